Background: an optimization exercise with open tools, aiming at small area. Do not read the settings as production practice.
Only simulation tests tie the RTL to the original design; equivalence was not proved.
The runs stand in the order in which they began. Some may have run side by side, so a run need not build on the results above it, and the first need not be the original design.
Some runs may be left out. An edit can pass the tests and still lose a function that they never use.
Power and IR drop assume default switching activity. The flow treats the clock pin as an ideal source, which a real chip does not have.

<file path="design.v">
module fb_line_prefetch #(
    parameter int unsigned WIDTH           = 256,
    parameter int unsigned HEIGHT          = 192,
    parameter int unsigned SCREEN_DIV      = 2,
    parameter int unsigned V_ACTIVE        = 384,
    parameter int unsigned DATA_BITS       = 4,
    parameter int unsigned FB_READ_LATENCY = 2,
    parameter int unsigned DIM_BITS        = $clog2(WIDTH)
) (
    input  logic                    clk_pixel,
    input  logic                    rst_n,
    input  logic [11:0]             vga_x,
    input  logic [11:0]             vga_y,
    input  logic                    video_active,
    input  logic                    vga_hsync,
    input  logic                    vga_vsync,
    output logic                    fb_read_en,
    output logic [2*DIM_BITS-1:0]   fb_read_addr,
    input  logic [DATA_BITS-1:0]    fb_read_data,
    output logic [DATA_BITS-1:0]    pix_index,
    output logic                    pix_active,
    output logic                    pix_hsync,
    output logic                    pix_vsync,
    output logic                    fill_busy,
    output logic                    underrun,
    output logic [15:0]             underrun_count
);
    logic                   rd_en_q;
    logic [7:0]             row_q, col_q;
    logic                   v0_q, v1_q;       
    logic                   underrun_q;
    logic [15:0]            ucnt_q;
    logic                   busy_c, trig_c, under_c, wr_c, last_c;
    logic [7:0]             trig_row_c;
    always_comb begin
        trig_c     = 1'b0;
        trig_row_c = '0;
        if (vga_x == 12'd0) begin
            if (vga_y == 12'(V_ACTIVE)) begin
                trig_c = 1'b1;
            end else if (video_active && !vga_y[0] && (vga_y < 12'(2*(HEIGHT-1)))) begin
                trig_c     = 1'b1;
                trig_row_c = vga_y[8:1] + 8'd1;
            end
        end
    end
    assign busy_c  = rd_en_q | v0_q | v1_q;
    assign under_c = trig_c & busy_c;
    assign wr_c    = v1_q & ~under_c;
    assign last_c  = wr_c & ~v0_q;
    always_ff @(posedge clk_pixel or negedge rst_n) begin
        if (!rst_n) begin
            rd_en_q    <= 1'b0;
            row_q      <= '0;
            col_q      <= '0;
            v0_q       <= 1'b0;
            v1_q       <= 1'b0;
            underrun_q <= 1'b0;
            ucnt_q     <= '0;
        end else begin
            if (trig_c) begin
                rd_en_q <= 1'b1;
                row_q   <= trig_row_c;
                col_q   <= '0;
            end else if (rd_en_q) begin
                rd_en_q <= (col_q != 8'd255);
                col_q   <= col_q + 8'd1;
            end
            v0_q <= rd_en_q & ~under_c;
            v1_q <= v0_q & ~under_c;
            if (under_c) begin
                underrun_q <= 1'b1;
                if (ucnt_q != 16'hFFFF) ucnt_q <= ucnt_q + 16'd1;
            end
        end
    end
    logic [255:0][3:0] ring0, ring1;
    logic [7:0]        ph0, ph1;
    logic              wr0_c, wr1_c;
    assign wr0_c = wr_c & ~row_q[0];
    assign wr1_c = wr_c &  row_q[0];
    always_ff @(posedge clk_pixel) begin
        ring0 <= {ring0[254:0], wr0_c ? fb_read_data : ring0[255]};
        ring1 <= {ring1[254:0], wr1_c ? fb_read_data : ring1[255]};
        ph0   <= (last_c & ~row_q[0]) ? 8'd0 : ph0 + 8'd1;
        ph1   <= (last_c &  row_q[0]) ? 8'd0 : ph1 + 8'd1;
    end
    logic       rd_half_c;
    logic [7:0] rd_pos_c;
    logic [3:0] rd_data_q;
    assign rd_half_c = vga_y[1];
    assign rd_pos_c  = (rd_half_c ? ph1 : ph0) + ~vga_x[8:1];
    always_ff @(posedge clk_pixel) begin
        rd_data_q <= rd_half_c ? ring1[rd_pos_c] : ring0[rd_pos_c];
    end
    logic act1_q, hs1_q, vs1_q;
    logic pix_active_q, pix_hsync_q, pix_vsync_q;
    logic [3:0] pix_index_q;
    always_ff @(posedge clk_pixel or negedge rst_n) begin
        if (!rst_n) begin
            act1_q       <= 1'b0;
            hs1_q        <= 1'b0;
            vs1_q        <= 1'b0;
            pix_active_q <= 1'b0;
            pix_hsync_q  <= 1'b0;
            pix_vsync_q  <= 1'b0;
            pix_index_q  <= '0;
        end else begin
            act1_q       <= video_active;
            hs1_q        <= vga_hsync;
            vs1_q        <= vga_vsync;
            pix_active_q <= act1_q;
            pix_hsync_q  <= hs1_q;
            pix_vsync_q  <= vs1_q;
            pix_index_q  <= act1_q ? rd_data_q : '0;
        end
    end
    assign fb_read_en     = rd_en_q;
    assign fb_read_addr   = {row_q, col_q};
    assign fill_busy      = busy_c;
    assign underrun       = underrun_q;
    assign underrun_count = ucnt_q;
    assign pix_index      = pix_index_q;
    assign pix_active     = pix_active_q;
    assign pix_hsync      = pix_hsync_q;
    assign pix_vsync      = pix_vsync_q;
endmodule
</file>
<file path="run.sh">
#!/bin/bash
# synth_recipe.tcl (not shown) runs the flow's synth.tcl, then flattens the netlist and writes it again
# the make line also repeats each setting of config.mk as NAME=value (left out here)
make -C /OpenROAD-flow-scripts/flow DESIGN_CONFIG=/design/flow/config.mk WORK_HOME=/design/flow/orfs CLKGATE_MAP_FILE= SYNTH_SCRIPT=/design/flow/synth_recipe.tcl finish
</file>
<file path="config.mk">
export PLATFORM = sky130hd
export DESIGN_NAME = fb_line_prefetch
export DESIGN_NICKNAME = fb_line_prefetch
export VERILOG_FILES = /design/flow/design.v
export SDC_FILE = /design/flow/constraint.sdc
export NUM_CORES = 4
export LEC_CHECK = 0
export CAP_MARGIN = 20
export CORE_MARGIN = 2
export CORE_UTILIZATION = 40
export SLEW_MARGIN = 20
</file>
<file path="constraint.sdc">
create_clock -name core_clock -period 10.0 [get_ports {clk_pixel}]
set_input_delay 2.0000 -clock core_clock [delete_from_list [all_inputs] [get_ports {clk_pixel}]]
set_output_delay 2.0000 -clock core_clock [all_outputs]
set_load 0.01 [all_outputs]
</file>
==> flow_metrics.py, run 1 <==
metrics = {
    "global_route": {
        "grt_pass1_vias": 31653,
        "grt_usage_pct": 15.8,
        "first_pass_grt_wire_length_um": 192000,
        "grt_max_degree": 103,
        "initial_antenna_violation_count": 3,
        "global_route.overflow_total": 0,
    },
    "run_status": {
        "outcome": "finished clean",
    },
    "timing": {
        "tightest_slew_ns": 0.955,
        "fin_skew_ns": 0.0230,
        "grt_setup_unrepaired": "false",
        "final_setup_violations": 0,
        "timing.final.hold_violations": 0,
        "achievable-frequency_mhz": 148,
        "hold-worst-slack_ns": 0.328,
        "finalCritPeriodShare_pct": 67.5,
        "period_needed_ns": 6.75,
        "setup-tns-final_ns": 0,
        "slew_viol_final": 0,
        "slew_headroom_pct": 36.3,
    },
    "die": {
        "starting_density_pct": 40.2,
        "placement_rows": 143,
        "area_of_the_die_um2": 156000,
        "die_h_um": 395,
        "floorplan.core_area_um2": 152000,
        "io_pins": 75,
        "die_width_um": 395,
    },
    "route": {
        "postRouteWirelength_um": 122000,
        "wl_per_cell_um": 20.6,
        "detail-route-antenna-nets": 0,
        "dr_vias": 29660,
        "route.detailed.vias_per_inst": 5.02,
        "drt_pass1_iterations": 8,
        "detail_route.iter0.violations": 1753,
        "detail_route.drc_violations": 0,
    },
    "place": {
        "place.detailed.hpwl_um": 72300,
        "inst_count_dp": 5548,
        "place.port_buffers": 74,
        "dpl-instance-area_um2": 63800,
        "routability_congestion_estimate": 0.757,
    },
    "critical_path": {
        "reg2reg_setup_slack_ns": 4.88,
        "critPathTopFamily": "adder cells",
        "timing.reg2reg.worst_path_depth": 12,
        "critical_path.n_buffers_inverters": 2,
        "most_frequent_cell_on_the_critical_path": "sky130_fd_sc_hd__a211oi_1",
        "critical_path_arrival_ns": 7.43,
        "timing.critical_path.to_type": "register",
        "slowest_stage": "sky130_fd_sc_hd__fa_4",
        "critical_path.reg2reg.startpoint": "ph0[0]",
        "cp_num_cells": 13,
        "cp_max_fo": 92,
        "rr_endpoint": "rd_data_q[0]",
        "worst_ep_required_time_ns": 10.68,
        "crit_path_max_incr_delay_ns": 1.32,
        "critical_path.startpoint_type": "input port",
        "crit_chain": "buf_8 -> mux2_2 -> ha_4 -> fa_4 -> buf_12 -> mux4_2 -> nor2b_1 -> a211oi_1 -> a211oi_1 -> a311oi_1 -> nor4_1 -> a31oi_1 -> nand3_1",
        "crit_type": "in -> reg",
    },
    "power": {
        "leakage_nw": 26.4,
        "power.share.clock_pct": 43.0,
        "power_frac_seq_pct": 48.1,
        "report.power.total_mw": 17.6,
        "power.density_nw_per_um2": 250,
        "irDropWorstVdd_uv": 192,
        "power_frac_comb_pct": 8.9,
        "internal-power_mw": 13.3,
        "p_sw_share_pct": 24.4,
        "p_switching_mw": 4.31,
    },
    "synth": {
        "synth_sequential_area_ratio_pct": 69.6,
        "synthesis.nets": 3631,
        "synth.cell_area_um2": 61100,
        "yosysUniqueCellTypes": 75,
        "synth_area_per_cell_um2": 17.1,
        "number_of_enable_type_register_cells_in_the_synthesized_netlist": 0,
        "dominantRegCellSynth": "sky130_fd_sc_hd__dfxtp_1",
        "ys_ff_latch": 2114,
        "synth_cells": 3584,
        "ys.warnings.count": 1,
        "post_synthesis_async_set_or_reset_flop_share_pct": 2.18,
    },
    "cts": {
        "ctsRootBufferMaster": "sky130_fd_sc_hd__clkbuf_16",
        "worst_setup_hold_path_clk_slew_ns": 0.06,
        "insertion_delay_ns": 0.83,
        "clk_path_buf_depth": 3,
        "cts.repair.resized": 0,
        "htree_levels": 4,
        "tritoncts": "done",
        "hold_bufs_inserted_after_cts": 0,
        "postCtsSetupRepairBufs": 0,
        "cts_made_buffers": 195,
        "numClockSinks": 2114,
    },
    "worst_hold_path": {
        "min_delay_path_depth": 0,
        "timing.hold.worst.class": "reg -> reg",
        "timing.hold.worst.start": "ring0[44]",
        "worst_hold_path_ep": "ring0[48]",
    },
    "finish": {
        "num-nets-final": 3762,
        "final_std_cell_area_no_fill_um2": 70500,
        "synthToLayoutAreaGrowth_pct": 15.4,
        "drive_gt1_share_pct": 25.2,
        "post_layout_nonfiller_instances": 5910,
    },
    "job": {
        "drv.max_cap_violation_count": 0,
    },
}
## per-layer routing
layer	vias to the layer above	track usage (%)	share of wire (%)
li1	13556	-	-
met1	15345	22.7	48
met2	557	23.7	45
met3	198	3.58	4.9
met4	4	5.17	2.3
met5	-	0.369	0.072
## state kept, by name, summed over array words and instances (netlist names)
register,count
ring0,1024
ring1,1024
ucnt_q,16
col_q,8
ph0,8
ph1,8
row_q,8
pix_index_q,4
rd_data_q,4
act1_q,1
hs1_q,1
pix_active_q,1
pix_hsync_q,1
pix_vsync_q,1
rd_en_q,1
underrun_q,1
v0_q,1
v1_q,1
vs1_q,1
## stage by stage
stage	utilization, %	setup WS (ns)
floorplan	-	3.18
global placement	42.0	2.42
detailed placement	42.0	2.38
CTS	46.4	3.28
global route	46.4	3.10
finish	46.4	3.25
## area by class of cell
type | instances | area (um2)
diodes | 1 | 2.50
clock buffers | 297 | 5900
clock inverters | 64 | 808
fillers | 12831 | 81400
inverters | 12 | 45.0
multi-input cells | 1273 | 17500
flip-flops and latches | 2114 | 42600
well taps | 2030 | 2540
repair buffers | 119 | 1170
## worst max-delay path by stage
stage / from / to / slack (ns)
after floorplan: vga_y[1] / rd_data_q[1] / 3.18
after global placement: vga_y[1] / rd_data_q[0] / 2.42
after detailed placement: vga_y[1] / rd_data_q[0] / 2.38
after CTS: vga_y[1] / rd_data_q[0] / 3.28
after global routing: vga_y[1] / rd_data_q[0] / 3.10
final: vga_y[1] / rd_data_q[0] / 3.25
## cells in the mapped netlist, drive strengths merged (16+ instances only)
cell    instances  area share [%]
nand4          27            0.28
nand3          36            0.29
clkbuf         47            0.29
nand2         154            0.96
dfxtp        2068              68
a211oi         19            0.23
a22oi          18            0.22
dfrtp          46             1.9
xnor2          28            0.40
mux4          567              21
a21oi          25            0.21
xor2           17            0.26
nor3           19            0.16
mux2           24            0.44
o21ai          26            0.22
nor2           56            0.34
mux2i          62             1.0
a31oi          16            0.16
buf           138             1.5
## power by group through the flow
stage	combinational, mW	clock, mW	sequential [mW]
after floorplan	0.921	0	8.65
after global placement	1.58	0	8.67
after detailed placement	1.59	0	8.67
after CTS	1.60	7.75	8.48
after global routing	1.67	8.11	8.48
final	1.58	7.59	8.48
## worst reg2reg max path: stages, from the launching register on
cell and delay, ns:
sky130_fd_sc_hd__dfxtp_1 0.35, sky130_fd_sc_hd__mux2_2 0.30, sky130_fd_sc_hd__ha_4 0.17, sky130_fd_sc_hd__fa_4 1.32, sky130_fd_sc_hd__buf_12 0.50, sky130_fd_sc_hd__mux4_2 0.51, sky130_fd_sc_hd__nor2b_1 0.14, sky130_fd_sc_hd__a211oi_1 0.23
sky130_fd_sc_hd__a211oi_1 0.08, sky130_fd_sc_hd__a311oi_1 0.73, sky130_fd_sc_hd__nor4_1 0.13, sky130_fd_sc_hd__a31oi_1 0.39, sky130_fd_sc_hd__nand3_1 0.14
## cell families after synthesis
family	after synthesis	share of synthesized area (%)
DFF	2114	69.6
muxes	653	22.4
and+or+nand+nor	358	2.75
AOI/OAI and AO/OA	203	2.40
buffers and inverters	197	1.91
xor gates and xnor gates	45	0.657
adders and majority gates	14	0.299
## placed cells by master (no fill, tap or decap), types with 10 or more instances in the layout
cell type	instances
sky130_fd_sc_hd__and2_1	10
sky130_fd_sc_hd__clkbuf_16	195
sky130_fd_sc_hd__nand4_1	27
sky130_fd_sc_hd__clkbuf_1	38
sky130_fd_sc_hd__xnor2_1	26
sky130_fd_sc_hd__xor2_1	16
sky130_fd_sc_hd__clkdlybuf4s50_1	72
sky130_fd_sc_hd__o21ai_0	25
sky130_fd_sc_hd__nand2_1	152
sky130_fd_sc_hd__nand3_1	36
sky130_fd_sc_hd__mux4_2	567
sky130_fd_sc_hd__a211oi_1	18
sky130_fd_sc_hd__clkbuf_8	64
sky130_fd_sc_hd__a31oi_1	16
sky130_fd_sc_hd__ha_1	12
sky130_fd_sc_hd__dfrtp_1	46
sky130_fd_sc_hd__buf_4	37
sky130_fd_sc_hd__dfxtp_1	2068
sky130_fd_sc_hd__a2111oi_0	10
sky130_fd_sc_hd__a21oi_1	24
sky130_fd_sc_hd__inv_1	11
sky130_fd_sc_hd__bufinv_16	12
sky130_fd_sc_hd__a22oi_1	18
sky130_fd_sc_hd__nor2_1	53
sky130_fd_sc_hd__and3_1	15
sky130_fd_sc_hd__clkinv_2	25
sky130_fd_sc_hd__nor4_1	12
sky130_fd_sc_hd__nor3_1	18
sky130_fd_sc_hd__mux2i_1	62
sky130_fd_sc_hd__nor2b_1	11
sky130_fd_sc_hd__o22ai_1	12
sky130_fd_sc_hd__mux2_2	22
==> run 2, diff against run 1 <==
--- a/config.mk
+++ b/config.mk
@@ -8,4 +8,5 @@
 export CAP_MARGIN = 20
 export CORE_MARGIN = 2
 export CORE_UTILIZATION = 40
+export CTS_BUF_LIST = sky130_fd_sc_hd__clkbuf_4
 export SLEW_MARGIN = 20
==> run 2 against run 1 <==
Wire length grew 2.4%. Clock skew grew 0.053 ns. Cell count grew 8.3%. Hold slack lost 0.050 ns. Fmax grew 7.7%. Non-clock buffer count is the same. Via count grew 6.2%. Critical path depth is the same. Clock-buffer cell count grew 438. Power shrank 4.5%. Critical path type unchanged.
==> flow_metrics.py, run 2 <==
metrics = {
    "finish": {
        "postLayoutCoreUtil_pct": 46.1,
        "num-nets-final": 4099,
        "layout_commonest_cell": "sky130_fd_sc_hd__dfxtp_1",
        "final_std_cell_area_no_fill_um2": 70000,
        "drive_gt1_share_pct": 32.6,
        "layout.cells.most_common_list": "sky130_fd_sc_hd__dfxtp_1 (2068), sky130_fd_sc_hd__clkbuf_4 (735), sky130_fd_sc_hd__mux4_2 (567)",
        "synthToLayoutAreaGrowth_pct": 14.6,
        "post_layout_nonfiller_instances": 6399,
        "fillerInstances": 13205,
        "regArea_um2": 42600,
        "reg.largest.list": "ring0 x1024, ring1 x1024, ucnt_q x16",
        "multi_input_logic_area_um2": 17500,
    },
    "route": {
        "detail_route.drc_violations": 0,
        "detail-route-antenna-nets": 0,
        "dr_vias": 31495,
        "wl_per_cell_um": 19.5,
        "postRouteWirelength_um": 125000,
        "detail_route.iter0.violations": 1751,
        "route.detailed.vias_per_inst": 4.92,
        "drt_pass1_iterations": 5,
    },
    "power": {
        "irDropWorstVdd_uv": 143,
        "internal-power_mw": 12.5,
        "leakage_nw": 26.8,
        "p_switching_mw": 4.31,
        "p_sw_share_pct": 25.6,
        "power.density_nw_per_um2": 241,
        "power.share.clock_pct": 40.3,
        "power_frac_comb_pct": 9.4,
        "power_frac_seq_pct": 50.3,
    },
    "run_status": {
        "outcome": "finished clean",
    },
    "global_route": {
        "global_route.overflow_total": 0,
        "grt_max_degree": 103,
        "grt_usage_pct": 16.2,
        "initial_antenna_violation_count": 4,
        "first_pass_grt_wire_length_um": 198000,
        "grt_pass1_vias": 34733,
    },
    "place": {
        "routability_congestion_estimate": 0.757,
        "dpl-instance-area_um2": 63800,
        "inst_count_dp": 5548,
        "place.detailed.hpwl_um": 72300,
        "place.port_buffers": 74,
    },
    "synth": {
        "synth_largest_area_cell": "sky130_fd_sc_hd__dfxtp_1",
        "synth_sequential_area_ratio_pct": 69.6,
        "synth_cells": 3584,
        "yosysUniqueCellTypes": 75,
        "synth.cell_area_um2": 61100,
        "yosys.cell_count.top_type": "sky130_fd_sc_hd__dfxtp_1",
        "synthTopCellsByCount": "sky130_fd_sc_hd__dfxtp_1 (2068), sky130_fd_sc_hd__mux4_2 (567), sky130_fd_sc_hd__nand2_1 (152)",
        "synthesis.nets": 3631,
        "ys_top_cells_by_area": "sky130_fd_sc_hd__dfxtp_1 (68%), sky130_fd_sc_hd__mux4_2 (21%), sky130_fd_sc_hd__dfrtp_1 (1.9%), sky130_fd_sc_hd__mux2i_1 (1.0%), sky130_fd_sc_hd__nand2_1 (0.93%)",
        "synth_area_per_cell_um2": 17.1,
        "number_of_enable_type_register_cells_in_the_synthesized_netlist": 0,
        "ys_ff_latch": 2114,
        "ys.warnings.count": 1,
        "post_synthesis_async_set_or_reset_flop_share_pct": 2.18,
        "synth_top_area_share_pct": 67.7,
        "dominantRegCellSynth": "sky130_fd_sc_hd__dfxtp_1",
    },
    "timing": {
        "timing.final.hold_violations": 0,
        "period_needed_ns": 6.27,
        "setup-tns-final_ns": 0,
        "grt_setup_unrepaired": "false",
        "fin_skew_ns": 0.0756,
        "final_setup_violations": 0,
        "tightest_slew_ns": 0.993,
        "achievable-frequency_mhz": 160,
        "slew_viol_final": 0,
        "finalCritPeriodShare_pct": 62.7,
        "slew_headroom_pct": 33.8,
    },
    "cts": {
        "worst_setup_hold_path_clk_slew_ns": 0.07,
        "ctsRootBufferMaster": "sky130_fd_sc_hd__clkbuf_4",
        "numClockSinks": 2114,
        "cts_made_buffers": 532,
        "hold_bufs_inserted_after_cts": 0,
        "insertion_delay_ns": 1.27,
        "clk_path_buf_depth": 4,
        "tritoncts": "done",
        "htree_levels": 6,
        "cts.repair.resized": 0,
        "postCtsSetupRepairBufs": 0,
    },
    "critical_path": {
        "most_frequent_cell_on_the_critical_path": "sky130_fd_sc_hd__a211oi_1",
        "cp_max_fo": 92,
        "reg2reg_setup_slack_ns": 4.90,
        "worst_ep_required_time_ns": 11.10,
        "critical_path_arrival_ns": 7.37,
        "crit_type": "in -> reg",
        "critical_path.reg2reg.startpoint": "ph0[0]",
        "crit_chain": "buf_8 -> mux2_2 -> ha_4 -> fa_4 -> buf_12 -> mux4_2 -> nor2b_1 -> a211oi_1 -> a211oi_1 -> a311oi_1 -> nor4_1 -> a31oi_1 -> nand3_1",
        "timing.critical_path.to_type": "register",
        "rr_endpoint": "rd_data_q[0]",
        "crit_path_max_incr_delay_ns": 1.31,
        "critical_path.startpoint_type": "input port",
        "slowest_stage": "sky130_fd_sc_hd__fa_4",
        "timing.reg2reg.worst_path_depth": 12,
    },
    "die": {
        "die_h_um": 395,
        "area_of_the_die_um2": 156000,
        "starting_density_pct": 40.2,
        "die_width_um": 395,
        "io_pins": 75,
        "placement_rows": 143,
        "floorplan.core_area_um2": 152000,
    },
    "worst_hold_path": {
        "worst_hold_path_ep": "ring1[731]",
        "timing.hold.worst.class": "reg -> reg",
        "timing.hold.worst.start": "ring1[727]",
        "min_delay_path_depth": 0,
    },
    "job": {
        "drv.max_cap_violation_count": 0,
    },
}
## run 2: cell counts after synthesis
No cell type changed its count.
## run 2: area by class of cell
cell class	instances	share of cell area [%]
diodes	10	0.0357
clock buffers	735	7.88
clock inverters	106	0.960
inverters	12	0.0643
multi-input cells	1273	25.0
flip-flops and latches	2114	60.8
well taps	2030	3.63
repair buffers	119	1.67
## run 2: stage by stage
| stage | hold slack (ns) | power, mW | setup slack, ns |
|---|---|---|---|
| after global placement | 0.328 | 10.3 | 2.42 |
| after CTS | 0.274 | 17.1 | 3.77 |
| after global routing | 0.299 | 17.6 | 3.61 |
| after detailed placement | 0.331 | 10.3 | 2.38 |
| after floorplan | 0.326 | 9.57 | 3.18 |
| final | 0.278 | 16.9 | 3.73 |
## run 2: logic make-up after synthesis
logic type | Yosys count | share of synthesized area, %
simple gates | 358 | 2.75
flops | 2114 | 69.6
compound gates | 203 | 2.40
mux | 653 | 22.4
fa+ha+maj | 14 | 0.299
xor+xnor | 45 | 0.657
buf+inv | 197 | 1.91
## run 2: power by group through the flow
stage	sequential, mW	clock (mW)	combinational [mW]
6_report	8.48	6.80	1.58
5_1_grt	8.47	7.50	1.67
4_1_cts	8.48	7.04	1.59
3_5_place_dp	8.67	0	1.59
3_3_place_gp	8.67	0	1.58
2_1_floorplan	8.65	0	0.921
## run 2: worst max path at each step
| stage | startpoint | endpoint | slack, ns | depth (start not counted) |
|---|---|---|---|---|
| after floorplan | vga_y[1] | rd_data_q[1] | 3.18 | 20 |
| after global placement | vga_y[1] | rd_data_q[0] | 2.42 | 13 |
| after detailed placement | vga_y[1] | rd_data_q[0] | 2.38 | 13 |
| after CTS | vga_y[1] | rd_data_q[0] | 3.77 | 13 |
| after global routing | vga_y[1] | rd_data_q[0] | 3.61 | 13 |
| final | vga_y[1] | rd_data_q[0] | 3.73 | 13 |
## run 2: worst max-delay path, delay by kind of cell
family / cells / cell delay (ns)
AOI/OAI and AO/OA: 4 / 1.40
buffers and inverters: 2 / 1.06
muxes: 2 / 0.83
and+or+nand+nor: 3 / 0.40
adders and majority gates: 2 / 1.48
## run 2: per-layer routing
layer / up-vias / track usage, % / part of all wire [%] / routed length, um
li1: 14482 / - / - / -
met3: 239 / 4.65 / 5.2 / 6440
met5: - / 0.369 / 0.070 / 87
met2: 764 / 24.1 / 45 / 56500
met4: 4 / 6.54 / 2.2 / 2700
met1: 16006 / 22.3 / 47 / 59200
==> run 3, diff against run 2 <==
--- a/design.v
+++ b/design.v
@@ -90,8 +90,21 @@
     logic [3:0] rd_data_q;
     assign rd_half_c = vga_y[1];
     assign rd_pos_c  = (rd_half_c ? ph1 : ph0) + ~vga_x[8:1];
+    logic [7:0]             lo_sel_c;
+    logic [63:0]            hi_sel_c;
+    logic [63:0][3:0]       grp_c;
+    logic [3:0]             rd_c;
+    always_comb begin
+        for (int j = 0; j < 8; j++) lo_sel_c[j] = (rd_pos_c[2:0] == 3'(j));
+        for (int g = 0; g < 64; g++) hi_sel_c[g] = ({rd_half_c, rd_pos_c[7:3]} == 6'(g));
+    end
+    for (genvar g = 0; g < 32; g++) begin : g_grp
+        fb_line_prefetch_sel8 u_sel0 (.words(ring0[g*8 +: 8]), .sel(lo_sel_c), .y(grp_c[g]));
+        fb_line_prefetch_sel8 u_sel1 (.words(ring1[g*8 +: 8]), .sel(lo_sel_c), .y(grp_c[32 + g]));
+    end
+    fb_line_prefetch_sel64 u_sel64 (.words(grp_c), .sel(hi_sel_c), .y(rd_c));
     always_ff @(posedge clk_pixel) begin
-        rd_data_q <= rd_half_c ? ring1[rd_pos_c] : ring0[rd_pos_c];
+        rd_data_q <= rd_c;
     end
     logic act1_q, hs1_q, vs1_q;
     logic pix_active_q, pix_hsync_q, pix_vsync_q;
@@ -125,3 +138,43 @@
     assign pix_hsync      = pix_hsync_q;
     assign pix_vsync      = pix_vsync_q;
 endmodule
+module fb_line_prefetch_sel8 (
+    input  logic [7:0][3:0] words,
+    input  logic [7:0]      sel,
+    output logic [3:0]      y
+);
+    logic [3:0] n0, n1, n2;
+    fb_line_prefetch_nsel3 u_a (.words(words[2:0]), .sel(sel[2:0]), .y_n(n0));
+    fb_line_prefetch_nsel3 u_b (.words(words[5:3]), .sel(sel[5:3]), .y_n(n1));
+    fb_line_prefetch_nsel2 u_c (.words(words[7:6]), .sel(sel[7:6]), .y_n(n2));
+    assign y = ~(n0 & n1 & n2);
+endmodule
+module fb_line_prefetch_nsel3 (
+    input  logic [2:0][3:0] words,
+    input  logic [2:0]      sel,
+    output logic [3:0]      y_n
+);
+    assign y_n = ~((words[0] & {4{sel[0]}}) | (words[1] & {4{sel[1]}}) | (words[2] & {4{sel[2]}}));
+endmodule
+module fb_line_prefetch_nsel2 (
+    input  logic [1:0][3:0] words,
+    input  logic [1:0]      sel,
+    output logic [3:0]      y_n
+);
+    assign y_n = ~((words[0] & {4{sel[0]}}) | (words[1] & {4{sel[1]}}));
+endmodule
+module fb_line_prefetch_sel64 (
+    input  logic [63:0][3:0] words,
+    input  logic [63:0]      sel,
+    output logic [3:0]       y
+);
+    logic [20:0][3:0] n;
+    for (genvar i = 0; i < 21; i++) begin : g_n
+        fb_line_prefetch_nsel3 u_n (.words(words[i*3 +: 3]), .sel(sel[i*3 +: 3]), .y_n(n[i]));
+    end
+    always_comb begin
+        y = ~(words[63] & {4{sel[63]}});
+        for (int i = 0; i < 21; i++) y = y & n[i];
+        y = ~y;
+    end
+endmodule
--- a/config.mk
+++ b/config.mk
@@ -8,5 +8,8 @@
 export CAP_MARGIN = 20
 export CORE_MARGIN = 2
 export CORE_UTILIZATION = 40
-export CTS_BUF_LIST = sky130_fd_sc_hd__clkbuf_4
+export CTS_CLUSTER_DIAMETER = 60
+export CTS_CLUSTER_SIZE = 30
 export SLEW_MARGIN = 20
+export SYNTH_HIERARCHICAL = 1
+export SYNTH_MINIMUM_KEEP_SIZE = 0
==> run 3 against run 2 <==
Clock skew is 0.048 ns lower. Highest routed layer unchanged. Wire length is 4.7% higher. First-iteration DRC count grew to 2.9 times the previous value. Clock power is 21% lower. Critical path type unchanged. Sequential power hardly changed. Still clean. Fmax is 19% lower.
==> flow_metrics.py, run 3 <==
metrics = {
    "cts": {
        "tritoncts": "done",
        "ctsRootBufferMaster": "sky130_fd_sc_hd__clkbuf_16",
        "cts_made_buffers": 109,
        "clk_path_buf_depth": 3,
        "numClockSinks": 2114,
        "cts.repair.resized": 0,
        "hold_bufs_inserted_after_cts": 0,
        "worst_setup_hold_path_clk_slew_ns": 0.10,
        "insertion_delay_ns": 0.75,
        "postCtsSetupRepairBufs": 0,
        "htree_levels": 3,
    },
    "worst_hold_path": {
        "worst_hold_path_ep": "ring1[194]",
        "min_delay_path_depth": 0,
        "timing.hold.worst.start": "ring1[190]",
        "timing.hold.worst.class": "reg -> reg",
    },
    "power": {
        "p_switching_mw": 3.85,
        "internal-power_mw": 11.0,
        "power_frac_comb_pct": 7.0,
        "power.density_nw_per_um2": 240,
        "irDropWorstVdd_uv": 139,
        "p_sw_share_pct": 26.0,
        "report.power.total_mw": 14.8,
        "power.share.clock_pct": 36.1,
        "leakage_nw": 23.0,
        "power_frac_seq_pct": 57.0,
    },
    "synth": {
        "ys_ff_latch": 2114,
        "yosysUniqueCellTypes": 50,
        "synth_cells": 3641,
        "ys_top_cells_by_area": "sky130_fd_sc_hd__dfxtp_1 (76%), sky130_fd_sc_hd__a222oi_1 (11%), sky130_fd_sc_hd__a22oi_1 (3.5%), sky130_fd_sc_hd__nand3_1 (2.8%), sky130_fd_sc_hd__dfrtp_1 (2.1%)",
        "synth_comb_area_leader": "compound AO/OA/AOI/OAI gates",
        "synthTopCellsByCount": "sky130_fd_sc_hd__dfxtp_1 (2068), sky130_fd_sc_hd__a222oi_1 (596), sky130_fd_sc_hd__nand3_1 (299)",
        "synthesis.nets": 3687,
        "yosys.cell_count.top_type": "sky130_fd_sc_hd__dfxtp_1",
        "yosys.area_share.xor_xnor_pct": 0.781,
        "synth_mux_area_share_pct": 0.350,
        "synth_area_per_cell_um2": 14.9,
        "synth_top_area_share_pct": 76.2,
        "compound_cell_area_share_of_the_yosys_netlist_pct": 15.0,
        "synth_sequential_area_ratio_pct": 78.3,
        "synth_fa_ha_area_share_pct": 0.313,
        "post_synthesis_async_set_or_reset_flop_share_pct": 2.18,
        "synth.cell_area_um2": 54300,
        "synth_largest_area_cell": "sky130_fd_sc_hd__dfxtp_1",
        "dominantRegCellSynth": "sky130_fd_sc_hd__dfxtp_1",
        "number_of_enable_type_register_cells_in_the_synthesized_netlist": 0,
        "ys.warnings.count": 8,
        "post_synth_and_or_nand_nor_area_fraction_pct": 4.94,
    },
    "finish": {
        "postLayoutCoreUtil_pct": 45.7,
        "regArea_um2": 42600,
        "synthToLayoutAreaGrowth_pct": 13.7,
        "drive_gt1_share_pct": 7.08,
        "layout.cells.most_common_list": "sky130_fd_sc_hd__dfxtp_1 (2068), sky130_fd_sc_hd__a222oi_1 (596), sky130_fd_sc_hd__nand3_1 (299)",
        "reg.largest.list": "ring0 x1024, ring1 x1024, ucnt_q x16",
        "post_layout_nonfiller_instances": 5720,
        "fillerInstances": 11932,
        "final_std_cell_area_no_fill_um2": 61800,
        "num-nets-final": 3898,
        "layout_commonest_cell": "sky130_fd_sc_hd__dfxtp_1",
        "multi_input_logic_area_um2": 11700,
    },
    "die": {
        "starting_density_pct": 40.2,
        "die_width_um": 373,
        "placement_rows": 135,
        "die_h_um": 373,
        "io_pins": 75,
        "area_of_the_die_um2": 139000,
        "floorplan.core_area_um2": 135000,
    },
    "critical_path": {
        "crit_type": "in -> reg",
        "critical_path_arrival_ns": 8.32,
        "cp_max_fo": 41,
        "rr_endpoint": "rd_data_q[1]",
        "reg2reg_setup_slack_ns": 4.25,
        "critical_path.startpoint_type": "input port",
        "timing.critical_path.to_type": "register",
        "worst_ep_required_time_ns": 10.57,
        "critical_path.reg2reg.startpoint": "ph1[0]",
        "timing.reg2reg.worst_path_depth": 13,
    },
    "route": {
        "detail-route-antenna-nets": 0,
        "drt_pass1_iterations": 10,
        "dr_vias": 33008,
        "detail_route.drc_violations": 0,
        "route.detailed.vias_per_inst": 5.77,
        "detail_route.iter0.violations": 5074,
        "wl_per_cell_um": 22.9,
        "postRouteWirelength_um": 131000,
    },
    "timing": {
        "worst_slack_ns": 2.26,
        "timing.final.hold_violations": 0,
        "slew_viol_final": 0,
        "setup-tns-final_ns": 0,
        "final_setup_violations": 0,
        "period_needed_ns": 7.74,
        "finalCritPeriodShare_pct": 77.4,
        "tightest_slew_ns": 1.15,
        "achievable-frequency_mhz": 129,
        "hold-worst-slack_ns": 0.320,
        "grt_setup_unrepaired": "false",
        "slew_headroom_pct": 22.9,
        "fin_skew_ns": 0.0280,
    },
    "place": {
        "place.port_buffers": 74,
        "place_worst_setup_slack_ns": 1.60,
        "place.detailed.hpwl_um": 73000,
        "inst_count_dp": 5522,
        "dpl-instance-area_um2": 57800,
        "routability_congestion_estimate": 0.781,
    },
    "global_route": {
        "initial_antenna_violation_count": 6,
        "grt_util_met1_pct": 26.6,
        "global_route.overflow_total": 0,
        "grt_util_met2_pct": 27.6,
        "grt_max_degree": 121,
        "grt_busiest_layer": "met2",
        "grt_pass1_vias": 32821,
        "first_pass_grt_wire_length_um": 200000,
        "grtUsageMet3_pct": 3.54,
        "grt_usage_pct": 18.3,
    },
    "run_status": {
        "outcome": "finished clean",
    },
    "job": {
        "drv.max_cap_violation_count": 0,
    },
}
run 3: changes by cell type in the layout (fill, tap and decap cells not counted), sizes merged, moves of 45 or more:
cell,before,now
a222oi,0,596
a22oi,18,256
mux2i,62,1
mux4,567,0
nand2,154,35
clkinv,80,35
nand3,36,299
clkbuf,735,113
run 3: cells by family after synthesis:
| group | after synthesis |
|---|---|
| flip-flops | 2114 |
| AO/OA/AOI/OAI | 890 |
| AND/OR/NAND/NOR | 529 |
| XOR/XNOR | 45 |
| buffers and inverters | 33 |
| multiplexers | 17 |
| adder cells (fa/ha/maj) | 13 |
run 3: area by class of cell:
cell class,count,area share [%]
clock inverters,84,1.91
diodes,1,0.00405
well taps,1781,3.61
repair buffers,121,2.01
multi-input cells,1494,19.0
flip-flops and latches,2114,68.9
clock buffers,113,4.54
inverters,12,0.0729
run 3: routing by layer:
metal	up-vias	part of all wire, %
met3	209	6.7
met1	16584	47
met5	-	0.029
met4	6	2.8
met2	1147	43
li1	15062	-
run 3: power by group through the flow:
stage / Clock [mW] / Combinational, mW / Sequential, mW
2_1_floorplan: 0 / 0.493 / 8.63
3_3_place_gp: 0 / 1.01 / 8.64
3_5_place_dp: 0 / 1.02 / 8.64
4_1_cts: 5.46 / 1.02 / 8.45
5_1_grt: 5.77 / 1.07 / 8.45
6_report: 5.35 / 1.03 / 8.45
run 3: critical path, stage by stage:
cell	delay [ns]
sky130_fd_sc_hd__clkdlybuf4s50_1	0.97
sky130_fd_sc_hd__mux2_2	0.41
sky130_fd_sc_hd__ha_1	0.22
sky130_fd_sc_hd__fa_1	0.44
sky130_fd_sc_hd__xor2_1	0.66
sky130_fd_sc_hd__nor2_4	0.30
sky130_fd_sc_hd__buf_4	0.30
sky130_fd_sc_hd__buf_4	0.31
sky130_fd_sc_hd__a222oi_1	0.40
sky130_fd_sc_hd__nand3_1	0.18
sky130_fd_sc_hd__a222oi_1	0.47
sky130_fd_sc_hd__nand4_1	0.56
sky130_fd_sc_hd__nor4_1	0.91
sky130_fd_sc_hd__nand2_1	0.13
run 3: worst max path at each step:
stage	depth (start not counted)	end	slack (ns)	start
2_1_floorplan	13	rd_data_q[0]	0.24	vga_y[1]
3_3_place_gp	14	rd_data_q[3]	1.66	vga_y[1]
3_5_place_dp	14	rd_data_q[3]	1.60	vga_y[1]
4_1_cts	14	rd_data_q[3]	2.39	vga_y[1]
5_1_grt	14	rd_data_q[3]	2.17	vga_y[1]
6_report	14	rd_data_q[1]	2.26	vga_y[1]
run 3: per-module statistics from Yosys (local to each module, per instance):
module,flip-flops and latches,cells
fb_line_prefetch_nsel3,0,4
fb_line_prefetch_sel64,0,36
fb_line_prefetch_nsel2,0,4
fb_line_prefetch,2114,2497
fb_line_prefetch_sel8,0,4
==> run 4, diff against run 3 <==
==> flow/run.sh (new file) <==
#!/bin/bash
# Standard ORFS layout with two changes: clock tree sinks are clustered into
# larger groups without dummy loads, and ports are buffered with buf_1.
set -euo pipefail
export CTS_ARGS="-sink_clustering_enable -repair_clock_nets -dont_use_dummy_load -sink_clustering_size 30 -sink_clustering_max_diameter 100"
export BUFFER_PORTS_ARGS="-buffer_cell sky130_fd_sc_hd__buf_1"
bash standard.sh > standard.log 2>&1
==> standard.sh (new file) <==
#!/bin/bash
# synth_recipe.tcl (not shown) runs the flow's synth.tcl, then flattens the netlist and writes it again
# the make line also repeats each setting of config.mk as NAME=value (left out here)
make -C /OpenROAD-flow-scripts/flow DESIGN_CONFIG=/design/flow/config.mk WORK_HOME=/design/flow/orfs CLKGATE_MAP_FILE= SYNTH_SCRIPT=/design/flow/synth_recipe.tcl "${@:-finish}"
--- a/config.mk
+++ b/config.mk
@@ -8,8 +8,6 @@
 export CAP_MARGIN = 20
 export CORE_MARGIN = 2
 export CORE_UTILIZATION = 40
-export CTS_CLUSTER_DIAMETER = 60
-export CTS_CLUSTER_SIZE = 30
 export SLEW_MARGIN = 20
 export SYNTH_HIERARCHICAL = 1
 export SYNTH_MINIMUM_KEEP_SIZE = 0
removed: run.sh
==> run 4 against run 3 <==
Largest power group unchanged. Via count is 1.3% lower. Sequential share of layout area is 2.7 points higher. Wire length is 1.2% lower. Global-route usage is 0.25 points lower. Register-to-register slack worse by 0.33 ns. Critical path depth stayed put. Power is 10% lower. Setup slack better by 0.32 ns. Still clean. First-iteration DRC count is 1.4% higher. Hold slack worse by 0.033 ns. Largest cell class unchanged. Fmax is 4.3% higher. Clock power is 28% lower.
==> flow_metrics.py, run 4 <==
metrics = {
    "run_status": {
        "outcome": "finished clean",
    },
    "power": {
        "p_sw_share_pct": 24.3,
        "power_frac_seq_pct": 63.4,
        "power_frac_comb_pct": 7.7,
        "power.share.clock_pct": 28.9,
        "leakage_nw": 21.9,
        "irDropWorstVdd_uv": 135,
        "p_switching_mw": 3.24,
        "power.density_nw_per_um2": 224,
        "internal-power_mw": 10.1,
    },
    "synth": {
        "synthTopCellsByCount": "sky130_fd_sc_hd__dfxtp_1 (2068), sky130_fd_sc_hd__a222oi_1 (596), sky130_fd_sc_hd__nand3_1 (299)",
        "dominantRegCellSynth": "sky130_fd_sc_hd__dfxtp_1",
        "ys_top_cells_by_area": "sky130_fd_sc_hd__dfxtp_1 (76%), sky130_fd_sc_hd__a222oi_1 (11%), sky130_fd_sc_hd__a22oi_1 (3.5%), sky130_fd_sc_hd__nand3_1 (2.8%), sky130_fd_sc_hd__dfrtp_1 (2.1%)",
        "synth_area_per_cell_um2": 14.9,
        "number_of_enable_type_register_cells_in_the_synthesized_netlist": 0,
        "synth_sequential_area_ratio_pct": 78.3,
        "ys_ff_latch": 2114,
        "yosys.cell_count.top_type": "sky130_fd_sc_hd__dfxtp_1",
        "synth_cells": 3641,
        "yosysUniqueCellTypes": 50,
        "synth.cell_area_um2": 54300,
        "synthesis.nets": 3687,
        "ys.warnings.count": 8,
        "synth_largest_area_cell": "sky130_fd_sc_hd__dfxtp_1",
        "synth_top_area_share_pct": 76.2,
        "post_synthesis_async_set_or_reset_flop_share_pct": 2.18,
    },
    "critical_path": {
        "cp_max_fo": 19,
        "crit_type": "in -> reg",
        "worst_ep_required_time_ns": 10.55,
        "cp-startpoint": "vga_y[1]",
        "rr_endpoint": "rd_data_q[0]",
        "critical_path_arrival_ns": 7.98,
        "critical_path.reg2reg.startpoint": "ph1[0]",
        "critical_path.startpoint_type": "input port",
        "timing.reg2reg.worst_path_depth": 12,
        "timing.critical_path.to_type": "register",
        "reg2reg_setup_slack_ns": 3.92,
        "critPathCapture": "rd_data_q[0]",
    },
    "cts": {
        "hold_bufs_inserted_after_cts": 0,
        "postCtsSetupRepairBufs": 0,
        "clk_path_buf_depth": 3,
        "htree_levels": 3,
        "ctsRootBufferMaster": "sky130_fd_sc_hd__clkbuf_16",
        "cts_made_buffers": 82,
        "cts.repair.resized": 0,
        "insertion_delay_ns": 0.71,
        "worst_setup_hold_path_clk_slew_ns": 0.11,
        "numClockSinks": 2114,
        "tritoncts": "done",
    },
    "place": {
        "dpl-instance-area_um2": 57400,
        "place.port_buffers": 74,
        "place.detailed.hpwl_um": 72300,
        "place_worst_setup_slack_ns": 2.17,
        "routability_congestion_estimate": 0.785,
    },
    "finish": {
        "num-nets-final": 3872,
        "layout_commonest_cell": "sky130_fd_sc_hd__dfxtp_1",
        "regArea_um2": 42600,
        "synthToLayoutAreaGrowth_pct": 9.36,
        "drive_gt1_share_pct": 4.31,
        "final_std_cell_area_no_fill_um2": 59400,
        "layout.cells.most_common_list": "sky130_fd_sc_hd__dfxtp_1 (2068), sky130_fd_sc_hd__a222oi_1 (596), sky130_fd_sc_hd__nand3_1 (299)",
        "multi_input_logic_area_um2": 11700,
        "reg.largest.list": "ring0 x1024, ring1 x1024, ucnt_q x16",
        "fillerInstances": 12185,
    },
    "route": {
        "dr_vias": 32577,
        "detail_route.drc_violations": 0,
        "drt_pass1_iterations": 10,
        "detail_route.iter0.violations": 5144,
        "route.detailed.vias_per_inst": 5.81,
        "postRouteWirelength_um": 129000,
        "detail-route-antenna-nets": 0,
        "wl_per_cell_um": 23.0,
    },
    "timing": {
        "achievable-frequency_mhz": 135,
        "finalCritPeriodShare_pct": 74.3,
        "period_needed_ns": 7.43,
        "grt_setup_unrepaired": "false",
        "final_setup_violations": 0,
        "setup-tns-final_ns": 0,
        "worst_slack_ns": 2.57,
        "slew_viol_final": 0,
        "tightest_slew_ns": 1.24,
        "fin_skew_ns": 0.0723,
        "slew_headroom_pct": 16.5,
        "timing.final.hold_violations": 0,
    },
    "global_route": {
        "first_pass_grt_wire_length_um": 197000,
        "grt_usage_pct": 18.1,
        "grt_max_degree": 120,
        "grt_pass1_vias": 32156,
        "global_route.overflow_total": 0,
        "initial_antenna_violation_count": 5,
    },
    "job": {
        "drv.max_cap_violation_count": 0,
    },
    "worst_hold_path": {
        "min_delay_path_depth": 0,
        "timing.hold.worst.class": "reg -> reg",
    },
    "die": {
        "placement_rows": 135,
        "die_h_um": 373,
        "area_of_the_die_um2": 139000,
        "starting_density_pct": 40.2,
        "io_pins": 75,
        "die_width_um": 373,
        "floorplan.core_area_um2": 135000,
    },
}
==> run 4: power groups by stage <==
stage | logic [mW] | registers [mW] | clock network [mW]
after floorplan | 0.493 | 8.63 | 0
after global placement | 1.00 | 8.64 | 0
after detailed placement | 1.01 | 8.64 | 0
after CTS | 1.01 | 8.45 | 3.95
after global routing | 1.06 | 8.45 | 4.23
final | 1.02 | 8.45 | 3.85
==> run 4: metrics by stage <==
step / hold WS (ns) / instances / util, % / power, mW
after global placement: 0.332 / 5522 / 42.4 / 9.64
final: 0.287 / 5606 / 44.0 / 13.3
after floorplan: 0.330 / 3641 / - / 9.13
after detailed placement: 0.334 / 5522 / 42.4 / 9.65
after CTS: 0.289 / 5604 / 44.0 / 13.4
after global routing: 0.292 / 5605 / 44.0 / 13.7
==> run 4: worst min path at each step <==
| stage | from | endpoint | slack, ns |
|---|---|---|---|
| global placement | ring1[973] | ring1[977] | 0.33 |
| global route | ring1[935] | ring1[939] | 0.29 |
| CTS | ring1[935] | ring1[939] | 0.29 |
| finish | ring1[971] | ring1[975] | 0.29 |
| floorplan | ring0[996] | ring0[1000] | 0.33 |
| detailed placement | ring1[704] | ring1[708] | 0.33 |
==> run 4: logic make-up (layout without fill, tap and decap cells) <==
kind of cell / after synthesis / count (layout) / share of synthesized area, %
flip-flops: 2114 / 2114 / 78.3
AO/OA/AOI/OAI: 890 / 890 / 15.0
AND/OR/NAND/NOR: 529 / 529 / 4.94
XOR/XNOR: 45 / 45 / 0.781
buffers and inverters: 33 / 216 / 0.269
multiplexers: 17 / 17 / 0.350
adder cells (fa/ha/maj): 13 / 13 / 0.313
other: 0 / 1 / 0
==> run 4: final cells by class <==
type / instances / area share (%)
multi-input combinational: 1494 / 19.7
sequential: 2114 / 71.6
antenna: 1 / 0.00421
clock buffer: 82 / 3.45
timing repair buffer: 122 / 1.40
inverter: 12 / 0.0758
tap: 1781 / 3.75
==> run 4: per-module statistics from Yosys, one instance, submodules excluded <==
module	cells	area, um2	copies in the design	flip-flops and latches
fb_line_prefetch	2497	45000	1	2114
fb_line_prefetch_nsel2	4	30.0	64	0
fb_line_prefetch_nsel3	4	40.0	149	0
fb_line_prefetch_sel64	36	205	1	0
fb_line_prefetch_sel8	4	20.0	64	0
==> run 4: critical path: stages <==
cell and delay, ns:
sky130_fd_sc_hd__buf_1 0.07, sky130_fd_sc_hd__buf_4 0.24, sky130_fd_sc_hd__mux2_2 0.36, sky130_fd_sc_hd__ha_1 0.22, sky130_fd_sc_hd__fa_1 0.44, sky130_fd_sc_hd__a211o_1 0.36
sky130_fd_sc_hd__a2111oi_0 0.51, sky130_fd_sc_hd__nor3_1 0.23, sky130_fd_sc_hd__nand2_1 0.74, sky130_fd_sc_hd__nor3_1 0.35, sky130_fd_sc_hd__a222oi_1 0.66, sky130_fd_sc_hd__nand4_1 0.49
sky130_fd_sc_hd__nor4_1 1.15, sky130_fd_sc_hd__nand2_1 0.12
==> run 4: routing by layer <==
| metal | GRT usage, % | vias to the layer above | wire length (um) |
|---|---|---|---|
| met5 | 0 | - | 50 |
| met1 | 26.3 | 16423 | 60300 |
| met4 | 4.94 | 8 | 3370 |
| met2 | 27.5 | 1072 | 56200 |
| met3 | 3.49 | 178 | 9330 |
| li1 | - | 14896 | - |
==> run 5, diff against run 4 <==
==> flow/run.sh (replaced) <==
#!/bin/bash
# Standard ORFS layout with two changes: clock tree sinks are clustered into
# groups of up to 20 under clkbuf_8 leaf buffers, without dummy loads, and
# ports are buffered with buf_1.
set -euo pipefail
export CTS_ARGS="-sink_clustering_enable -repair_clock_nets -dont_use_dummy_load -sink_clustering_size 20 -sink_clustering_max_diameter 60 -buf_list sky130_fd_sc_hd__clkbuf_8"
export BUFFER_PORTS_ARGS="-buffer_cell sky130_fd_sc_hd__buf_1"
bash standard.sh > standard.log 2>&1
--- a/config.mk
+++ b/config.mk
@@ -7,7 +7,8 @@
 export LEC_CHECK = 0
 export CAP_MARGIN = 20
 export CORE_MARGIN = 2
-export CORE_UTILIZATION = 40
+export CORE_UTILIZATION = 70
+export PLACE_DENSITY = 0.8
 export SLEW_MARGIN = 20
 export SYNTH_HIERARCHICAL = 1
 export SYNTH_MINIMUM_KEEP_SIZE = 0
==> run 5 against run 4 <==
Core utilization grew 31 points. Still clean. Fmax shrank 3.1%. Global-route usage grew 12 points. Critical path depth is the same.
==> flow_metrics.py, run 5 <==
metrics = {
    "power": {
        "irDropWorstVdd_uv": 152,
        "power.density_nw_per_um2": 220,
        "leakage_nw": 21.7,
        "report.power.total_mw": 12.7,
    },
    "critical_path": {
        "crit_type": "in -> reg",
        "slowest_stage": "sky130_fd_sc_hd__nor4_1",
        "crit_chain": "buf_1 -> mux2_2 -> ha_1 -> fa_1 -> xor2_1 -> nor2_4 -> buf_12 -> buf_4 -> a222oi_1 -> nand3_1 -> a222oi_1 -> nand4_1 -> nor4_1 -> nand2_1",
        "timing.critical_path.to_type": "register",
        "critical_path_arrival_ns": 8.28,
        "critical_path.startpoint_type": "input port",
        "crit_path_max_incr_delay_ns": 0.96,
        "cp_max_fo": 131,
        "worst_ep_required_time_ns": 10.61,
        "most_frequent_cell_on_the_critical_path": "sky130_fd_sc_hd__a222oi_1",
    },
    "finish": {
        "layout_commonest_cell": "sky130_fd_sc_hd__dfxtp_1",
        "regArea_um2": 42600,
        "drive_gt1_share_pct": 4.96,
        "synthToLayoutAreaGrowth_pct": 6.53,
        "multi_input_logic_area_um2": 11700,
        "num-nets-final": 3897,
        "reg.largest.list": "ring0 x1024, ring1 x1024, ucnt_q x16",
        "layout.cells.most_common_list": "sky130_fd_sc_hd__dfxtp_1 (2068), sky130_fd_sc_hd__a222oi_1 (596), sky130_fd_sc_hd__nand3_1 (299)",
        "fillerInstances": 4890,
    },
    "worst_hold_path": {
        "timing.hold.worst.class": "reg -> reg",
    },
    "route": {
        "detail_route.iter0.violations": 5527,
        "dr_vias": 33449,
        "drt_pass1_iterations": 11,
        "postRouteWirelength_um": 122000,
        "wl_per_cell_um": 24.9,
        "detail_route.drc_violations": 0,
        "detail-route-antenna-nets": 0,
        "route.detailed.vias_per_inst": 6.84,
    },
    "die": {
        "area_of_the_die_um2": 79900,
        "io_pins": 75,
        "starting_density_pct": 70.5,
        "die_width_um": 283,
        "floorplan.core_area_um2": 77100,
        "die_h_um": 283,
        "placement_rows": 102,
    },
    "timing": {
        "finalCritPeriodShare_pct": 76.6,
        "slew_headroom_pct": 21.8,
        "grt_setup_unrepaired": "false",
        "fin_skew_ns": 0.0643,
        "period_needed_ns": 7.66,
        "slew_viol_final": 0,
        "achievable-frequency_mhz": 131,
        "hold-worst-slack_ns": 0.308,
        "tightest_slew_ns": 1.16,
        "final_setup_violations": 0,
        "setup-tns-final_ns": 0,
        "timing.final.hold_violations": 0,
    },
    "global_route": {
        "grt_pass1_vias": 32889,
        "grt_usage_pct": 29.8,
        "initial_antenna_violation_count": 6,
        "global_route.overflow_total": 0,
        "grt_max_degree": 132,
        "first_pass_grt_wire_length_um": 187000,
    },
    "synth": {
        "synthTopCellsByCount": "sky130_fd_sc_hd__dfxtp_1 (2068), sky130_fd_sc_hd__a222oi_1 (596), sky130_fd_sc_hd__nand3_1 (299)",
        "synth_cells": 3641,
        "number_of_enable_type_register_cells_in_the_synthesized_netlist": 0,
        "ys.warnings.count": 8,
        "yosysUniqueCellTypes": 50,
        "yosys.cell_count.top_type": "sky130_fd_sc_hd__dfxtp_1",
        "synth.cell_area_um2": 54300,
        "synth_sequential_area_ratio_pct": 78.3,
        "ys_top_cells_by_area": "sky130_fd_sc_hd__dfxtp_1 (76%), sky130_fd_sc_hd__a222oi_1 (11%), sky130_fd_sc_hd__a22oi_1 (3.5%), sky130_fd_sc_hd__nand3_1 (2.8%), sky130_fd_sc_hd__dfrtp_1 (2.1%)",
        "dominantRegCellSynth": "sky130_fd_sc_hd__dfxtp_1",
        "synth_area_per_cell_um2": 14.9,
        "post_synthesis_async_set_or_reset_flop_share_pct": 2.18,
        "synth_top_area_share_pct": 76.2,
        "synthesis.nets": 3687,
        "synth_largest_area_cell": "sky130_fd_sc_hd__dfxtp_1",
        "ys_ff_latch": 2114,
    },
    "cts": {
        "postCtsSetupRepairBufs": 0,
        "cts.repair.resized": 0,
        "numClockSinks": 2114,
        "htree_levels": 3,
        "tritoncts": "done",
        "ctsRootBufferMaster": "sky130_fd_sc_hd__clkbuf_8",
        "clk_path_buf_depth": 3,
        "hold_bufs_inserted_after_cts": 0,
        "cts_made_buffers": 117,
        "insertion_delay_ns": 0.77,
        "worst_setup_hold_path_clk_slew_ns": 0.11,
    },
    "job": {
        "drv.max_cap_violation_count": 0,
    },
    "place": {
        "place.port_buffers": 74,
        "place.detailed.hpwl_um": 69900,
        "routability_congestion_estimate": 0.815,
    },
    "run_status": {
        "outcome": "finished clean",
    },
}
## run 5: cell count changes in the layout (fill, tap and decap cells not counted), sizes merged
cell / previous run / this run
clkbuf: 83 / 118
buf: 121 / 111
diode: 1 / 2
## run 5: per-layer routing
metal	vias up	part of all wire, %	global-route usage, %	wire length [um]
met5	-	0.032	0	39
met4	6	3.2	10.6	3950
met3	224	8.5	5.73	10300
met2	1547	46	47.2	55900
met1	16751	42	41.2	51700
li1	14921	-	-	-
## run 5: path summary, 6_finish.rpt
kind	from	cells past startpoint	slack, ns	end
worst max-delay path	vga_y[1]	14	2.34	rd_data_q[0]
worst min-delay path	ring1[977]	0	0.31	ring1[981]
worst max register to register	ph1[0]	13	4.02	rd_data_q[0]
worst min register to register	ring1[977]	0	0.31	ring1[981]
max in group asynchronous	rst_n	2	8.15	row_q[7]
min in group asynchronous	rst_n	2	1.33	ucnt_q[1]
## run 5: Yosys stat by module (local to each module, per instance)
module	copies in the design	area [um2]	flip-flops and latches
fb_line_prefetch	1	45000	2114
fb_line_prefetch_nsel2	64	30.0	0
fb_line_prefetch_nsel3	149	40.0	0
fb_line_prefetch_sel64	1	205	0
fb_line_prefetch_sel8	64	20.0	0
## run 5: critical path, delay by kind of cell
kind / cells / cell delay, ns
AND/OR/NAND/NOR: 5 / 1.91
buffers and inverters: 3 / 1.50
AO/OA/AOI/OAI: 2 / 0.91
XOR/XNOR: 1 / 0.68
adder cells (fa/ha/maj): 2 / 0.66
multiplexers: 1 / 0.42
## run 5: cell families (layout without fill, tap and decap cells)
kind of cell / after synthesis / count (layout) / share of synthesized area, %
compound gates: 890 / 890 / 15.0
xor+xnor: 45 / 45 / 0.781
fa+ha+maj: 13 / 13 / 0.313
buf+inv: 33 / 241 / 0.269
flops: 2114 / 2114 / 78.3
mux: 17 / 17 / 0.350
other cells: 0 / 2 / 0
simple gates: 529 / 529 / 4.94
## run 5: power breakdown
group / total [mW] / internal [mW] / switching [mW]
Sequential: 8.45 / 8.43 / 0.0146
Clock: 3.35 / 1.05 / 2.30
Combinational: 0.954 / 0.138 / 0.816
## run 5: layout make-up
class	instances	area share [%]
Sequential cell	2114	73.5
Multi-Input combinational cell	1494	20.2
Antenna cell	2	0.00865
Clock buffer	117	2.78
Tap cell	1040	2.25
Inverter	12	0.0778
Timing Repair Buffer	112	1.13
## run 5: metrics by stage
step                      util [%]  area [um2]  worst slack [ns]  instances
after floorplan                  -       54400             0.242       3641
after global placement        73.0       56300              1.83       4772
after detailed placement      73.0       56300              1.70       4772
after CTS                     75.1       57900              2.54       4889
after global routing          75.1       57900              2.14       4890
final                         75.1       57900              2.34       4891
==> run 6, diff against run 5 <==
--- a/design.v
+++ b/design.v
@@ -90,19 +90,25 @@
     logic [3:0] rd_data_q;
     assign rd_half_c = vga_y[1];
     assign rd_pos_c  = (rd_half_c ? ph1 : ph0) + ~vga_x[8:1];
-    logic [7:0]             lo_sel_c;
-    logic [63:0]            hi_sel_c;
-    logic [63:0][3:0]       grp_c;
+    logic [7:0]             lo_sel_c, mid_sel_c, hi_sel_c;
+    logic [63:0][3:0]       l1_c;
+    logic [7:0][3:0]        l2_c;
     logic [3:0]             rd_c;
     always_comb begin
-        for (int j = 0; j < 8; j++) lo_sel_c[j] = (rd_pos_c[2:0] == 3'(j));
-        for (int g = 0; g < 64; g++) hi_sel_c[g] = ({rd_half_c, rd_pos_c[7:3]} == 6'(g));
+        for (int j = 0; j < 8; j++) begin
+            lo_sel_c[j]  = (rd_pos_c[2:0] == 3'(j));
+            mid_sel_c[j] = (rd_pos_c[5:3] == 3'(j));
+            hi_sel_c[j]  = ({rd_half_c, rd_pos_c[7:6]} == 3'(j));
+        end
     end
-    for (genvar g = 0; g < 32; g++) begin : g_grp
-        fb_line_prefetch_sel8 u_sel0 (.words(ring0[g*8 +: 8]), .sel(lo_sel_c), .y(grp_c[g]));
-        fb_line_prefetch_sel8 u_sel1 (.words(ring1[g*8 +: 8]), .sel(lo_sel_c), .y(grp_c[32 + g]));
+    for (genvar g = 0; g < 32; g++) begin : g_l1
+        fb_line_prefetch_sel8 u_l1a (.words(ring0[g*8 +: 8]), .sel(lo_sel_c), .y(l1_c[g]));
+        fb_line_prefetch_sel8 u_l1b (.words(ring1[g*8 +: 8]), .sel(lo_sel_c), .y(l1_c[32 + g]));
     end
-    fb_line_prefetch_sel64 u_sel64 (.words(grp_c), .sel(hi_sel_c), .y(rd_c));
+    for (genvar g = 0; g < 8; g++) begin : g_l2
+        fb_line_prefetch_sel8 u_l2 (.words(l1_c[g*8 +: 8]), .sel(mid_sel_c), .y(l2_c[g]));
+    end
+    fb_line_prefetch_sel8 u_l3 (.words(l2_c), .sel(hi_sel_c), .y(rd_c));
     always_ff @(posedge clk_pixel) begin
         rd_data_q <= rd_c;
     end
@@ -163,18 +169,3 @@
 );
     assign y_n = ~((words[0] & {4{sel[0]}}) | (words[1] & {4{sel[1]}}));
 endmodule
-module fb_line_prefetch_sel64 (
-    input  logic [63:0][3:0] words,
-    input  logic [63:0]      sel,
-    output logic [3:0]       y
-);
-    logic [20:0][3:0] n;
-    for (genvar i = 0; i < 21; i++) begin : g_n
-        fb_line_prefetch_nsel3 u_n (.words(words[i*3 +: 3]), .sel(sel[i*3 +: 3]), .y_n(n[i]));
-    end
-    always_comb begin
-        y = ~(words[63] & {4{sel[63]}});
-        for (int i = 0; i < 21; i++) y = y & n[i];
-        y = ~y;
-    end
-endmodule
==> run 6 against run 5 <==
Still clean on timing, DRC and antenna. Non-clock buffer count down 1. Largest cell class unchanged. Synthesized cell count down 2.0%. Cell area down 0.21%. Largest power group unchanged.
==> flow_metrics.py, run 6 <==
metrics = {
    "cts": {
        "cts_made_buffers": 120,
        "clk_path_buf_depth": 3,
        "tritoncts": "done",
        "hold_bufs_inserted_after_cts": 0,
        "cts.repair.resized": 0,
        "numClockSinks": 2114,
        "htree_levels": 3,
        "postCtsSetupRepairBufs": 0,
        "worst_setup_hold_path_clk_slew_ns": 0.11,
        "ctsRootBufferMaster": "sky130_fd_sc_hd__clkbuf_8",
        "insertion_delay_ns": 0.80,
    },
    "timing": {
        "timing.final.hold_violations": 0,
        "tightest_slew_ns": 1.07,
        "worst_slack_ns": 3.51,
        "slew_viol_final": 0,
        "fin_skew_ns": 0.0738,
        "setup-tns-final_ns": 0,
        "finalCritPeriodShare_pct": 64.9,
        "final_setup_violations": 0,
        "period_needed_ns": 6.49,
        "slew_headroom_pct": 28.4,
        "grt_setup_unrepaired": "false",
        "achievable-frequency_mhz": 154,
    },
    "synth": {
        "yosys.cell_count.top_type": "sky130_fd_sc_hd__dfxtp_1",
        "ys.warnings.count": 7,
        "ys_ff_latch": 2114,
        "ys_top_cells_by_area": "sky130_fd_sc_hd__dfxtp_1 (77%), sky130_fd_sc_hd__a222oi_1 (11%), sky130_fd_sc_hd__a22oi_1 (4.1%), sky130_fd_sc_hd__nand3_1 (2.9%), sky130_fd_sc_hd__dfrtp_1 (2.1%)",
        "synth_top_area_share_pct": 76.6,
        "synth_largest_area_cell": "sky130_fd_sc_hd__dfxtp_1",
        "synth_area_per_cell_um2": 15.1,
        "synthTopCellsByCount": "sky130_fd_sc_hd__dfxtp_1 (2068), sky130_fd_sc_hd__a222oi_1 (584), sky130_fd_sc_hd__nand3_1 (310)",
        "synth_cells": 3568,
        "number_of_enable_type_register_cells_in_the_synthesized_netlist": 0,
        "post_synthesis_async_set_or_reset_flop_share_pct": 2.18,
        "yosysUniqueCellTypes": 53,
        "synthesis.nets": 3614,
        "synth_sequential_area_ratio_pct": 78.7,
        "synth.cell_area_um2": 54000,
        "dominantRegCellSynth": "sky130_fd_sc_hd__dfxtp_1",
    },
    "critical_path": {
        "cp_max_fo": 80,
        "critical_path.startpoint_type": "input port",
        "reg2reg_setup_slack_ns": 4.79,
        "timing.critical_path.to_type": "register",
        "cp-startpoint": "vga_y[1]",
        "critical_path_arrival_ns": 7.17,
        "rr_endpoint": "rd_data_q[0]",
        "critical_path.reg2reg.startpoint": "ph0[0]",
        "worst_ep_required_time_ns": 10.68,
        "timing.reg2reg.worst_path_depth": 13,
        "crit_type": "in -> reg",
    },
    "die": {
        "area_of_the_die_um2": 79400,
        "io_pins": 75,
        "starting_density_pct": 70.9,
        "die_width_um": 282,
        "placement_rows": 101,
        "floorplan.core_area_um2": 76200,
        "die_h_um": 282,
    },
    "power": {
        "irDropWorstVdd_uv": 181,
        "report.power.total_mw": 13.1,
        "power.density_nw_per_um2": 226,
        "leakage_nw": 21.7,
    },
    "worst_hold_path": {
        "timing.hold.worst.class": "reg -> reg",
        "worst_hold_path_ep": "ring1[429]",
        "timing.hold.worst.start": "ring1[425]",
        "min_delay_path_depth": 0,
    },
    "place": {
        "place.detailed.hpwl_um": 68300,
        "place.port_buffers": 74,
        "routability_congestion_estimate": 0.817,
        "place_worst_setup_slack_ns": 2.88,
    },
    "job": {
        "drv.max_cap_violation_count": 0,
    },
    "global_route": {
        "grt_usage_pct": 30.8,
        "first_pass_grt_wire_length_um": 194000,
        "initial_antenna_violation_count": 1,
        "global_route.overflow_total": 0,
        "grt_pass1_vias": 34384,
        "grt_max_degree": 166,
    },
    "route": {
        "route.detailed.vias_per_inst": 6.90,
        "wl_per_cell_um": 25.9,
        "detail_route.drc_violations": 0,
        "detail-route-antenna-nets": 0,
        "detail_route.iter0.violations": 5676,
        "dr_vias": 33274,
        "drt_pass1_iterations": 13,
        "postRouteWirelength_um": 125000,
    },
    "finish": {
        "drive_gt1_share_pct": 5.51,
        "num-nets-final": 3838,
        "reg.largest.list": "ring0 x1024, ring1 x1024, ucnt_q x16",
        "layout_commonest_cell": "sky130_fd_sc_hd__dfxtp_1",
        "synthToLayoutAreaGrowth_pct": 6.88,
        "layout.cells.most_common_list": "sky130_fd_sc_hd__dfxtp_1 (2068), sky130_fd_sc_hd__a222oi_1 (584), sky130_fd_sc_hd__nand3_1 (310)",
    },
    "run_status": {
        "outcome": "finished clean",
    },
}
-- run 6: cells by family (layout without fill, tap and decap cells) --
group           count (synthesis)  in the layout  share of synthesized area, %
mux                            21             21                         0.509
buf+inv                        19            241                         0.153
flops                        2114           2114                          78.7
simple gates                  453            453                          4.26
other cells                     0              2                             0
xor+xnor                       49             49                         0.794
fa+ha+maj                      13             13                         0.315
compound gates                899            899                          15.2
-- run 6: per-layer routing --
layer	track usage (%)	vias to the layer above	part of all wire (%)	wire, um
met5	0	-	0	0
met4	11.4	0	3.3	4130
met3	5.13	277	8.7	10900
met2	48.6	1700	46	57600
met1	43.2	16687	42	52300
li1	-	14610	-	-
-- run 6: cell type report --
type	instances	area (um2)
Clock buffer	120	1650
Fill cell	4544	18400
Multi-Input combinational cell	1435	11600
Tap cell	1030	1290
Sequential cell	2114	42600
Inverter	10	37.5
Antenna cell	2	5.00
Timing Repair Buffer	111	664
-- run 6: worst max path at each step --
stage               cells after the start            to
global placement                       15  rd_data_q[1]
CTS                                    15  rd_data_q[0]
finish                                 15  rd_data_q[0]
global route                           15  rd_data_q[0]
floorplan                              13  rd_data_q[0]
detailed placement                     15  rd_data_q[0]
-- run 6: report_power, final --
| group | leakage, nW | internal, mW | switching [mW] | total [mW] |
|---|---|---|---|---|
| sequential | 17.3 | 8.43 | 0.0177 | 8.45 |
| combinational | 3.51 | 0.152 | 1.08 | 1.23 |
| clock | 0.863 | 1.08 | 2.32 | 3.39 |
| total | 21.7 | 9.66 | 3.41 | 13.1 |
-- run 6: worst max-delay path, cell delays in order --
cell and delay (ns):
sky130_fd_sc_hd__buf_1 0.06, sky130_fd_sc_hd__buf_4 0.26, sky130_fd_sc_hd__mux2_2 0.38, sky130_fd_sc_hd__ha_1 0.21, sky130_fd_sc_hd__fa_1 0.43, sky130_fd_sc_hd__xor2_1 0.65
sky130_fd_sc_hd__nor2_4 0.07, sky130_fd_sc_hd__buf_4 0.36, sky130_fd_sc_hd__buf_4 0.52, sky130_fd_sc_hd__a222oi_1 0.60, sky130_fd_sc_hd__nand3_1 0.12, sky130_fd_sc_hd__a222oi_1 0.53
sky130_fd_sc_hd__nand3_1 0.40, sky130_fd_sc_hd__a222oi_1 0.32, sky130_fd_sc_hd__nand3_1 0.13
-- run 6: per-module statistics from Yosys, one instance, submodules excluded --
module,copies in the design,cell area [um2]
fb_line_prefetch,1,44500
fb_line_prefetch_nsel3,146,40.0
fb_line_prefetch_nsel2,73,30.0
fb_line_prefetch_sel8,73,20.0
-- run 6: through the flow --
step	hold WS, ns	cells	cell area [um2]	utilization, %
6_report	0.276	4822	57800	75.8
5_1_grt	0.279	4821	57800	75.8
4_1_cts	0.288	4820	57700	75.8
3_5_place_dp	0.334	4700	56100	73.6
3_3_place_gp	0.332	4698	56100	73.6
2_1_floorplan	0.330	3568	54100	-
==> run 7, diff against run 6 <==
--- a/config.mk
+++ b/config.mk
@@ -7,8 +7,8 @@
 export LEC_CHECK = 0
 export CAP_MARGIN = 20
 export CORE_MARGIN = 2
-export CORE_UTILIZATION = 70
-export PLACE_DENSITY = 0.8
+export CORE_UTILIZATION = 80
+export PLACE_DENSITY = 0.88
 export SLEW_MARGIN = 20
 export SYNTH_HIERARCHICAL = 1
 export SYNTH_MINIMUM_KEEP_SIZE = 0
==> run 7 against run 6 <==
Fmax down 1.1%. Clock power about the same. Still clean. Non-clock buffer count unchanged. Wire length up 6.6%. Critical path depth unchanged.
==> flow_metrics.py, run 7 <==
metrics = {
    "synth": {
        "number_of_enable_type_register_cells_in_the_synthesized_netlist": 0,
        "synth_sequential_area_ratio_pct": 78.7,
        "synth_cells": 3568,
        "synthTopCellsByCount": "sky130_fd_sc_hd__dfxtp_1 (2068), sky130_fd_sc_hd__a222oi_1 (584), sky130_fd_sc_hd__nand3_1 (310)",
        "ys_ff_latch": 2114,
        "ys.warnings.count": 7,
        "post_synthesis_async_set_or_reset_flop_share_pct": 2.18,
        "synth_largest_area_cell": "sky130_fd_sc_hd__dfxtp_1",
        "ys_top_cells_by_area": "sky130_fd_sc_hd__dfxtp_1 (77%), sky130_fd_sc_hd__a222oi_1 (11%), sky130_fd_sc_hd__a22oi_1 (4.1%), sky130_fd_sc_hd__nand3_1 (2.9%), sky130_fd_sc_hd__dfrtp_1 (2.1%)",
        "dominantRegCellSynth": "sky130_fd_sc_hd__dfxtp_1",
        "yosysUniqueCellTypes": 53,
        "synth_top_area_share_pct": 76.6,
        "synth_area_per_cell_um2": 15.1,
        "yosys.cell_count.top_type": "sky130_fd_sc_hd__dfxtp_1",
        "synthesis.nets": 3614,
        "synth.cell_area_um2": 54000,
    },
    "critical_path": {
        "critical_path.startpoint_type": "input port",
        "critical_path.reg2reg.startpoint": "ph0[0]",
        "worst_ep_required_time_ns": 10.66,
        "crit_type": "in -> reg",
        "timing.critical_path.to_type": "register",
        "reg2reg_setup_slack_ns": 4.76,
        "critical_path.n_buffers_inverters": 4,
        "critPathTopFamily": "compound AO/OA/AOI/OAI gates",
        "crit_chain": "buf_1 -> buf_4 -> mux2_2 -> ha_1 -> fa_1 -> xnor2_1 -> nor2_4 -> buf_12 -> buf_4 -> a222oi_1 -> nand3_1 -> a222oi_1 -> nand3_1 -> a222oi_1 -> nand3_1",
        "slowest_stage": "sky130_fd_sc_hd__xnor2_1",
        "cp_max_fo": 136,
        "timing.reg2reg.worst_path_depth": 13,
        "crit_path_max_incr_delay_ns": 0.74,
        "rr_endpoint": "rd_data_q[3]",
        "critical_path_arrival_ns": 7.23,
    },
    "place": {
        "place.detailed.hpwl_um": 72300,
        "routability_congestion_estimate": 0.862,
        "place.port_buffers": 74,
    },
    "route": {
        "postRouteWirelength_um": 133000,
        "met3_length_um": 14200,
        "detail_route.iter0.violations": 6632,
        "drt_pass1_iterations": 12,
        "wl_met1_um": 51600,
        "detail-route-antenna-nets": 0,
        "dr.max_layer_used": "met5",
        "detail_route.drc_violations": 0,
        "route.detailed.vias_per_inst": 7.43,
        "dr_wl_met2_um": 62100,
        "dr_vias": 34619,
        "wl_per_cell_um": 28.6,
    },
    "power": {
        "irDropWorstVdd_uv": 224,
        "internal-power_mw": 9.63,
        "power.share.clock_pct": 25.8,
        "leakage_nw": 21.6,
        "power.density_nw_per_um2": 227,
        "power_frac_seq_pct": 64.6,
        "p_switching_mw": 3.45,
        "p_sw_share_pct": 26.4,
        "power_frac_comb_pct": 9.6,
    },
    "die": {
        "io_pins": 75,
        "floorplan.core_area_um2": 67000,
        "die_h_um": 264,
        "die_width_um": 264,
        "starting_density_pct": 80.6,
        "area_of_the_die_um2": 69600,
        "placement_rows": 95,
    },
    "global_route": {
        "grt_pass1_vias": 36052,
        "global_route.overflow_total": 0,
        "grt_usage_pct": 37.3,
        "grt_max_degree": 163,
        "first_pass_grt_wire_length_um": 205000,
        "initial_antenna_violation_count": 4,
    },
    "cts": {
        "hold_bufs_inserted_after_cts": 0,
        "clk_path_buf_depth": 3,
        "cts.repair.resized": 0,
        "htree_levels": 3,
        "ctsRootBufferMaster": "sky130_fd_sc_hd__clkbuf_8",
        "numClockSinks": 2114,
        "insertion_delay_ns": 0.79,
        "worst_setup_hold_path_clk_slew_ns": 0.12,
        "tritoncts": "done",
        "cts_made_buffers": 116,
        "postCtsSetupRepairBufs": 0,
    },
    "timing": {
        "achievable-frequency_mhz": 152,
        "finalCritPeriodShare_pct": 65.7,
        "grt_setup_unrepaired": "false",
        "fin_skew_ns": 0.0668,
        "tightest_slew_ns": 1.30,
        "hold-worst-slack_ns": 0.305,
        "period_needed_ns": 6.57,
        "timing.final.hold_violations": 0,
        "slew_headroom_pct": 13.0,
        "setup-tns-final_ns": 0,
        "slew_viol_final": 0,
        "final_setup_violations": 0,
    },
    "finish": {
        "drive_gt1_share_pct": 5.36,
        "synthToLayoutAreaGrowth_pct": 6.44,
        "num-nets-final": 3834,
        "multi_input_logic_area_um2": 11500,
        "layout_commonest_cell": "sky130_fd_sc_hd__dfxtp_1",
        "regArea_um2": 42600,
        "reg.largest.list": "ring0 x1024, ring1 x1024, ucnt_q x16",
        "fillerInstances": 3055,
        "layout.cells.most_common_list": "sky130_fd_sc_hd__dfxtp_1 (2068), sky130_fd_sc_hd__a222oi_1 (584), sky130_fd_sc_hd__nand3_1 (310)",
    },
    "job": {
        "drv.max_cap_violation_count": 0,
    },
    "run_status": {
        "outcome": "finished clean",
    },
    "worst_hold_path": {
        "min_delay_path_depth": 0,
        "worst_hold_path_ep": "ring0[174]",
        "timing.hold.worst.start": "ring0[170]",
        "timing.hold.worst.class": "reg -> reg",
    },
}
## run 7: metrics by stage
step	total power [mW]	setup slack, ns	utilization, %	std cells	instance area (um2)
floorplan	9.13	0.223	-	3568	54100
global placement	9.82	3.06	83.4	4541	55900
detailed placement	9.82	2.74	83.4	4542	55900
CTS	13.0	3.57	85.8	4658	57500
global route	13.3	3.30	85.8	4660	57500
finish	13.1	3.43	85.8	4661	57500
## run 7: kinds of logic after synthesis
kind of cell	Yosys count	share of synthesized area, %
AND/OR/NAND/NOR	453	4.26
AO/OA/AOI/OAI	899	15.2
multiplexers	21	0.509
buffers and inverters	19	0.153
XOR/XNOR	49	0.794
flip-flops	2114	78.7
adder cells (fa/ha/maj)	13	0.315
## run 7: worst max path at each step
| stage | startpoint | end | slack (ns) | cells after the start |
|---|---|---|---|---|
| after floorplan | vga_y[1] | rd_data_q[0] | 0.22 | 13 |
| after global placement | vga_y[1] | rd_data_q[2] | 3.06 | 15 |
| after detailed placement | vga_y[1] | rd_data_q[3] | 2.74 | 15 |
| final | vga_y[1] | rd_data_q[3] | 3.43 | 15 |
| after global routing | vga_y[1] | rd_data_q[3] | 3.30 | 15 |
| after CTS | vga_y[1] | rd_data_q[2] | 3.57 | 15 |
## run 7: cell type report
class                   instances  share of cell area (%)
well taps                     873                    1.90
clock buffers                 116                    2.78
inverters                      10                  0.0653
flip-flops and latches       2114                    74.0
diodes                          2                 0.00870
multi-input cells            1435                    20.1
repair buffers                111                    1.20
## run 7: per-module statistics from Yosys (local to each module, per instance)
| module | cell area (um2) | flops+latches | cells |
|---|---|---|---|
| fb_line_prefetch_nsel2 | 30.0 | 0 | 4 |
| fb_line_prefetch | 44500 | 2114 | 2400 |
| fb_line_prefetch_sel8 | 20.0 | 0 | 4 |
| fb_line_prefetch_nsel3 | 40.0 | 0 | 4 |
## run 7: per-layer routing
metal | up-vias | global-route usage, %
met5 | - | 0
li1 | 14609 | -
met3 | 361 | 7.98
met2 | 2378 | 59.1
met4 | 2 | 16.5
met1 | 17269 | 50.1
## run 7: power by group through the flow
stage | clock network, mW | registers, mW | logic (mW)
after floorplan | 0 | 8.64 | 0.490
after global placement | 0 | 8.64 | 1.18
after detailed placement | 0 | 8.64 | 1.18
after CTS | 3.36 | 8.45 | 1.18
after global routing | 3.64 | 8.46 | 1.24
final | 3.37 | 8.45 | 1.26

## afterwards: timing with drivers on the ports
No port has a modelled driver above. Below, the same layouts with a new extraction and two added sets of constraints. Step 1, drivers: a clkbuf_16 drives clk_pixel and a buf_2 each remaining input, both assumed. Step 2 adds t to the input delays and takes it off the output delays; t is the mean of the earliest and latest rising clock arrival at the registers after step 1. Input paths then give back, and output paths get back, about the clock's delay inside the block. a / b / c = ideal / step 1 / step 2; a / b = the first two.
run	t, ns	setup WS [ns]	worst hold slack (ns)	worst register clock-pin slew, ns	pins driven straight from the clock port
run 1	0.891	3.250 / 3.259 / 2.368	0.328 / 0.328 / 0.328	0.07 / 0.07	1
run 2	1.292	3.734 / 3.737 / 2.445	0.278 / 0.278 / 0.278	0.07 / 0.07	1
run 3	0.799	2.257 / 2.301 / 1.502	0.320 / 0.320 / 0.320	0.11 / 0.11	1
run 4	0.750	2.573 / 2.620 / 1.870	0.287 / 0.287 / 0.287	0.11 / 0.11	1
run 5	0.806	2.339 / 2.378 / 1.572	0.308 / 0.308 / 0.308	0.12 / 0.12	1
run 6	0.813	3.506 / 3.531 / 2.718	0.276 / 0.276 / 0.276	0.12 / 0.12	1
run 7	0.824	3.431 / 3.461 / 2.638	0.305 / 0.305 / 0.305	0.12 / 0.12	1
After both steps setup and hold are still met in every run listed. The setup slack of run 2, which loses most, moves by +0.003 ns with the drivers and by -1.289 ns with both steps.
